From an optimization exercise on the open Yosys and OpenROAD flow, aimed at small area; shortcuts taken in it are not production practice.
Only simulation tests tie the RTL to the original design; equivalence was not proved.
Order is by start time. A run may have started before the one above it ended, and the first run may already hold edits.
Not every run is shown, and edits may drop behaviour that the tests do not exercise.
Power is estimated from default activity; no workload was simulated.

--- config.mk ---
export PLATFORM = sky130hd
export DESIGN_NAME = rv32_register_file
export DESIGN_NICKNAME = rv32_register_file
export VERILOG_FILES = /design/flow/design.v
export SDC_FILE = /design/flow/constraint.sdc
export NUM_CORES = 4
export LEC_CHECK = 0
export CAP_MARGIN = 20
export CORE_MARGIN = 2
export CORE_UTILIZATION = 40
export SETUP_SLACK_MARGIN = 0.2
export SLEW_MARGIN = 20
--- constraint.sdc ---
create_clock -name core_clock -period 5.0 [get_ports {clk}]
set_input_delay 1.0000 -clock core_clock [delete_from_list [all_inputs] [get_ports {clk}]]
set_output_delay 1.0000 -clock core_clock [all_outputs]
set_load 0.01 [all_outputs]
--- design.v ---
module rv32_register_file #(
  parameter int unsigned DATA_W   = 32,
  parameter int unsigned ADDR_W   = 5,
  parameter int unsigned NUM_REGS = 32
) (
  input  logic              clk,
  input  logic              reset,
  input  logic              reg_file_wr_en,
  input  logic [ADDR_W-1:0] wr_addr,
  input  logic [DATA_W-1:0] data_in,
  input  logic [ADDR_W-1:0] rd_addr_1,
  input  logic [ADDR_W-1:0] rd_addr_2,
  output logic [DATA_W-1:0] rd_data_1,
  output logic [DATA_W-1:0] rd_data_2
);
  logic [NUM_REGS-1:0][DATA_W-1:0] reg_file;
  always_ff @(posedge clk) begin
    if (reset) begin
      for (int i = 0; i < NUM_REGS; i++) begin
        reg_file[i] <= '0;
      end
    end else if (reg_file_wr_en && (wr_addr != '0)) begin
      reg_file[wr_addr] <= data_in;
    end
  end
  always_comb begin
    rd_data_1 = '0;
    rd_data_2 = '0;
    if (rd_addr_1 != '0) rd_data_1 = reg_file[rd_addr_1];
    if (rd_addr_2 != '0) rd_data_2 = reg_file[rd_addr_2];
  end
endmodule
--- run.sh ---
#!/bin/bash
# synth_recipe.tcl (not shown) runs the flow's synth.tcl, then flattens the netlist and writes it again
# the make line also repeats each setting of config.mk as NAME=value (left out here)
make -C /OpenROAD-flow-scripts/flow DESIGN_CONFIG=/design/flow/config.mk WORK_HOME=/design/flow/orfs CLKGATE_MAP_FILE= SYNTH_SCRIPT=/design/flow/synth_recipe.tcl finish
==> notes.md, run 1 <==
- The run finished with no timing, DRC or antenna violations.
- Global routing consumed, over all layers together, between 30% and 40% of the routing resources.
- In this run the cell area measured after placement is between 50000 and 60000 sq um.
- After synthesis, the netlist uses between 50 and 60 different library cells.
- The largest total area in the synthesized netlist belongs to sky130_fd_sc_hd__dfxtp_1.
- The synthesis-stage register bit count is 1024.
- The tree is rooted in a sky130_fd_sc_hd__clkbuf_16.
- The core area is 129500 sq um.
- The effective utilization at floorplan is roughly two fifths.
- Counting flops per register, the top entry is reg_file.
- For this run the aggregate overflow at the end of global routing stands at 0.
- The floorplan has 132 rows.
- The internal power is between 10000 and 15000 uW.
- The via count of the first global-routing pass is approximately 45000.
- For this run, the post-layout net count is roughly 5900.
- The wire-length estimate of the detail-placed layout is ~130000 microns.
- Setup repair after global routing could not meet its margin everywhere.
- The time the final worst path needs with I/O delays and setup is approximately 4900 ps.
- The first-pass GRT wire length is 313100 microns.
- After synthesis the cells add up to approximately 52000 sq um.
- The net switching power is 5031 uW.
- The number of flip-flops under the largest register name is 1024.
- Summing all multi-input logic gate instances after layout gives between 20000 and 30000 sq um.
- Of all flip-flops after synthesis, the portion carrying an async set or reset was 0%.
- The die covers around 130000 sq um.
- The part of the total power dissipated in combinational logic is approximately a tenth.
- The critical path arrival is slightly below 4000 ps.
- The portion of the post-synthesis area used by sequential elements is 39.29%.
- The cell count after placement is 7437.
- Counting flops with a built-in enable in the synthesized netlist gives 0.
- The leading cell type in the layout, fill and taps excluded is sky130_fd_sc_hd__nand2_1.
- The maximum number of pins on one net before global-route repair is 120.
- The worst setup path is launched from an input port.
- The post-route cell area is approximately 60000 sq um.
- The overall power after layout is ~19000 uW.
- The max-slew violation count is 0.
- The clock latency on the worst-skew pair is roughly 760 ps.
- The worst vdd rail ir drop is between 0.2 and 0.3 mV.
- Adding up every negative setup slack in the final design gives 0 ps.
- The count of cells in the finished layout, fillers not included, comes to around 7700.
- The worst path required time is roughly 4000 ps.
- Detailed routing inserted a total of slightly below 50000 vias.
- Compared with the post-synthesis result, the final layout area differs by 15.52%.
- For this design the static power due to leakage is about 0.021 uW.
- The fraction of power consumed by the clock network is 46.4%.
- At the pin with the least slew margin, the transition time is ~1100 ps.
- Synthesis produced a netlist with a net count of 5963.
- For this block, the routed nets add up to 217400 microns of wire.
- The largest fanout on the critical path is 15.
- The routed wire length per instance is roughly 28 microns.
- The share of power burned in registers is 43.4%.
- Synthesis handed over a netlist of a little under 6000 instances.
- The critical path in this run is classified as input port to primary output.
- The final-report hold violation count was 0.
- The kind of capture point of the worst setup path is a primary output.
- The worst pin sits at a relative slew slack of 24.73%.
- The buffer depth of the longest clock path is 3.
- The area fraction of the dominant cell type after synthesis is approximately 39%.
- The tree built by TritonCTS fans out to between 1000 and 1500 sinks.
- For the final database, setup skew stands at 0 ps.
- The mean instance size in the synthesized netlist is 8.827 sq um.
- The share of the cycle needed by the critical path after routing is between 90% and 100%.
- Clock-pin slew was measured on the worst setup and hold paths at about 60 ps.
- The total power divided by cell area is between 300 and 400 nW/um^2.
- The worst min-delay path category is flop to flop.
- The synthesis warning total is 1.
- The top cell types in the final layout, fill and taps aside, are sky130_fd_sc_hd__nand2_1 (1841), sky130_fd_sc_hd__dfxtp_1 (1024), sky130_fd_sc_hd__a21oi_1 (916), sky130_fd_sc_hd__mux4_2 (382), sky130_fd_sc_hd__mux2i_1 (334).
- In the routed layout, each cell is associated on average with a via count of around 6.3.
- The most used flip-flop cell after synthesis is sky130_fd_sc_hd__dfxtp_1.
- The antenna violation net count after detailed routing is 0.
- The layout has roughly 12000 filler cells.
- The clock buffer count from CTS is between 100 and 150.
- The highest achievable clock rate is 205.9 MHz.
- Setup violations remaining at the end of the flow were counted as 0.
- Across the run, the number of max-cap violations was 0.
- The footprint of the flip-flops and latches is ~20000 sq um.
- The largest registers in the layout are reg_file x1024.
- In the post-synthesis netlist, the biggest area contributors are sky130_fd_sc_hd__dfxtp_1 (39%), sky130_fd_sc_hd__mux4_2 (16%), sky130_fd_sc_hd__nand2_1 (13%).
- The congestion estimate from routability-driven global placement came to between 0.9 and 1.
- Measured along the x axis, the die boundary spans roughly 370 microns.
- In this run, the number of DRC markers left after iteration 0 of detailed routing was around 7100.
- For this design the top-level I/O count stands at approximately 110.
- Before antenna repair, the detailed router went through 7 iterations.
- The vertical die dimension is 365.2 microns.
- The switching portion of total power is between 20% and 30%.
- The number of H-tree branching levels is 3.
- Measured on the finished design, the core utilization comes to around 47%.
- TritonCTS built the clock tree.
- Of the cells placed in the final design, the portion with a size suffix greater than 1 is 17.84%.
- In this run the tool buffered the top-level ports with about 110 buffer cells.
- The initial antenna violation count is 4.
- The final routed DRC violation total is 0.
==> area by class of cell <==
class | instances | share of cell area [%]
Antenna cell | 5 | 0.02076
Clock buffer | 163 | 5.482
Clock inverter | 48 | 1.021
Inverter | 5 | 0.03114
Multi-Input combinational cell | 4255 | 48.77
Sequential cell | 1024 | 34.01
Tap cell | 1742 | 3.616
Timing Repair Buffer | 419 | 7.045
==> synth_stat cells, types with 8 or more instances <==
cell                        count
sky130_fd_sc_hd__o22ai_1       57
sky130_fd_sc_hd__buf_4         20
sky130_fd_sc_hd__a22o_1        77
sky130_fd_sc_hd__buf_2        139
sky130_fd_sc_hd__a221o_1       32
sky130_fd_sc_hd__nand3_1       26
sky130_fd_sc_hd__nor2_1       128
sky130_fd_sc_hd__nor3_1        22
sky130_fd_sc_hd__mux4_2       382
sky130_fd_sc_hd__mux2_2        74
sky130_fd_sc_hd__mux2i_1      334
sky130_fd_sc_hd__buf_1         13
sky130_fd_sc_hd__a2111oi_0     26
sky130_fd_sc_hd__o221ai_1      21
sky130_fd_sc_hd__nand2_1     1847
sky130_fd_sc_hd__nor4_1        33
sky130_fd_sc_hd__nand2b_1      20
sky130_fd_sc_hd__a21oi_1      916
sky130_fd_sc_hd__a211oi_1      74
sky130_fd_sc_hd__and4_1         8
sky130_fd_sc_hd__clkbuf_1     450
sky130_fd_sc_hd__dfxtp_1     1024
sky130_fd_sc_hd__nor2b_1       88
sky130_fd_sc_hd__a22oi_1       10
sky130_fd_sc_hd__and3_1        12
sky130_fd_sc_hd__nand4_1       11
==> stage by stage <==
step | hold slack, ps | setup WS, ps
after global routing | 482.2 | 124.4
after CTS | 465.5 | 57.70
after floorplan | 442.7 | 1187
after detailed placement | 456.7 | -96.97
final | 465.9 | 143.0
after global placement | 450.5 | -287.3
==> critical path, cell delays in order <==
cell                              delay (ps)
sky130_fd_sc_hd__clkdlybuf4s50_1         580
sky130_fd_sc_hd__nor2_4                  460
sky130_fd_sc_hd__buf_4                   470
sky130_fd_sc_hd__a22o_1                  530
sky130_fd_sc_hd__nor4_1                  160
sky130_fd_sc_hd__buf_4                   170
sky130_fd_sc_hd__clkdlybuf4s50_1         470
==> path summary, 6_finish.rpt <==
path / from / end / slack [ps] / cells past startpoint
setup / recovery: rd_addr_2[4] / rd_data_2[16] / 140 / 7
hold / removal: reg_file[962] / reg_file[962] / 470 / 2
setup reg to reg: reg_file[912] / reg_file[912] / 4260 / 2
hold reg to reg: reg_file[962] / reg_file[962] / 470 / 2
==> cells by family after synthesis <==
family,after synthesis,synth area share (%)
fa+ha+maj,2,0.04795
flops,1024,39.29
mux,790,24.49
compound gates,1240,13.80
buf+inv,632,5.096
xor+xnor,3,0.05037
simple gates,2220,17.22
==> power groups by stage <==
stage	sequential (uW)	clock (uW)	combinational, uW
after global placement	8460	0	1870
final	8280	8850	1950
after detailed placement	8460	0	1870
after CTS	8280	8900	1890
after global routing	8290	9200	2000
after floorplan	8440	0	1050
==> per-layer routing <==
layer	share of wire (%)	track usage (%)	vias up	routed length [microns]
li1	-	-	20570	-
met1	38	42.53	23630	83540
met2	43	48.07	3276	94350
met4	5.7	16.63	6	12410
met5	0.017	0	-	38
met3	12	7.103	677	27110
==> what timing repair did <==
| item | 4_1_cts | 5_1_grt |
|---|---|---|
| gates cloned | 0 | 1 |
| hold buffers | 0 | 0 |
| resized for setup | 13 | 19 |
| endpoints found under the setup margin | 13 | 19 |
| pin swaps | 1 | 1 |
| setup buffers | 5 | 2 |
==> run 2, diff against run 1 <==
==> design.v (replaced) <==
module rf_nand2 (input logic a, b, output logic y);
  assign y = ~(a & b);
endmodule
module rf_nand3 (input logic a, b, c, output logic y);
  assign y = ~(a & b & c);
endmodule
module rf_nand4 (input logic a, b, c, d, output logic y);
  assign y = ~(a & b & c & d);
endmodule
module rf_or3 (input logic a, b, c, output logic y);
  assign y = a | b | c;
endmodule
module rf_o21ai (input logic a1, a2, b1, output logic y);
  assign y = ~((a1 | a2) & b1);
endmodule
module rf_a222oi (input logic a1, a2, b1, b2, c1, c2, output logic y);
  assign y = ~((a1 & a2) | (b1 & b2) | (c1 & c2));
endmodule
module rf_hold (input logic wr_n, d_n, q, output logic q_next);
  logic g;
  rf_nand2 u_g (.a(wr_n), .b(q), .y(g));
  rf_o21ai u_o (.a1(wr_n), .a2(d_n), .b1(g), .y(q_next));
endmodule
module rf_rdbit (input logic [31:1] sel, input logic [31:1] d, output logic y);
  logic [10:0] t;
  logic [2:0]  p;
  for (genvar g = 0; g < 10; g++) begin : g_aoi
    rf_a222oi u_a (.a1(sel[3*g+1]), .a2(d[3*g+1]),
                   .b1(sel[3*g+2]), .b2(d[3*g+2]),
                   .c1(sel[3*g+3]), .c2(d[3*g+3]), .y(t[g]));
  end
  rf_nand2 u_t10 (.a(sel[31]), .b(d[31]), .y(t[10]));
  rf_nand4 u_p0 (.a(t[0]), .b(t[1]), .c(t[2]),  .d(t[3]), .y(p[0]));
  rf_nand4 u_p1 (.a(t[4]), .b(t[5]), .c(t[6]),  .d(t[7]), .y(p[1]));
  rf_nand3 u_p2 (.a(t[8]), .b(t[9]), .c(t[10]),           .y(p[2]));
  rf_or3   u_y  (.a(p[0]), .b(p[1]), .c(p[2]), .y(y));
endmodule
module rv32_register_file #(
  parameter int unsigned DATA_W   = 32,
  parameter int unsigned ADDR_W   = 5,
  parameter int unsigned NUM_REGS = 32
) (
  input  logic              clk,
  input  logic              reset,
  input  logic              reg_file_wr_en,
  input  logic [ADDR_W-1:0] wr_addr,
  input  logic [DATA_W-1:0] data_in,
  input  logic [ADDR_W-1:0] rd_addr_1,
  input  logic [ADDR_W-1:0] rd_addr_2,
  output logic [DATA_W-1:0] rd_data_1,
  output logic [DATA_W-1:0] rd_data_2
);
  logic [NUM_REGS-1:1][DATA_W-1:0] reg_file;
  logic [NUM_REGS-1:1][DATA_W-1:0] reg_next;
  logic [DATA_W-1:0] wr_data_n;
  assign wr_data_n = ~(data_in & {DATA_W{~reset}});
  logic [NUM_REGS-1:1] wr_sel_n;
  always_comb begin
    for (int i = 1; i < NUM_REGS; i++) begin
      wr_sel_n[i] = ~(reset | (reg_file_wr_en && (wr_addr == ADDR_W'(i))));
    end
  end
  for (genvar i = 1; i < NUM_REGS; i++) begin : g_reg
    for (genvar b = 0; b < DATA_W; b++) begin : g_bit
      rf_hold u_hold (.wr_n(wr_sel_n[i]), .d_n(wr_data_n[b]),
                      .q(reg_file[i][b]), .q_next(reg_next[i][b]));
    end
  end
  always_ff @(posedge clk) begin
    reg_file <= reg_next;
  end
  logic [NUM_REGS-1:1] rd_sel_1, rd_sel_2;
  always_comb begin
    for (int i = 1; i < NUM_REGS; i++) begin
      rd_sel_1[i] = (rd_addr_1 == ADDR_W'(i));
      rd_sel_2[i] = (rd_addr_2 == ADDR_W'(i));
    end
  end
  for (genvar b = 0; b < DATA_W; b++) begin : g_rd
    logic [NUM_REGS-1:1] col;
    for (genvar i = 1; i < NUM_REGS; i++) begin : g_col
      assign col[i] = reg_file[i][b];
    end
    rf_rdbit u_rd1 (.sel(rd_sel_1), .d(col), .y(rd_data_1[b]));
    rf_rdbit u_rd2 (.sel(rd_sel_2), .d(col), .y(rd_data_2[b]));
  end
endmodule
--- a/config.mk
+++ b/config.mk
@@ -11,2 +11,3 @@
 export SETUP_SLACK_MARGIN = 0.2
 export SLEW_MARGIN = 20
+export SYNTH_HIERARCHICAL = 1
==> run 2 against run 1 <==
  * Flip-flop and latch count fell by 32
  * First-iteration DRC count rose by 8.6%
  * Synthesized cell count fell by 30%
  * Utilization rose by 5.8 points
==> notes.md, run 2 <==
- Between clock sinks in the finished design, the worst skew comes to 0 ps.
- The die width is 310.9 microns.
- Of the post-synthesis cell area, the dominant cell type holds a little over half.
- The buffer depth of the longest clock path is 3.
- The leading cell type in the layout, fill and taps excluded is sky130_fd_sc_hd__nand2_1.
- The area growth from synthesis to layout is 29.66%.
- Yosys instantiated no cell more often than sky130_fd_sc_hd__nand2_1.
- In this run the worst hold path is classified as flop to flop.
- The number of distinct standard cells referenced by the synthesized netlist is 22.
- In this run the most critical hold path is launched from reg_file[716].
- The half-perimeter wire length after placement is between 90000 and 100000 microns.
- For this run the aggregate overflow at the end of global routing stands at 0.
- The total power divided by cell area is 395.6 nW/um^2.
- The via count of the first global-routing pass is 35560.
- The critical path launch point is rd_addr_1[3].
- The antenna violation net count after detailed routing is 0.
- The final routed DRC violation total is 0.
- For this run, the top clock speed supported by timing is between 200 and 250 MHz.
- The total area inside the core boundary comes to 93330 sq um.
- The synthesized netlist occupies a cell area of between 30000 and 40000 sq um.
- On the critical path, the stage with the largest delay is an instance of sky130_fd_sc_hd__clkdlybuf4s50_1.
- Using the TritonRoute via totals, the vias-per-cell ratio works out to approximately 6.5.
- The worst-margin pin slew is about 1000 ps.
- The number of enable-type register cells in the synthesized netlist is 0.
- Setup repair after global routing could not meet its margin everywhere.
- The final wirelength is 159600 microns.
- The clock reaches the later pin of the worst-skew pair after 670 ps.
- STA puts the critical path data required time at ~4000 ps.
- The floorplan row count is 112.
- The synthesis-stage register bit count is just under 1000.
- The share of the cycle needed by the critical path after routing is between 90 and 100%.
- The flow ran to the end and the layout has no timing, DRC or antenna violations.
- The critical path arrival is 3910 ps.
- In this design, the stage delay of the slowest critical-path cell is between 500 and 600 ps.
- The most common flop cell mapped by yosys is sky130_fd_sc_hd__dfxtp_1.
- Global routing used about a third of the available tracks across all layers.
- The first global-routing pass estimated around 230000 microns of wire.
- The register with the most flip-flops in the layout has a little under 1000 of them.
- The synthesis warning total is 7.
- The worst setup path is captured at a primary output.
- The maximum number of pins on one net before global-route repair is 65.
- The number of vias after detailed routing is slightly below 40000.
- The number of nets in the synthesized netlist is ~4200.
- In this run, post-CTS hold repair placed 0 buffers.
- The placer's final routability congestion estimate is about 0.9.
- The time the final worst path needs with I/O delays and setup is just under 5000 ps.
- The clock transition time at the flip-flop clock pins of the worst setup and hold paths is around 60 ps.
- Cells with a size suffix above 1 make up roughly 15% of the layout.
- The synthesized design spends more area on one cell type than any other, namely sky130_fd_sc_hd__dfxtp_1.
- The startpoint-to-endpoint class of the critical path is input port to primary output.
- The largest registers in the layout are reg_file x992.
- The die covers 96660 sq um.
- The detailed-router iteration count before antenna repair is 12.
- The worst slack on hold paths is roughly 460 ps.
- By count the netlist is led by sky130_fd_sc_hd__nand2_1 (1060), sky130_fd_sc_hd__dfxtp_1 (992), sky130_fd_sc_hd__o21ai_1 (992), sky130_fd_sc_hd__a222oi_1 (640), sky130_fd_sc_hd__nand4_1 (128).
- The final-report hold violation count came to 0.
- The worst vdd rail ir drop is around 0.28 mV.
- CTS saw between 900 and 1000 sinks.
- Once placement completed, the tool counted placed cells totaling roughly 5800.
- The count of max-cap constraint violations is 0.
- The clock buffer count from CTS is between 100 and 150.
- The portion of the post-synthesis area used by sequential elements is between 50 and 60%.
- Among the stages of the critical path, the cell type that occurs most often is sky130_fd_sc_hd__buf_4.
- After detailed routing, the average wire length per cell comes to around 26 microns.
- The total of endpoints with negative setup slack in the final report is 0.
- The count of routing violations after the opening detailed-route iteration is between 7000 and 8000.
- The count of input and output buffers is roughly 110.
- Setup slack on the worst reg-to-reg path comes out at between 4000 and 5000 ps.
- The final standard cell count with taps included and fillers excluded is ~6000.
- In the synthesized netlist, the number of instances is ~4100.
- In the final design database the tool counted 4751 nets.
- The number of I/O pins is around 110.
- In this run the mean area of a mapped cell was roughly 9 sq um.
- The number of H-tree branching levels is 3.
- The initial antenna violation count is 7.
- The overall power after layout is roughly 19000 uW.
- By area the synthesized netlist is led by sky130_fd_sc_hd__dfxtp_1 (53%), sky130_fd_sc_hd__a222oi_1 (17%), sky130_fd_sc_hd__o21ai_1 (13%).
- The beginning of the worst register-to-register path is reg_file[561].
- In the layout the commonest cells are sky130_fd_sc_hd__nand2_1 (1058), sky130_fd_sc_hd__o21ai_1 (992), sky130_fd_sc_hd__dfxtp_1 (992), sky130_fd_sc_hd__a222oi_1 (640), sky130_fd_sc_hd__buf_4 (284).
- Traced cell by cell, the critical path runs through clkdlybuf4s15_2, nand2b_1, buf_12, nor3_2, buf_4, a222oi_1, buf_4, nand4_1, or3_1, clkdlybuf4s50_1.
- The analysis attributes to cell leakage a power of about 0.018 uW.
- The share of synthesized flip-flops with an asynchronous set or reset is 0%.
- The root buffer cell is sky130_fd_sc_hd__clkbuf_16.
- In this run the vertical extent of the chip is approximately 310 microns.
- The critical path startpoint category is an input port.
- The effective utilization at floorplan is 40.37%.
- The max-slew violation count is 0.
- reg_file holds more flip-flops than any other register.
- The worst slew margin relative to its limit is a little under a third.
- The largest fanout on the critical path is 9.
- TritonCTS built the clock tree.
-- run 2: per-module statistics from Yosys, one instance, submodules excluded, a selection --
module,times used,area (sq um),cells
rf_a222oi,640,10.01,1
rf_nand2,1056,3.754,1
rf_nand3,64,5.005,1
rf_nand4,128,6.256,1
rf_o21ai,992,5.005,1
rf_or3,64,6.256,1
rv32_register_file,1,20820,1171
-- run 2: kinds of logic (layout without fill, tap and decap cells) --
family                 Yosys count  after routing  synth area share [%]
AOI/OAI and AO/OA             1663           1663                 30.59
buffers and inverters           16            669                0.1694
DFF                            992            992                 52.71
other                            0              1                     0
and+or+nand+nor               1444           1461                 16.53
-- run 2: worst paths after layout --
check                                      to  cells after the start
worst min register to register  reg_file[716]                      2
worst max-delay path             rd_data_1[5]                     10
worst min-delay path            reg_file[716]                      2
worst max register to register  reg_file[561]                      2
-- run 2: area by class of cell --
class,count,area (sq um)
flip-flops and latches,992,19860
well taps,1254,1569
clock inverters,40,630.6
clock buffers,149,2950
diodes,1,2.502
repair buffers,480,4816
fillers,8852,44480
multi-input cells,3124,19020
-- run 2: power by group --
group	internal, uW	switching [uW]
clock network	4870	3320
registers	8590	518
logic	754	1270
-- run 2: layer usage --
layer / vias up / share of wire (%) / track usage (%)
li1: 18040 / - / -
met1: 18260 / 41 / 44.55
met2: 2462 / 42 / 46.22
met3: 404 / 13 / 6.112
met4: 2 / 4.5 / 14.13
met5: - / 0.0044 / 0
-- run 2: metrics by stage --
step	setup TNS, ps	worst slack, ps	util [%]	instance area, sq um
6_report	0	90.06	52.34	48850
4_1_cts	0	62.27	52.01	48540
3_3_place_gp	-10350	-336.7	47.26	44110
5_1_grt	0	163.2	52.34	48850
3_5_place_dp	-10670	-343.3	47.26	44110
2_1_floorplan	0	415.9	-	37670
-- run 2: critical path: cells and delay by family --
kind,cells,cell delay (ps)
buf+inv,5,1370
compound gates,1,440
simple gates,4,1080
-- run 2: timing repair --
item,4_1_cts,5_1_grt
setup buffers,33,19
gates resized for setup,119,30
pin swaps,126,44
setup endpoints to repair,64,58
gates cloned,16,1
==> run 3, diff against run 2 <==
==> design.v (replaced) <==
module rf_nand2 (input logic a, b, output logic y);
  assign y = ~(a & b);
endmodule
module rf_nand4 (input logic a, b, c, d, output logic y);
  assign y = ~(a & b & c & d);
endmodule
module rf_nor2 (input logic a, b, output logic y);
  assign y = ~(a | b);
endmodule
module rf_o21ai (input logic a1, a2, b1, output logic y);
  assign y = ~((a1 | a2) & b1);
endmodule
module rf_a222oi (input logic a1, a2, b1, b2, c1, c2, output logic y);
  assign y = ~((a1 & a2) | (b1 & b2) | (c1 & c2));
endmodule
module rf_hold (input logic wr_n, d_n, q, output logic q_next);
  logic g;
  rf_nand2 u_g (.a(wr_n), .b(q), .y(g));
  rf_o21ai u_o (.a1(wr_n), .a2(d_n), .b1(g), .y(q_next));
endmodule
module rf_predec (input logic [4:0] a, output logic [7:0] hi_n, output logic [3:0] lo_n);
  always_comb begin
    for (int h = 0; h < 8; h++) hi_n[h] = (a[4:2] != 3'(h));
    for (int l = 0; l < 4; l++) lo_n[l] = (a[1:0] != 2'(l));
  end
endmodule
module rf_rdbit (input logic [31:1] sel, input logic [31:1] d, output logic y);
  logic [10:0] t;
  logic [1:0]  p;
  logic        q;
  for (genvar g = 0; g < 10; g++) begin : g_aoi
    rf_a222oi u_a (.a1(sel[3*g+1]), .a2(d[3*g+1]),
                   .b1(sel[3*g+2]), .b2(d[3*g+2]),
                   .c1(sel[3*g+3]), .c2(d[3*g+3]), .y(t[g]));
  end
  rf_nand2 u_t10 (.a(sel[31]), .b(d[31]), .y(t[10]));
  rf_nand4 u_p0 (.a(t[0]), .b(t[1]), .c(t[2]),  .d(t[3]), .y(p[0]));
  rf_nand4 u_p1 (.a(t[4]), .b(t[5]), .c(t[6]),  .d(t[7]), .y(p[1]));
  rf_nor2  u_q  (.a(p[0]), .b(p[1]), .y(q));
  rf_nand4 u_y  (.a(q), .b(t[8]), .c(t[9]), .d(t[10]), .y(y));
endmodule
module rv32_register_file #(
  parameter int unsigned DATA_W   = 32,
  parameter int unsigned ADDR_W   = 5,
  parameter int unsigned NUM_REGS = 32
) (
  input  logic              clk,
  input  logic              reset,
  input  logic              reg_file_wr_en,
  input  logic [ADDR_W-1:0] wr_addr,
  input  logic [DATA_W-1:0] data_in,
  input  logic [ADDR_W-1:0] rd_addr_1,
  input  logic [ADDR_W-1:0] rd_addr_2,
  output logic [DATA_W-1:0] rd_data_1,
  output logic [DATA_W-1:0] rd_data_2
);
  localparam int unsigned SEL_GRP  = 8;
  localparam int unsigned DATA_GRP = 16;
  logic [NUM_REGS-1:1][DATA_W-1:0] reg_file;
  logic [NUM_REGS-1:1][DATA_W-1:0] reg_next;
  logic [7:0] wr_hi;
  logic [3:0] wr_lo;
  always_comb begin
    for (int h = 0; h < 8; h++)
      wr_hi[h] = reset | (reg_file_wr_en && (wr_addr[4:2] == 3'(h)));
    for (int l = 0; l < 4; l++)
      wr_lo[l] = reset | (wr_addr[1:0] == 2'(l));
  end
  logic rst_n;
  assign rst_n = ~reset;
  logic [NUM_REGS-1:1][DATA_W/SEL_GRP-1:0] wr_n;
  logic [(NUM_REGS-1)/DATA_GRP:0][DATA_W-1:0] d_n;
  for (genvar i = 1; i < NUM_REGS; i++) begin : g_en
    for (genvar g = 0; g < DATA_W / SEL_GRP; g++) begin : g_grp
      rf_nand2 u_en (.a(wr_hi[i/4]), .b(wr_lo[i%4]), .y(wr_n[i][g]));
    end
  end
  for (genvar c = 0; c <= (NUM_REGS - 1) / DATA_GRP; c++) begin : g_d
    for (genvar b = 0; b < DATA_W; b++) begin : g_bit
      rf_nand2 u_d (.a(data_in[b]), .b(rst_n), .y(d_n[c][b]));
    end
  end
  for (genvar i = 1; i < NUM_REGS; i++) begin : g_reg
    for (genvar b = 0; b < DATA_W; b++) begin : g_bit
      rf_hold u_hold (.wr_n(wr_n[i][b/SEL_GRP]), .d_n(d_n[(i-1)/DATA_GRP][b]),
                      .q(reg_file[i][b]), .q_next(reg_next[i][b]));
    end
  end
  always_ff @(posedge clk) begin
    reg_file <= reg_next;
  end
  localparam int unsigned PRE_GRP = 16;
  logic [DATA_W/PRE_GRP-1:0][7:0] rd_hi_n_1, rd_hi_n_2;
  logic [DATA_W/PRE_GRP-1:0][3:0] rd_lo_n_1, rd_lo_n_2;
  for (genvar p = 0; p < DATA_W / PRE_GRP; p++) begin : g_pre
    rf_predec u_p1 (.a(rd_addr_1), .hi_n(rd_hi_n_1[p]), .lo_n(rd_lo_n_1[p]));
    rf_predec u_p2 (.a(rd_addr_2), .hi_n(rd_hi_n_2[p]), .lo_n(rd_lo_n_2[p]));
  end
  for (genvar g = 0; g < DATA_W / SEL_GRP; g++) begin : g_grp
    logic [NUM_REGS-1:1] sel_1, sel_2;
    for (genvar i = 1; i < NUM_REGS; i++) begin : g_sel
      rf_nor2 u_s1 (.a(rd_hi_n_1[g*SEL_GRP/PRE_GRP][i/4]),
                    .b(rd_lo_n_1[g*SEL_GRP/PRE_GRP][i%4]), .y(sel_1[i]));
      rf_nor2 u_s2 (.a(rd_hi_n_2[g*SEL_GRP/PRE_GRP][i/4]),
                    .b(rd_lo_n_2[g*SEL_GRP/PRE_GRP][i%4]), .y(sel_2[i]));
    end
    for (genvar b = g * SEL_GRP; b < (g + 1) * SEL_GRP; b++) begin : g_rd
      logic [NUM_REGS-1:1] col;
      for (genvar i = 1; i < NUM_REGS; i++) begin : g_col
        assign col[i] = reg_file[i][b];
      end
      rf_rdbit u_rd1 (.sel(sel_1), .d(col), .y(rd_data_1[b]));
      rf_rdbit u_rd2 (.sel(sel_2), .d(col), .y(rd_data_2[b]));
    end
  end
endmodule
==> flow/run.sh (new file) <==
#!/bin/bash
# Layout flow: the standard ORFS flow (standard.sh, unchanged synthesis,
# floorplan, power grid and tap cells) with extra ORFS settings:
#  - port buffers are buf_2 cells instead of the delay cells buffer_ports
#    picks on its own;
#  - CTS clusters up to 25 flip-flops (within 100 um) per leaf buffer and inserts no dummy
#    loads.
# The whole make output goes to flow_make.log in the work folder; ORFS keeps
# each step's own log under orfs/logs/.
set -euo pipefail
bash standard.sh \
  "BUFFER_PORTS_ARGS=-buffer_cell sky130_fd_sc_hd__buf_2" \
  "CTS_ARGS=-sink_clustering_enable -repair_clock_nets -dont_use_dummy_load -sink_clustering_size 25 -sink_clustering_max_diameter 100" \
  finish > flow_make.log 2>&1
==> standard.sh (new file) <==
#!/bin/bash
# synth_recipe.tcl (not shown) runs the flow's synth.tcl, then flattens the netlist and writes it again
# the make line also repeats each setting of config.mk as NAME=value (left out here)
make -C /OpenROAD-flow-scripts/flow DESIGN_CONFIG=/design/flow/config.mk WORK_HOME=/design/flow/orfs CLKGATE_MAP_FILE= SYNTH_SCRIPT=/design/flow/synth_recipe.tcl "${@:-finish}"
--- a/config.mk
+++ b/config.mk
@@ -9,4 +9,5 @@
 export CORE_MARGIN = 2
 export CORE_UTILIZATION = 40
+export GPL_TIMING_DRIVEN = 0
 export SETUP_SLACK_MARGIN = 0.2
 export SLEW_MARGIN = 20
removed: run.sh
==> run 3 against run 2 <==
  * The layout now fails its checks (negative setup slack)
  * First-iteration DRC count fell by 4.8%
  * Wire length fell by 5.6%
  * Hold slack improved by 5.5 ps
==> notes.md, run 3 <==
- The flow ran to the end, but the layout failed its checks.
- The violated checks flagged are negative setup slack.
- The end of the worst register-to-register path is reg_file[497].
- In this run, the combinational gates consume about 14% of the power.
- For the final database, setup skew stands at 0 ps.
- The max-slew violation count is 0.
- The leading cell type by number of instances after synthesis is sky130_fd_sc_hd__nand2_1.
- The total congestion overflow after global routing is 0.
- The final-report hold violation count was 0.
- The synthesized design contains 0 enable-type register cells.
- The fraction of power consumed by the clock network is between 20% and 30%.
- The synthesis warning total is 8.
- The first-pass GRT wire length is between 200000 and 250000 microns.
- The floorplan step defined a die boundary enclosing 99350 sq um.
- The critical path launch point is rd_addr_2[1].
- The beginning of the worst register-to-register path is reg_file[497].
- Input and output buffers added on the ports amount to about 110.
- Across all setup checks in the final design, the least slack found is -57.36 ps.
- The die is roughly 320 microns wide.
- Clock-pin slew was measured on the worst setup and hold paths at roughly 80 ps.
- The number of nets in the synthesized netlist is between 4000 and 5000.
- By count the netlist is led by sky130_fd_sc_hd__nand2_1 (1248), sky130_fd_sc_hd__dfxtp_1 (992), sky130_fd_sc_hd__o21ai_1 (992), sky130_fd_sc_hd__a222oi_1 (640), sky130_fd_sc_hd__nor2_1 (313).
- The CTS tree is built.
- The overall power after layout is roughly 16000 uW.
- The number of buffers added to fix hold violations after cts is 0.
- The routed wire length per instance is roughly 26 microns.
- The most common flop cell mapped by yosys is sky130_fd_sc_hd__dfxtp_1.
- Setup repair after global routing could not meet its margin everywhere.
- The sum of routed wire segments on met1 is 62600 microns.
- Measured along the y axis, the die boundary spans 315.2 microns.
- The library cell used most frequently in the layout, excluding fill and tap cells, is sky130_fd_sc_hd__nand2_1.
- The critical path arrival is a little over 4000 ps.
- The cell family with the largest share of critical-path delay is simple AND/OR/NAND/NOR gates.
- The detailed route wirelength on metal3 is around 15000 microns.
- The time the final worst path needs with I/O delays and setup is around 5000 ps.
- The share of the cycle needed by the critical path after routing is 101.1%.
- The post-route netlist has 4.358% of its cells at a drive strength greater than 1.
- After synthesis the netlist holds a flip-flop and latch count of between 900 and 1000.
- The library cells used most frequently in the layout, excluding fill and tap cells, are sky130_fd_sc_hd__nand2_1 (1244), sky130_fd_sc_hd__o21ai_1 (992), sky130_fd_sc_hd__dfxtp_1 (992), sky130_fd_sc_hd__a222oi_1 (640), sky130_fd_sc_hd__nor2_1 (313).
- The worst min-delay path category is flop to flop.
- The floorplan row count is roughly 110.
- For the pin with the worst max-slew slack, the measured transition is 1142 ps.
- The length of routed met2 wiring is between 60000 and 70000 microns.
- The maximum cell stage delay along the critical path is 750 ps.
- The worst path required time is 4000 ps.
- The routed layout has about 38000 vias.
- Net switching is between 30% and 40% of the power.
- After detailed placement, the design holds a cell count of ~5800.
- The final wirelength is ~150000 microns.
- Prior to clock tree synthesis, the placed netlist has a worst setup slack of 57.20 ps.
- The startpoint-to-endpoint class of the critical path is input port to primary output.
- The internal power is between 10000 and 15000 uW.
- The total power divided by cell area is between 300 and 400 nW/um^2.
- The clock reaches the later pin of the worst-skew pair after 640 ps.
- The net switching power is ~4800 uW.
- The share of synthesized flip-flops with an asynchronous set or reset is 0%.
- By area the synthesized netlist is led by sky130_fd_sc_hd__dfxtp_1 (51%), sky130_fd_sc_hd__a222oi_1 (17%), sky130_fd_sc_hd__o21ai_1 (13%).
- The maximum number of pins on one net before global-route repair is 41.
- Synthesis handed over a netlist of between 4000 and 5000 instances.
- Counting cells, the worst reg-to-reg path comes to 2.
- The initial antenna violation count is 1.
- The area fraction of the dominant cell type after synthesis is between 50% and 60%.
- The final setup TNS is -114.5 ps.
- The startpoint of the tightest hold check path is reg_file[917].
- Clock tree synthesis found a total of around 990 sinks.
- The kind of capture point of the worst setup path is a primary output.
- The antenna violation net count after detailed routing is 0.
- The number of distinct standard cells referenced by the synthesized netlist is 21.
- The via count of the first global-routing pass is about 34000.
- The final standard cell count with taps included and fillers excluded is 5891.
- The tree is rooted in a sky130_fd_sc_hd__clkbuf_16.
- The core area is about 96000 sq um.
- The number of H-tree branching levels is 2.
- The wire-length estimate of the detail-placed layout is slightly above 100000 microns.
- The number of flip-flops under the largest register name is 992.
- The final routed DRC violation total is 0.
- The register ranked first by flip-flop count is reg_file.
- The mean instance size in the synthesized netlist is 8.725 sq um.
- The worst hold path was traced through 2 stages.
- The highest layer used for signal routing is met4.
- After synthesis the cells add up to 38740 sq um.
- The effective utilization at floorplan is approximately 40%.
- Across all register-to-register paths, the minimum setup slack is between 4000 and 5000 ps.
- Global routing consumed, over all layers together, between 20% and 30% of the routing resources.
- The clock buffer count from CTS is 46.
- Static timing analysis puts the maximum clock frequency at approximately 200 MHz.
- In the final layout, the registers with the most flip-flops are reg_file x992.
- The critical path contains buffers and inverters numbering 2 combined.
- The count of max-cap constraint violations is 0.
- The worst slew margin relative to its limit is 23.85%.
- The number of I/O pins is 114.
- Routability-driven placement finished with a final weighted congestion of slightly below 1.
- The detailed-router iteration count before antenna repair is 13.
- Along the worst path, the maximum fanout reaches 16.
- The per-cell via count in the routed design is between 6 and 7.
- The library cell with the largest summed area after synthesis is sky130_fd_sc_hd__dfxtp_1.
- In this run the static leakage power is about 0.015 uW.
- The total of endpoints with negative setup slack in the final report is 4.
- The number of filler instances in the final layout is about 9800.
- The worst-case hold path end point is reg_file[917].
- From synthesis to final layout, the design area changed by 9.773%.
- The critical path startpoint category is an input port.
- The share of power burned in registers is between 50% and 60%.
- The master of the slowest instance on the critical path is sky130_fd_sc_hd__nand2b_2.
- The portion of the post-synthesis area used by sequential elements is 51.26%.
- The first routing iteration left about 7400 violations.
- The final layout contains around 4700 nets.
- The buffer depth of the longest clock path is 3.
- IR analysis of the VDD net gives a maximum drop of 0.2935 mV.
- The signal on the critical path passes through buf_2, nand2b_2, nor2_1, a222oi_1, nand4_1, nor2_1, nand4_1, buf_2.
## run 3: logic make-up after synthesis
logic type	count (synthesis)	share of synthesized area, %
and+or+nand+nor	1798	19.08
buffers and inverters	6	0.06136
DFF	992	51.26
AOI/OAI and AO/OA	1644	29.60
## run 3: repair_timing
item / in CTS / in global routing
setup buffers: 0 / 2
endpoints found under the setup margin: 56 / 25
pin swaps: 0 / 1
gates resized for setup: 4 / 7
endpoints found under the hold margin: 0 / 0
## run 3: stage by stage
stage	hold WS (ps)	util, %	instance area, sq um
3_3_place_gp	446.6	42.48	40900
4_1_cts	468.3	44.10	42460
2_1_floorplan	441.4	-	38740
3_5_place_dp	454.4	42.89	41300
6_report	466.2	44.17	42520
5_1_grt	483.2	44.16	42520
## run 3: how the worst max path moves through the flow
| stage | slack [ps] | cells past startpoint | to |
|---|---|---|---|
| 5_1_grt | 40 | 8 | rd_data_2[0] |
| 6_report | -60 | 8 | rd_data_2[10] |
| 3_5_place_dp | 60 | 8 | rd_data_2[24] |
| 4_1_cts | 250 | 8 | rd_data_1[10] |
| 3_3_place_gp | -6430 | 6 | reg_file[837] |
| 2_1_floorplan | 780 | 6 | reg_file[160] |
## run 3: final cells by class
cell class | instances | area, sq um | share of cell area, %
flip-flops and latches | 992 | 19860 | 46.70
well taps | 1276 | 1597 | 3.754
repair buffers | 126 | 918.4 | 2.160
inverters | 5 | 21.27 | 0.05002
multi-input cells | 3442 | 18970 | 44.60
diodes | 3 | 7.507 | 0.01765
clock buffers | 46 | 1151 | 2.707
plain buffers | 1 | 5.005 | 0.01177
## run 3: power by group through the flow
stage                     combinational (uW)  sequential [uW]  clock (uW)
after global routing                    2400             9680        4550
after detailed placement                2150             9710           0
after floorplan                         1340             9520           0
after global placement                  2080             9670           0
final                                   2200             9570        4200
after CTS                               2140             9530        4300
## run 3: worst reg2reg max path, delay by kind of cell (launching register included)
family          cells  cell delay [ps]
flops               1              430
compound gates      1               90
simple gates        1               70
## run 3: modules after synthesis (local to each module, per instance), a selection
module,cells inside,copies in the design
rf_a222oi,1,640
rf_predec,12,4
rf_nand2,1,1244
rf_nand4,1,192
rv32_register_file,1012,1
rf_nor2,1,312
rf_o21ai,1,992
## run 3: layer usage
metal,vias up,global-route usage (%)
li1,18060,-
met1,17770,39.27
met2,2153,45.54
met3,360,4.611
met4,0,12.54
met5,-,0
==> run 4, diff against run 3 <==
--- a/config.mk
+++ b/config.mk
@@ -8,7 +8,7 @@
 export CAP_MARGIN = 20
 export CORE_MARGIN = 2
-export CORE_UTILIZATION = 40
+export CORE_UTILIZATION = 55
 export GPL_TIMING_DRIVEN = 0
-export SETUP_SLACK_MARGIN = 0.2
+export SETUP_SLACK_MARGIN = 0.3
 export SLEW_MARGIN = 20
 export SYNTH_HIERARCHICAL = 1
==> run 4 against run 3 <==
  * The run now finishes clean
  * Critical path depth unchanged
  * Non-clock buffer count decreased by 3
  * Cell count decreased by 5.8%
  * Synthesized cell count unchanged
  * Sequential power about the same
  * Combinational power about the same
  * Design area decreased by 1.3%
  * Worst setup slack improved by 240 ps
  * First-iteration DRC count increased by 17%
  * Die area decreased by 27%
  * Maximum frequency increased by 5.0%
==> notes.md, run 4 <==
- The flow ran to the end and the layout has no timing, DRC or antenna violations.
- The master of the slowest instance on the critical path is sky130_fd_sc_hd__nand2b_2.
- The full die area is 72570 sq um.
- Among all cell types in the netlist, the one instantiated most often is sky130_fd_sc_hd__nand2_1.
- The initial antenna violation count is 5.
- The final routed DRC violation total is 0.
- STA classifies the critical path endpoint as a primary output.
- In this run the power density over the cells is between 300 and 400 nW/um^2.
- The clock buffer count from CTS is 45.
- Yosys mapped the design onto 21 distinct sky130hd cell types.
- On the worst path, the slowest cell contributes a delay of ~670 ps.
- The worst path required time is 4000 ps.
- The total of endpoints with negative setup slack in the final report is 0.
- More flip-flops sit in one register than any other, and that register is reg_file.
- The half-perimeter wire length after placement is approximately 100000 microns.
- The final standard cell count with taps included and fillers excluded is roughly 5500.
- The largest total area in the synthesized netlist belongs to sky130_fd_sc_hd__dfxtp_1.
- The share of the cycle needed by the critical path after routing is 96.37%.
- The buffer and inverter count on the worst path is 2.
- Static timing analysis puts the maximum clock frequency at between 200 and 250 MHz.
- Synthesis produced a netlist whose cell count is 4440.
- The library cells used most frequently in the layout, excluding fill and tap cells, are sky130_fd_sc_hd__nand2_1 (1244), sky130_fd_sc_hd__o21ai_1 (992), sky130_fd_sc_hd__dfxtp_1 (992), sky130_fd_sc_hd__a222oi_1 (640), sky130_fd_sc_hd__nor2_1 (313).
- The portion of the post-synthesis area used by sequential elements is about 51%.
- Among cell families on the critical path, the largest total delay comes from simple AND/OR/NAND/NOR gates.
- The leading cell type in the layout, fill and taps excluded is sky130_fd_sc_hd__nand2_1.
- The tightest hold path in the finished design has a slack of 468.4 ps.
- The synthesis warning total is 8.
- After detailed routing, the number of vias per cell comes to 7.030.
- The max-slew violation count is 0.
- The number of enable-type register cells in the synthesized netlist is 0.
- The number of flip-flops under the largest register name is about 990.
- The routed wire length per instance is between 20 and 30 microns.
- The number of nets handed over by synthesis was around 4500.
- The die width is around 270 microns.
- The startpoint-to-endpoint class of the critical path is input port to primary output.
- The placer's final routability congestion estimate is roughly 1.0.
- The largest fanout on the critical path is 16.
- The cell count after placement is 5501.
- After floorplanning, the core was divided into a little under 100 placement rows.
- Clock-pin slew was measured on the worst setup and hold paths at about 100 ps.
- The min-delay analysis places its worst path in the category flop to flop.
- After synthesis the cells add up to around 39000 sq um.
- The tree is rooted in a sky130_fd_sc_hd__clkbuf_16.
- Setup repair after global routing could not meet its margin everywhere.
- The via count of the first global-routing pass is 34320.
- The area used by multi-input combinational logic is between 15000 and 20000 sq um.
- Setup slack on the worst reg-to-reg path comes out at between 4000 and 5000 ps.
- The later pin in the worst-skew pair is clocked with a latency of approximately 630 ps.
- The number of vias after detailed routing is 39010.
- The area fraction of the dominant cell type after synthesis is between 50% and 60%.
- Walking the worst path, the cells encountered are buf_2, nand2b_2, nor2_1, a222oi_1, nand4_1, nor2_1, nand4_1, buf_2.
- The worst-margin pin slew is between 1000 and 1500 ps.
- Max-cap violations in this run came to 0.
- The routed design could run at a clock period as short as 4819 ps.
- The H-tree was split into 2 levels.
- For this run, the post-layout net count is roughly 4700.
- Measured along the y axis, the die boundary spans between 200 and 300 microns.
- The total overflow left after global routing is 0.
- The final-report hold violation count is 0.
- The maximum clock skew at final layout is 0 ps.
- By area the synthesized netlist is led by sky130_fd_sc_hd__dfxtp_1 (51%), sky130_fd_sc_hd__a222oi_1 (17%), sky130_fd_sc_hd__o21ai_1 (13%).
- In the final layout, the registers with the most flip-flops are reg_file x992.
- The initial utilization of the core area, before any placement, comes to a little under three fifths.
- The detail route stage leaves a number of antenna-violating nets equal to 0.
- The number of buffers added to fix hold violations after cts is 0.
- The worst vdd rail ir drop is 0.2867 mV.
- Pin placement for this block handled between 100 and 150 I/O pins.
- The count of input and output buffers is 112.
- The first routing iteration left 8653 violations.
- The worst hold path was traced through 2 stages.
- Counting flops and latches in the post-synthesis netlist gives between 900 and 1000.
- The number of sinks handled by clock tree synthesis is 992.
- Ranked by instance count, the synthesized netlist is headed by sky130_fd_sc_hd__nand2_1 (1248), sky130_fd_sc_hd__dfxtp_1 (992), sky130_fd_sc_hd__o21ai_1 (992), sky130_fd_sc_hd__a222oi_1 (640), sky130_fd_sc_hd__nor2_1 (313).
- The core area is around 70000 sq um.
- The cell count of the worst reg-to-reg path is 2.
- The critical path depth in cells is 8.
- For this run, asynchronously set or reset flops after synthesis account for 0%.
- The worst pin sits at a relative slew slack of 18.52%.
- The buffer depth of the longest clock path is 3.
- The first global-routing pass estimated between 200000 and 250000 microns of wire.
- The area growth from synthesis to layout is 8.343%.
- Data arrives at the worst endpoint at between 3000 and 4000 ps.
- The critical path startpoint category is an input port.
- The mean instance size in the synthesized netlist is between 8 and 9 sq um.
- The analysis attributes to cell leakage a power of approximately 0.015 uW.
- The fraction of layout instances using a drive strength above 1 is 4.297%.
- The first TritonRoute pass finished after 14 iterations.
- Fill cells in the final layout number 6618.
- The most common flop cell mapped by yosys is sky130_fd_sc_hd__dfxtp_1.
- After detailed routing, the total wire length is 145000 microns.
- The overall track demand over capacity in global routing is a little under two fifths.
- The maximum number of pins on one net before global-route repair is 37.
- The CTS tree is built.
- The footprint of the flip-flops and latches is 19860 sq um.
run 4: cells by family after synthesis:
logic type / share of synthesized area (%)
AND/OR/NAND/NOR: 19.08
AO/OA/AOI/OAI: 29.60
flip-flops: 51.26
buffers and inverters: 0.06136
run 4: area by class of cell:
class                      instances  area share [%]
tap                              940           2.802
inverter                           5         0.05068
antenna                            1        0.005962
timing repair buffer             123           1.896
clock buffer                      45           2.683
multi-input combinational       3442           45.23
buffer                             1         0.01192
sequential                       992           47.32
run 4: repair_timing:
action	CTS	global route
setup buffers	0	2
setup endpoints to repair	60	14
resized for setup	6	12
pin swaps	0	1
run 4: per-module statistics from Yosys, one instance, submodules excluded, a selection:
module,flip-flops and latches,copies in the design,cells,cell area [sq um]
rf_a222oi,0,640,1,10.01
rf_nand2,0,1244,1,3.754
rf_nand4,0,192,1,6.256
rf_nor2,0,312,1,3.754
rf_o21ai,0,992,1,5.005
rf_predec,0,4,12,82.58
rv32_register_file,992,1,1012,20000
run 4: per-stage QoR:
stage                     utilization (%)  setup WS (ps)  power (uW)   TNS, ps  cell area, sq um
after floorplan                         -          784.7       10860         0             38740
after global placement              57.90          -5179       11700  -4770990             40480
after detailed placement            58.30         -108.0       11800    -236.4             40760
after CTS                           59.94          337.4       15810         0             41900
after global routing                60.03          257.8       16470         0             41970
final                               60.04          181.3       15880         0             41970
run 4: worst paths after layout:
path	startpoint	endpoint
hold reg to reg	reg_file[815]	reg_file[815]
setup reg to reg	reg_file[556]	reg_file[556]
setup / recovery	rd_addr_2[0]	rd_data_2[23]
hold / removal	reg_file[815]	reg_file[815]
run 4: routing by layer:
metal  track usage (%)  routed length (microns)  up-vias
met5                 0                       50        -
met4             13.52                     5871        8
met3             7.516                    18290      368
met2             56.69                    61870     2535
met1             53.79                    58950    18020
li1                  -                        -    18080
run 4: power by group:
group / switching, uW / internal (uW)
clock: 2520 / 1620
sequential: 725 / 8840
combinational: 1510 / 662
run 4: worst register-to-register path, cell delays in order (launching register included):
cell and delay, ps:
sky130_fd_sc_hd__dfxtp_1 410, sky130_fd_sc_hd__nand2_1 80, sky130_fd_sc_hd__o21ai_1 90
==> run 5, diff against run 4 <==
==> flow/run.sh (replaced) <==
#!/bin/bash
# Layout flow: the standard ORFS flow (standard.sh, unchanged synthesis,
# floorplan, power grid and tap cells) with extra ORFS settings:
#  - every port is buffered: inputs with buf_2, outputs with buf_1 (flow/ports.tcl),
#    instead of the delay cells buffer_ports picks on its own;
#  - CTS clusters up to 16 flip-flops (within 100 um) per clkbuf_8 leaf buffer
#    and inserts no dummy loads.
# The whole make output goes to flow_make.log in the work folder; ORFS keeps
# each step's own log under orfs/logs/.
set -euo pipefail
bash standard.sh \
  "PRE_GLOBAL_PLACE_TCL=$PWD/flow/ports.tcl" \
  "BUFFER_PORTS_ARGS=-inputs -buffer_cell sky130_fd_sc_hd__buf_2" \
  "CTS_ARGS=-sink_clustering_enable -repair_clock_nets -dont_use_dummy_load -sink_clustering_size 16 -sink_clustering_max_diameter 100 -sink_clustering_buffer sky130_fd_sc_hd__clkbuf_8" \
  finish > flow_make.log 2>&1
==> flow/ports.tcl (new file) <==
# Run before global placement (PRE_GLOBAL_PLACE_TCL): buffer every output
# port with a buf_1; the inputs get buf_2 buffers from the standard
# buffer_ports call that follows (BUFFER_PORTS_ARGS -inputs).
buffer_ports -outputs -buffer_cell sky130_fd_sc_hd__buf_1
==> run 5 against run 4 <==
  * Still clean on timing, DRC and antenna
  * Die area is the same
  * Sequential power about the same
  * Clock skew unchanged
  * Cell count up 0.54%
  * Hold slack lost 1.6 ps
  * Sequential share of layout area increased by 0.083 points
  * Utilization shrank 0.11 points
  * Critical path type unchanged
==> notes.md, run 5 <==
- Leaving out fill and tap cells, the most frequent cells in the layout are sky130_fd_sc_hd__nand2_1 (1244), sky130_fd_sc_hd__o21ai_1 (992), sky130_fd_sc_hd__dfxtp_1 (992), sky130_fd_sc_hd__a222oi_1 (640), sky130_fd_sc_hd__nor2_1 (313).
- The leading cell type in the layout, fill and taps excluded is sky130_fd_sc_hd__nand2_1.
- Setup violations remaining at the end of the flow were counted as 0.
- Of the total power, registers draw around three fifths.
- The critical path goes through buf_2, or2_2, nor2_1, a222oi_1, nand4_1, nor2_1, nand4_1, buf_1.
- In the synthesized netlist the dominant register cell turns out to be sky130_fd_sc_hd__dfxtp_1.
- Yosys mapped a number of flops with a built-in enable equal to 0.
- The highest achievable clock rate is just over 200 MHz.
- After detailed routing, the number of remaining DRC violations is 0.
- The final standard cell count with taps included and fillers excluded is approximately 5600.
- In the final layout, the share of cells above drive strength 1 is 3.578%.
- The die is 269.4 microns wide.
- The area fraction of the dominant cell type after synthesis is about half.
- The run finished with no timing, DRC or antenna violations.
- The leakage power is 0.01476 uW.
- The buffer depth of the longest clock path is 3.
- The total power divided by cell area is around 370 nW/um^2.
- The detailed router placed 38980 vias in this run.
- The end of the worst register-to-register path is reg_file[226].
- The effective utilization at floorplan is between 50% and 60%.
- In this run the standard cell core region covers ~70000 sq um.
- The antenna violation net count after detailed routing is 0.
- Once detailed placement completed, the half-perimeter wirelength came to roughly 99000 microns.
- The max-slew violation count came to 0.
- Timing analysis after detailed placement gives a worst setup slack of -104.8 ps.
- For the worst setup path, the data arrival time is about 3800 ps.
- The detailed-router iteration count before antenna repair is 13.
- The vertical die dimension is 269.4 microns.
- The via count of the first global-routing pass came to 35090.
- In the post-route analysis, the smallest setup slack over all paths is about 180 ps.
- The worst setup path is captured at a primary output.
- The placer's final routability congestion estimate is about 0.96.
- In this design, the stage delay of the slowest critical-path cell is just under 700 ps.
- The clock latency on the worst-skew pair is between 600 and 700 ps.
- Setup repair after global routing could not meet its margin everywhere.
- The number of flip-flops under the largest register name is a little under 1000.
- The startpoint identified for the worst register-to-register timing path is reg_file[226].
- The internal power is between 10000 and 15000 uW.
- The master of the slowest instance on the critical path is sky130_fd_sc_hd__a222oi_1.
- The startpoint of the tightest hold check path is reg_file[898].
- The critical path is of the input port to primary output type.
- The largest fanout on the critical path is 14.
- The root buffer cell is sky130_fd_sc_hd__clkbuf_16.
- The number of sinks handled by clock tree synthesis is 992.
- For this block, the routed nets add up to roughly 150000 microns of wire.
- Ranked by flip-flop count, first place goes to reg_file.
- The netlist uses 21 different library cells.
- The worst register-to-register path has a depth of 2.
- The leading cell type by number of instances after synthesis is sky130_fd_sc_hd__nand2_1.
- The clock transition time at the flip-flop clock pins of the worst setup and hold paths is around 100 ps.
- The net switching power is between 4000 and 5000 uW.
- In this run, placement finished with an instance count of about 5500.
- The share of synthesized flip-flops with an asynchronous set or reset is 0%.
- In this run, the combinational gates consume about 14% of the power.
- For the pin with the worst max-slew slack, the measured transition is around 1200 ps.
- Across the run, the number of max-cap violations was 0.
- Yosys printed 8 warnings.
- The count of routing violations after the opening detailed-route iteration is 8609.
- The worst vdd rail ir drop is 0.3139 mV.
- The first-pass GRT wire length is around 220000 microns.
- The clock buffer count from CTS is 71.
- Row generation in the floorplan step produced 97 rows.
- The die covers 72570 sq um.
- By area the synthesized netlist is led by sky130_fd_sc_hd__dfxtp_1 (51%), sky130_fd_sc_hd__a222oi_1 (17%), sky130_fd_sc_hd__o21ai_1 (13%).
- The number of cells traversed by the worst hold path is 2.
- The cell family with the largest share of critical-path delay is simple AND/OR/NAND/NOR gates.
- STA classifies the critical path startpoint as an input port.
- The worst-case hold path end point is reg_file[898].
- The CTS tree is built.
- The overall track demand over capacity in global routing is between 30% and 40%.
- The count of input and output buffers is ~110.
- The worst slew margin relative to its limit is between 10% and 20%.
- The final-report hold violation count is 0.
- Entering global routing, the biggest net connects 37 pins.
- The worst min-delay path category is flop to flop.
- The commonest cells after synthesis are sky130_fd_sc_hd__nand2_1 (1248), sky130_fd_sc_hd__dfxtp_1 (992), sky130_fd_sc_hd__o21ai_1 (992), sky130_fd_sc_hd__a222oi_1 (640), sky130_fd_sc_hd__nor2_1 (313).
- The largest total area in the synthesized netlist belongs to sky130_fd_sc_hd__dfxtp_1.
- Summed over all layers, the global routing overflow is 0.
- The mean instance size in the synthesized netlist is 8.725 sq um.
- The synthesis-stage register bit count is about 990.
- When the netlist entered floorplanning its net count stood at 4490.
- The largest registers in the layout are reg_file x992.
- The worst path uses between 90% and 100% of the clock period.
- The fraction of power consumed by the clock network is around a quarter.
- The buffer and inverter count on the worst path is 2.
- The setup check on the worst reg-to-reg path leaves a slack of between 4000 and 5000 ps.
- The number of inserted diodes is 0.
- Compared with the post-synthesis result, the final layout area differs by 8.152%.
- The synthesized netlist occupies a cell area of between 30000 and 40000 sq um.
- The initial antenna violation count is 4.
- In this run switching power makes up slightly above 30% of total power.
- The maximum clock skew at final layout is 0 ps.
- In the routed layout, each cell is associated on average with a via count of approximately 7.
- The number of I/O pins is 114.
- The time the final worst path needs with I/O delays and setup is about 4800 ps.
- In this run the number of H-tree levels came out at 3.
- The worst path required time is around 4000 ps.
- Dividing the detail-routed wire length by the instance count gives roughly 26 microns.
- The instance count of the mapped netlist is about 4400.
- The net count of the finished layout is about 4700.
- The number of buffers added to fix hold violations after cts is 0.
- The share of the Yosys chip area taken by registers is about 51%.
==> run 5: layout make-up <==
cell class / instances / area, sq um
plain buffers: 1 / 5.005
clock buffers: 71 / 1079
fillers: 6630 / 28010
inverters: 5 / 21.27
multi-input cells: 3442 / 18990
flip-flops and latches: 992 / 19860
well taps: 940 / 1176
repair buffers: 128 / 765.7
==> run 5: modules after synthesis, one instance, submodules excluded, a selection <==
module              cells  times used  cell area [sq um]  flops+latches
rf_o21ai                1         992              5.005              0
rf_a222oi               1         640              10.01              0
rv32_register_file   1012           1              20000            992
rf_predec              12           4              82.58              0
rf_nor2                 1         312              3.754              0
rf_nand2                1        1244              3.754              0
rf_nand4                1         192              6.256              0
==> run 5: through the flow <==
step / setup TNS (ps) / total power, uW / cell area (sq um) / hold WS, ps / utilization (%)
global route: 0 / 16390 / 41900 / 482.8 / 59.93
CTS: 0 / 15670 / 41790 / 468.3 / 59.77
floorplan: 0 / 10860 / 38740 / 441.4 / -
finish: 0 / 15710 / 41900 / 466.9 / 59.93
detailed placement: -248.5 / 11790 / 40690 / 454.4 / 58.21
global placement: -4946060 / 11690 / 40400 / 447.5 / 57.78
==> run 5: worst max path at each step <==
| stage | from | end | slack, ps | depth (start not counted) |
|---|---|---|---|---|
| final | rd_addr_2[1] | rd_data_2[0] | 180 | 8 |
| after global routing | rd_addr_1[1] | rd_data_1[0] | 240 | 8 |
| after CTS | rd_addr_1[1] | rd_data_1[0] | 350 | 8 |
| after detailed placement | rd_addr_1[1] | rd_data_1[0] | -100 | 8 |
| after global placement | reset | reg_file[966] | -5380 | 6 |
| after floorplan | reset | reg_file[160] | 780 | 6 |
==> run 5: cell families after synthesis <==
family	synth area share (%)
buf+inv	0.06136
simple gates	19.08
flops	51.26
compound gates	29.60
==> run 5: power groups by stage <==
| stage | clock (uW) | combinational [uW] | sequential, uW |
|---|---|---|---|
| after floorplan | 0 | 1340 | 9520 |
| after global placement | 0 | 2010 | 9680 |
| after detailed placement | 0 | 2070 | 9720 |
| after CTS | 4060 | 2070 | 9540 |
| after global routing | 4350 | 2350 | 9680 |
| final | 3990 | 2150 | 9580 |
==> run 5: worst register-to-register path: stages, from the launching register on <==
cell                      delay (ps)
sky130_fd_sc_hd__dfxtp_1         350
sky130_fd_sc_hd__nand2_1          70
sky130_fd_sc_hd__o21ai_1         100
==> run 5: routing by layer <==
| metal | vias up | track usage, % | wire (microns) |
|---|---|---|---|
| li1 | 18100 | - | - |
| met4 | 8 | 17.31 | 7336 |
| met1 | 18010 | 53.87 | 59370 |
| met2 | 2425 | 56.55 | 60940 |
| met3 | 448 | 8.612 | 18160 |
| met5 | - | 0 | 57 |
==> run 5: timing repair <==
| item | 4_1_cts | 5_1_grt |
|---|---|---|
| resized for setup | 6 | 13 |
| pin swaps | 0 | 2 |
| endpoints found under the setup margin | 52 | 11 |
| endpoints found under the hold margin | 0 | 0 |
| setup buffers | 0 | 7 |
==> run 6, diff against run 5 <==
--- a/design.v
+++ b/design.v
@@ -56,5 +56,6 @@
 );
   localparam int unsigned SEL_GRP  = 8;
-  localparam int unsigned DATA_GRP = 16;
+  localparam int unsigned WEN_GRP  = 16;
+  localparam int unsigned DATA_GRP = 32;
   logic [NUM_REGS-1:1][DATA_W-1:0] reg_file;
   logic [NUM_REGS-1:1][DATA_W-1:0] reg_next;
@@ -69,8 +70,8 @@
   logic rst_n;
   assign rst_n = ~reset;
-  logic [NUM_REGS-1:1][DATA_W/SEL_GRP-1:0] wr_n;
+  logic [NUM_REGS-1:1][DATA_W/WEN_GRP-1:0] wr_n;
   logic [(NUM_REGS-1)/DATA_GRP:0][DATA_W-1:0] d_n;
   for (genvar i = 1; i < NUM_REGS; i++) begin : g_en
-    for (genvar g = 0; g < DATA_W / SEL_GRP; g++) begin : g_grp
+    for (genvar g = 0; g < DATA_W / WEN_GRP; g++) begin : g_grp
       rf_nand2 u_en (.a(wr_hi[i/4]), .b(wr_lo[i%4]), .y(wr_n[i][g]));
     end
@@ -83,5 +84,5 @@
   for (genvar i = 1; i < NUM_REGS; i++) begin : g_reg
     for (genvar b = 0; b < DATA_W; b++) begin : g_bit
-      rf_hold u_hold (.wr_n(wr_n[i][b/SEL_GRP]), .d_n(d_n[(i-1)/DATA_GRP][b]),
+      rf_hold u_hold (.wr_n(wr_n[i][b/WEN_GRP]), .d_n(d_n[(i-1)/DATA_GRP][b]),
                       .q(reg_file[i][b]), .q_next(reg_next[i][b]));
     end
==> run 6 against run 5 <==
  * First-iteration DRC count about the same
  * Critical path depth up 1
  * Maximum frequency down 2.3%
  * Synthesized cell count down 2.1%
  * Global-route usage up 1.5 points
  * Wire length up 2.6%
  * Clock skew unchanged
  * Utilization up 1.6 points
  * Flip-flop and latch count unchanged
  * Clock-buffer cell count unchanged
  * Critical path type unchanged
  * Largest cell class unchanged
  * Largest power group unchanged
==> notes.md, run 6 <==
- The run finished with no timing, DRC or antenna violations.
- For hold timing, the worst endpoint is reg_file[820].
- Input and output buffers added on the ports amount to around 110.
- The clock tree synthesis step divided the H-tree into 3 levels.
- Across the run, the number of max-cap violations was 0.
- For this run, the leading register cell type out of synthesis is sky130_fd_sc_hd__dfxtp_1.
- Clock tree synthesis found a total of 992 sinks.
- The largest individual stage delay along the critical path comes from the cell sky130_fd_sc_hd__a222oi_1.
- The final routed DRC violation total is 0.
- The portion of the post-synthesis area used by sequential elements is around 52%.
- The leakage power is between 0.01 and 0.015 uW.
- For flop-to-flop paths, the worst setup slack is around 4300 ps.
- The final wirelength is around 150000 microns.
- In this run, CTS created clock tree buffers numbering 71.
- The worst-margin pin slew is 1081 ps.
- On the worst path, the slowest cell contributes a delay of 580 ps.
- Cell internal power was estimated by the tool at around 11000 uW.
- The die is between 200 and 300 microns tall.
- At the end of routability-driven placement, the weighted congestion stood at 1.036.
- The critical path startpoint category is an input port.
- The maximum number of pins on one net before global-route repair is 37.
- The per-cell via count in the routed design is 7.018.
- The share of the cycle needed by the critical path after routing is about 100%.
- Per report_power, the combinational group accounts for 14.3% of the total.
- The effective utilization at floorplan is roughly 56%.
- The leading cell type in the layout, fill and taps excluded is sky130_fd_sc_hd__nand2_1.
- The buffer depth of the longest clock path is 3.
- Counting flops with an async set or reset pin after synthesis yields a share of 0%.
- In the post-synthesis netlist, the cell with the most instances is sky130_fd_sc_hd__nand2_1.
- The total congestion overflow after global routing is 0.
- The initial antenna violation count was 6.
- The routed wire length per instance is about 27 microns.
- The clock latency on the worst-skew pair is around 600 ps.
- The number of filler instances in the final layout is ~6300.
- The die width is 268.2 microns.
- The floorplan row count is 96.
- In the layout the commonest cells are sky130_fd_sc_hd__nand2_1 (1064), sky130_fd_sc_hd__o21ai_1 (992), sky130_fd_sc_hd__dfxtp_1 (992), sky130_fd_sc_hd__a222oi_1 (640), sky130_fd_sc_hd__nor2_1 (295).
- The number of buffers added to fix hold violations after cts is 0.
- The first routing iteration left about 8600 violations.
- The number of vias after detailed routing is about 39000.
- The number of cells traversed by the worst hold path is 2.
- The clock transition time at the flip-flop clock pins of the worst setup and hold paths is roughly 90 ps.
- The via count of the first global-routing pass came to ~34000.
- The end of the worst register-to-register path is reg_file[457].
- The worst path required time is around 4000 ps.
- The maximum clock skew at final layout is 0 ps.
- Yosys attributes the largest share of cell area to sky130_fd_sc_hd__dfxtp_1 (52%), sky130_fd_sc_hd__a222oi_1 (17%), sky130_fd_sc_hd__o21ai_1 (13%).
- The register with the most flip-flops in the layout has approximately 990 of them.
- The first global-routing pass estimated approximately 220000 microns of wire.
- The worst slack on hold paths is around 470 ps.
- After floorplanning, the core was sized to cover approximately 69000 sq um.
- The tightest min-delay check is of the flop to flop type.
- The area growth from synthesis to layout is 10.31%.
- The half-perimeter wire length after placement is 99220 microns.
- The max-slew violation count is 0.
- The synthesis-stage register bit count is about 990.
- At the worst endpoint, the arrival time is about 3900 ps.
- For this run, the detailed router's first-pass iteration total came to 13.
- Of the cells placed in the final design, the portion with a size suffix greater than 1 is around 7%.
- STA classifies the critical path endpoint as a primary output.
- Counting flops with a built-in enable in the synthesized netlist gives 0.
- The instance count of the mapped netlist is ~4300.
- Summed over its instances, the top area cell type makes up 51.74% of the synthesized netlist area.
- In this run the power density over the cells is between 300 and 400 nW/um^2.
- The startpoint-to-endpoint class of the critical path is input port to primary output.
- Of the total power, the share spent switching nets is 30.71%.
- The CTS tree is built.
- The worst-case IR drop observed on VDD is about 0.31 mV.
- Of the total power, the clock network draws between 20% and 30%.
- The full die area is 71920 sq um.
- Setup repair after global routing could not meet its margin everywhere.
- In this run, distinct cell masters in the synthesized netlist total 21.
- Clock tree synthesis selected as its root buffer the cell sky130_fd_sc_hd__clkbuf_16.
- The share of power burned in registers is between 60% and 70%.
- Sorting the synthesized cells by how often they occur yields sky130_fd_sc_hd__nand2_1 (1154), sky130_fd_sc_hd__dfxtp_1 (992), sky130_fd_sc_hd__o21ai_1 (992), sky130_fd_sc_hd__a222oi_1 (640), sky130_fd_sc_hd__nor2_1 (313).
- The beginning of the worst register-to-register path is reg_file[457].
- Traced cell by cell, the critical path runs through buf_6, nand3b_1, buf_4, nor2_2, a222oi_1, nand4_1, nor2_2, nand4_1, buf_2.
- The highest achievable clock rate is slightly above 200 MHz.
- A synthesized cell averages 8.832 sq um.
- The final-report hold violation count was 0.
- Counting I/O delays and the setup requirement, the final critical path takes slightly below 5000 ps.
- In the final layout, the registers with the most flip-flops are reg_file x992.
- The final layout contains ~4600 nets.
- The register with the most flip-flops in the final layout is reg_file.
- ~110 I/O pins were placed.
- The startpoint of the tightest hold check path is reg_file[820].
- The analysis attributes to net switching a power of 4864 uW.
- The number of nets in the synthesized netlist is ~4400.
- Global routing consumed, over all layers together, 39.94% of the routing resources.
- The cell count of the worst reg-to-reg path is 2.
- The overall power after layout is 15840 uW.
- The total of endpoints with negative setup slack in the final report is 0.
- Once detail routing completed, the nets flagged for antenna violations numbered 0.
- The library cell with the largest summed area after synthesis is sky130_fd_sc_hd__dfxtp_1.
- Of all nets on the critical path, the largest fanout is 16.
- The cell area that synthesis handed to floorplanning was between 30000 and 40000 sq um.
- The synthesis warning total is 8.
- The worst slew margin relative to its limit is 27.73%.
## run 6: area by class of cell
class,instances,area (sq um),area share [%]
diodes,3,7.507,0.01773
plain buffers,1,5.005,0.01182
clock buffers,71,1079,2.547
inverters,5,20.02,0.04728
multi-input cells,3348,18930,44.70
flip-flops and latches,992,19860,46.90
well taps,931,1165,2.751
repair buffers,175,1281,3.026
## run 6: power by group through the flow
| stage | clock network (uW) | registers (uW) | logic, uW |
|---|---|---|---|
| floorplan | 0 | 9520 | 1310 |
| global placement | 0 | 9660 | 2020 |
| detailed placement | 0 | 9700 | 2120 |
| CTS | 4050 | 9520 | 2150 |
| global route | 4320 | 9670 | 2440 |
| finish | 4010 | 9560 | 2270 |
## run 6: through the flow
stage          util (%)  std cells  setup WS (ps)  setup TNS (ps)  instance area [sq um]
3_3_place_gp      58.16       5389         -769.6         -537250                  40030
3_5_place_dp      58.93       5401         -456.2           -4555                  40560
6_report          61.52       5526          69.63               0                  42340
5_1_grt           61.52       5524          194.7               0                  42340
4_1_cts           61.06       5506          290.8               0                  42030
2_1_floorplan         -       4346           1741               0                  38390
## run 6: worst max path at each step
stage | startpoint | end | slack, ps | cells past startpoint
final | rd_addr_1[3] | rd_data_1[23] | 70 | 9
after global routing | rd_addr_1[4] | rd_data_1[23] | 190 | 9
after CTS | rd_addr_1[3] | rd_data_1[23] | 290 | 9
after detailed placement | rd_addr_1[0] | rd_data_1[23] | -460 | 8
after global placement | wr_addr[0] | reg_file[785] | -770 | 6
after floorplan | reset | reg_file[0] | 1740 | 6
## run 6: routing by layer
layer | share of wire [%] | track usage [%]
met5 | 0.045 | 0
met4 | 4.4 | 15.14
met3 | 13 | 11.47
met2 | 42 | 58.51
met1 | 41 | 55.63
## run 6: cells by family after synthesis
| group | after synthesis | synth area share (%) |
|---|---|---|
| AND/OR/NAND/NOR | 1704 | 18.33 |
| AO/OA/AOI/OAI | 1644 | 29.87 |
| flip-flops | 992 | 51.74 |
| buffers and inverters | 6 | 0.06192 |
## run 6: per-module statistics from Yosys, one instance, submodules excluded, a selection
module / flops+latches / copies in the design / area [sq um]
rf_nor2: 0 / 312 / 3.754
rf_nand4: 0 / 192 / 6.256
rf_o21ai: 0 / 992 / 5.005
rf_a222oi: 0 / 640 / 10.01
rv32_register_file: 992 / 1 / 20000
rf_predec: 0 / 4 / 82.58
rf_nand2: 0 / 1150 / 3.754
## run 6: what timing repair did
item,in CTS,in global routing
pin swaps,9,17
setup buffers,34,14
gates resized for setup,37,39
endpoints found under the setup margin,64,19
## run 6: critical path: cells and delay by family
kind | cells | cell delay, ps
buffers and inverters | 3 | 730
and+or+nand+nor | 5 | 1590
AOI/OAI and AO/OA | 1 | 580
==> run 7, diff against run 6 <==
--- a/design.v
+++ b/design.v
@@ -56,6 +56,5 @@
 );
   localparam int unsigned SEL_GRP  = 8;
-  localparam int unsigned WEN_GRP  = 16;
-  localparam int unsigned DATA_GRP = 32;
+  localparam int unsigned DATA_GRP = 16;
   logic [NUM_REGS-1:1][DATA_W-1:0] reg_file;
   logic [NUM_REGS-1:1][DATA_W-1:0] reg_next;
@@ -70,8 +69,8 @@
   logic rst_n;
   assign rst_n = ~reset;
-  logic [NUM_REGS-1:1][DATA_W/WEN_GRP-1:0] wr_n;
+  logic [NUM_REGS-1:1][DATA_W/SEL_GRP-1:0] wr_n;
   logic [(NUM_REGS-1)/DATA_GRP:0][DATA_W-1:0] d_n;
   for (genvar i = 1; i < NUM_REGS; i++) begin : g_en
-    for (genvar g = 0; g < DATA_W / WEN_GRP; g++) begin : g_grp
+    for (genvar g = 0; g < DATA_W / SEL_GRP; g++) begin : g_grp
       rf_nand2 u_en (.a(wr_hi[i/4]), .b(wr_lo[i%4]), .y(wr_n[i][g]));
     end
@@ -84,5 +83,5 @@
   for (genvar i = 1; i < NUM_REGS; i++) begin : g_reg
     for (genvar b = 0; b < DATA_W; b++) begin : g_bit
-      rf_hold u_hold (.wr_n(wr_n[i][b/WEN_GRP]), .d_n(d_n[(i-1)/DATA_GRP][b]),
+      rf_hold u_hold (.wr_n(wr_n[i][b/SEL_GRP]), .d_n(d_n[(i-1)/DATA_GRP][b]),
                       .q(reg_file[i][b]), .q_next(reg_next[i][b]));
     end
--- a/config.mk
+++ b/config.mk
@@ -6,9 +6,9 @@
 export NUM_CORES = 4
 export LEC_CHECK = 0
-export CAP_MARGIN = 20
+export CAP_MARGIN = 0
 export CORE_MARGIN = 2
 export CORE_UTILIZATION = 55
 export GPL_TIMING_DRIVEN = 0
 export SETUP_SLACK_MARGIN = 0.3
-export SLEW_MARGIN = 20
+export SLEW_MARGIN = 0
 export SYNTH_HIERARCHICAL = 1
==> run 7 against run 6 <==
  * Cell count grew 0.87%
  * Sequential power is essentially flat
  * Die area grew 0.91%
  * Sequential share of layout area grew 0.62 points
  * Non-clock buffer count shrank 52
  * Combinational power shrank 6%
  * Worst setup slack gained 120 ps
  * Largest cell class unchanged
  * Largest power group unchanged
  * Highest routed layer unchanged
==> notes.md, run 7 <==
- The flow ran to the end and the layout has no timing, DRC or antenna violations.
- The share of synthesized flip-flops with an asynchronous set or reset is 0%.
- The final setup TNS is 0 ps.
- The vertical die dimension is 269.4 microns.
- The detailed-router iteration count before antenna repair is 13.
- By area, the combinational part of the netlist is dominated by compound AO/OA/AOI/OAI gates.
- The initial antenna violation count was 4.
- By area the synthesized netlist is led by sky130_fd_sc_hd__dfxtp_1 (51%), sky130_fd_sc_hd__a222oi_1 (17%), sky130_fd_sc_hd__o21ai_1 (13%).
- The leading cell type by number of instances after synthesis is sky130_fd_sc_hd__nand2_1.
- The worst-margin pin slew is about 1500 ps.
- Once the floorplan was initialized, standard cells occupied 55.41% of the core.
- Setup violations remaining at the end of the flow were counted as 0.
- Entering global routing, the biggest net connects 69 pins.
- The instance count of the mapped netlist is between 4000 and 5000.
- Measured on the finished design, the core utilization comes to 59.78%.
- After clock tree synthesis, the clock-pin slew on the worst setup and hold paths is around 100 ps.
- The max-slew violation count came to 0.
- Detailed placement finished with a half-perimeter wire length of just under 100000 microns.
- STA classifies the critical path endpoint as a primary output.
- The number of enable-type register cells in the synthesized netlist is 0.
- The number of flip-flops under the largest register name is ~990.
- After global routing the overflow that remains totals 0.
- The total power divided by cell area is about 380 nW/um^2.
- Summing the areas of all and, or, nand and nor instances in the mapped netlist gives between 10% and 20% of the synthesized area.
- The placer's final routability congestion estimate is about 0.96.
- Buffers placed on the I/O ports in this run total roughly 110.
- Summing the areas of all fa, ha and maj instances in the mapped netlist gives 0% of the synthesized area.
- The number of sinks handled by clock tree synthesis is a little under 1000.
- The clock reaches the later pin of the worst-skew pair after approximately 600 ps.
- The worst slew margin relative to its limit is approximately 3.2%.
- The buffer depth of the longest clock path is 3.
- The die width is around 270 microns.
- Static timing analysis puts the maximum clock frequency at 207.8 MHz.
- The register ranked first by flip-flop count is reg_file.
- The top cell types in the final layout, fill and taps aside, are sky130_fd_sc_hd__nand2_1 (1244), sky130_fd_sc_hd__o21ai_1 (992), sky130_fd_sc_hd__dfxtp_1 (992), sky130_fd_sc_hd__a222oi_1 (640), sky130_fd_sc_hd__nor2_1 (313).
- The most critical setup path has its startpoint at rd_addr_2[0].
- The number of distinct standard cells referenced by the synthesized netlist is 21.
- The smallest clock period supported by the final layout is computed as just under 5000 ps.
- The startpoint of the tightest hold check path is reg_file[437].
- The overall track demand over capacity in global routing is a little under two fifths.
- The area growth from synthesis to layout is 7.881%.
- The worst setup path is launched from an input port.
- In the synthesized netlist, the cells that appear most often are sky130_fd_sc_hd__nand2_1 (1248), sky130_fd_sc_hd__dfxtp_1 (992), sky130_fd_sc_hd__o21ai_1 (992), sky130_fd_sc_hd__a222oi_1 (640), sky130_fd_sc_hd__nor2_1 (313).
- The antenna violation net count after detailed routing is 0.
- The final layout contains routed wiring with a total length of around 150000 microns.
- The largest fanout on the critical path is 16.
- TritonCTS built the clock tree.
- In this run the cell area of the synthesized design comes to 38740 sq um.
- The largest registers in the layout are reg_file x992.
- The final routed DRC violation total is 0.
- The number of inserted diodes is 0.
- The count of max-cap constraint violations is 0.
- After synthesis, flip-flops and latches occupy between 50% and 60% of the total area.
- The first global-routing pass estimated 214200 microns of wire.
- Setup repair after global routing could not meet its margin everywhere.
- The floorplan row count is between 90 and 100.
- The share of the cycle needed by the critical path after routing is 96.23%.
- Of the post-synthesis cell area, the dominant cell type holds approximately 51%.
- Across all hold checks on the routed design, the worst slack comes to approximately 470 ps.
- Summing the areas of all xor and xnor instances in the mapped netlist gives 0% of the synthesized area.
- The via count of the first global-routing pass is between 30000 and 40000.
- Data on the critical path arrives at its endpoint at 3810 ps.
- The min-delay analysis places its worst path in the category flop to flop.
- In the routed layout, each cell is associated on average with a via count of 6.977.
- In this run the clock root is driven by a sky130_fd_sc_hd__clkbuf_16.
- The fraction of layout instances using a drive strength above 1 is ~3.4%.
- The mux cell area share after synthesis is 0%.
- For this design the static power due to leakage is 0.01471 uW.
- After the last flow step, the layout net total stands at between 4000 and 5000.
- The number of nets in the synthesized netlist is 4490.
- The final-report hold violation count is 0.
- Data on the critical path is required at its endpoint by approximately 4000 ps.
- The leading cell type in the layout, fill and taps excluded is sky130_fd_sc_hd__nand2_1.
- The synthesis warning total is 8.
- The synthesis-stage register bit count is about 1000.
- The maximum clock skew at final layout is 0 ps.
- The core area is 69910 sq um.
- The setup path with the least slack is of type input port to primary output.
- In this run the number of H-tree levels came out at 3.
- The routed wire length per instance is 26.13 microns.
- The library cell with the largest summed area after synthesis is sky130_fd_sc_hd__dfxtp_1.
- The fraction of the mapped netlist area in compound gates is 29.60%.
- The mean instance size in the synthesized netlist is approximately 8.7 sq um.
- The beginning of the worst register-to-register path is reg_file[481].
- The number of buffers added to fix hold violations after cts is 0.
- The worst vdd rail ir drop is 0.2749 mV.
- For this design the top-level I/O count stands at about 110.
- The number of vias after detailed routing is a little under 40000.
- The first routing iteration left 8367 violations.
- Buffers inserted during clock tree synthesis total 71.
- The die covers just over 70000 sq um.
- For this run, the leading register cell type out of synthesis is sky130_fd_sc_hd__dfxtp_1.
## run 7: kinds of logic after synthesis
group,Yosys count
compound gates,1644
buf+inv,6
flops,992
simple gates,1798
## run 7: worst max-delay path, stage by stage
cell                       delay [ps]
sky130_fd_sc_hd__buf_2            190
sky130_fd_sc_hd__nand2_2          530
sky130_fd_sc_hd__nor2_1           320
sky130_fd_sc_hd__a222oi_1         800
sky130_fd_sc_hd__nand4_1          200
sky130_fd_sc_hd__nor2_1           260
sky130_fd_sc_hd__nand4_1          280
sky130_fd_sc_hd__buf_1            220
## run 7: per-stage QoR
step	setup slack [ps]	total power (uW)	cell area (sq um)	instances
floorplan	784.7	10860	38740	4440
global placement	-5380	11690	40400	5492
detailed placement	-111.2	11780	40590	5498
CTS	361.9	15640	41700	5569
global route	285.3	16350	41790	5574
finish	188.6	15690	41790	5574
## run 7: path summary, 6_finish.rpt
check	depth (start not counted)	endpoint	slack (ps)
worst min-delay path	2	reg_file[437]	470
worst max-delay path	8	rd_data_2[0]	190
worst min register to register	2	reg_file[437]	470
worst max register to register	2	reg_file[481]	4340
## run 7: Yosys stat by module (local to each module, per instance), a selection
| module | cell area [sq um] | cells |
|---|---|---|
| rv32_register_file | 20000 | 1012 |
| rf_predec | 82.58 | 12 |
| rf_a222oi | 10.01 | 1 |
| rf_nand4 | 6.256 | 1 |
| rf_o21ai | 5.005 | 1 |
| rf_nand2 | 3.754 | 1 |
| rf_nor2 | 3.754 | 1 |
## run 7: timing repair
item,in CTS,in global routing
setup endpoints to repair,64,13
gates cloned,0,0
pin swaps,0,3
setup buffers,0,5
gates resized for setup,12,12
## run 7: power by group
group / switching [uW] / leakage [uW] / internal, uW
Sequential: 735 / 0.00824 / 8840
Combinational: 1500 / 0.00591 / 633
Clock: 2530 / 0.000557 / 1450
Total: 4760 / 0.0147 / 10900
## run 7: routing by layer
layer  up-vias  GRT usage, %  routed length [microns]
met5         -             0                       56
met4         8         15.64                     6631
li1      18100             -                        -
met1     17900         54.19                    59530
met2      2446         56.68                    61150
met3       437         8.051                    18300
## run 7: layout make-up
| class | instances | area (sq um) |
|---|---|---|
| Buffer | 1 | 5.005 |
| Inverter | 5 | 21.27 |
| Clock buffer | 71 | 1079 |
| Fill cell | 6648 | 28120 |
| Tap cell | 940 | 1176 |
| Sequential cell | 992 | 19860 |
| Multi-Input combinational cell | 3442 | 18980 |
| Timing Repair Buffer | 123 | 668.1 |
==> run 8, diff against run 7 <==
==> flow/run.sh (replaced) <==
#!/bin/bash
# Layout flow: the standard ORFS flow (standard.sh, unchanged synthesis,
# floorplan, power grid and tap cells) with extra ORFS settings:
#  - every input and output port is buffered with a buf_1, instead of the
#    delay cells buffer_ports picks on its own;
#  - CTS clusters up to 16 flip-flops (within 100 um) per clkbuf_8 leaf buffer
#    and inserts no dummy loads.
# The whole make output goes to flow_make.log in the work folder; ORFS keeps
# each step's own log under orfs/logs/.
set -euo pipefail
bash standard.sh \
  "BUFFER_PORTS_ARGS=-buffer_cell sky130_fd_sc_hd__buf_1" \
  "CTS_ARGS=-sink_clustering_enable -repair_clock_nets -dont_use_dummy_load -sink_clustering_size 16 -sink_clustering_max_diameter 100 -sink_clustering_buffer sky130_fd_sc_hd__clkbuf_8" \
  finish > flow_make.log 2>&1
--- a/config.mk
+++ b/config.mk
@@ -9,5 +9,5 @@
 export CORE_MARGIN = 2
 export CORE_UTILIZATION = 55
-export GPL_TIMING_DRIVEN = 0
+export GPL_TIMING_DRIVEN = 1
 export SETUP_SLACK_MARGIN = 0.3
 export SLEW_MARGIN = 0
removed: flow/ports.tcl
==> run 8 against run 7 <==
  * Critical endpoint is now rd_data_2[14]
  * Sequential power rose by 0.4%
  * Combinational power barely moved
  * Largest power group unchanged
  * Synthesized area did not move
==> notes.md, run 8 <==
- The netlist area before placement is approximately 39000 sq um.
- The share of synthesized flip-flops with an asynchronous set or reset is 0%.
- The die is about 270 microns wide.
- The number of H-tree branching levels is 3.
- The number of flip-flops under the largest register name is 992.
- The largest fanout on the critical path is 16.
- The number of sinks handled by clock tree synthesis is between 900 and 1000.
- The critical path goes through buf_1, nand2b_1, buf_4, nor2_1, a222oi_1, nand4_1, nor2_1, nand4_1, buf_1.
- The antenna violation net count after detailed routing is 0.
- The commonest cells after synthesis are sky130_fd_sc_hd__nand2_1 (1248), sky130_fd_sc_hd__dfxtp_1 (992), sky130_fd_sc_hd__o21ai_1 (992), sky130_fd_sc_hd__a222oi_1 (640), sky130_fd_sc_hd__nor2_1 (313).
- Synthesis produced 4440 cells.
- The kind of capture point of the worst setup path is a primary output.
- The overall track demand over capacity in global routing is between 30% and 40%.
- The total of endpoints with negative setup slack in the final report is 0.
- Summed over all layers, the global routing overflow is 0.
- The cell family with the largest share of critical-path delay is simple AND/OR/NAND/NOR gates.
- The time the final worst path needs with I/O delays and setup is 4753 ps.
- The area growth from synthesis to layout is 8.478%.
- The half-perimeter wire length after placement is roughly 100000 microns.
- When the netlist entered floorplanning its net count stood at about 4500.
- Entering global routing, the biggest net connects 49 pins.
- Before antenna repair, the detailed router went through 14 iterations.
- The run finished with no timing, DRC or antenna violations.
- 0 antenna diodes ended up in the layout.
- The first-pass GRT wire length is between 200000 and 250000 microns.
- The worst slew margin relative to its limit is between 10 and 15%.
- The vertical die dimension is about 270 microns.
- After detailed routing, the total wire length is roughly 150000 microns.
- The portion of the post-synthesis area used by sequential elements is about half.
- The congestion estimate from routability-driven global placement came to between 1 and 1.5.
- The register ranked first by flip-flop count is reg_file.
- The mean instance size in the synthesized netlist is 8.725 sq um.
- The overall power after layout is 15750 uW.
- The clock transition time at the flip-flop clock pins of the worst setup and hold paths is about 90 ps.
- The count of nets after finishing is 4750.
- Prior to clock tree synthesis, the placed netlist has a worst setup slack of around 480 ps.
- The root buffer cell is sky130_fd_sc_hd__clkbuf_16.
- The leading cell type in the layout, fill and taps excluded is sky130_fd_sc_hd__nand2_1.
- The most common flop cell mapped by yosys is sky130_fd_sc_hd__dfxtp_1.
- The clock passes through at most 3 buffers.
- The master of the slowest instance on the critical path is sky130_fd_sc_hd__a222oi_1.
- After routing, the total negative slack on setup checks comes to 0 ps.
- The largest registers in the layout are reg_file x992.
- The count of max-cap constraint violations is 0.
- The core area is 69910 sq um.
- After detailed routing, the number of vias per cell comes to roughly 7.0.
- During placement, the flow inserted port buffers numbering about 110.
- The path class of the tightest hold or removal check is flop to flop.
- The buffer and inverter count on the worst path is 3.
- The number of distinct standard cells referenced by the synthesized netlist is 21.
- The synthesis warning total is 8.
- The synthesis-stage register bit count is a little under 1000.
- TritonCTS built the clock tree.
- The max-slew violation count was 0.
- The critical path startpoint category is an input port.
- The number of enable-type register cells in the synthesized netlist is 0.
- The fraction of layout instances using a drive strength above 1 is 3.384%.
- The final routed DRC violation total is 0.
- For this block, the via count after detailed routing is 39480.
- The die covers between 70000 and 80000 sq um.
- The worst path uses 95.05% of the clock period.
- The final-report hold violation count was 0.
- The top cell types in the final layout, fill and taps aside, are sky130_fd_sc_hd__nand2_1 (1248), sky130_fd_sc_hd__o21ai_1 (992), sky130_fd_sc_hd__dfxtp_1 (992), sky130_fd_sc_hd__a222oi_1 (640), sky130_fd_sc_hd__nor2_1 (313).
- For the final database, setup skew stands at 0 ps.
- By instance count, the leading cell after synthesis is sky130_fd_sc_hd__nand2_1.
- The routed wire length per instance is approximately 26 microns.
- The via count of the first global-routing pass is about 35000.
- Setup slack closes at about 250 ps.
- The clock buffer count from CTS is 71.
- The highest achievable clock rate is around 210 MHz.
- Setup repair after global routing left no endpoint under its margin.
- The total power divided by cell area is ~370 nW/um^2.
- The startpoint-to-endpoint class of the critical path is input port to primary output.
- The clock latency on the worst-skew pair is 600 ps.
- The worst path required time is approximately 4000 ps.
- The area fraction of the dominant cell type after synthesis is roughly half.
- IR analysis of the VDD net gives a maximum drop of between 0.2 and 0.3 mV.
- After synthesis, the cell types taking the most area are sky130_fd_sc_hd__dfxtp_1 (51%), sky130_fd_sc_hd__a222oi_1 (17%), sky130_fd_sc_hd__o21ai_1 (13%).
- Summed over all instances, the cell type with the most area after synthesis is sky130_fd_sc_hd__dfxtp_1.
- The critical path arrival is 3750 ps.
- The maximum cell stage delay along the critical path is 710 ps.
- The initial utilization of the core area, before any placement, comes to 55.41%.
- After filler insertion, the fill cell instance count of the layout stands at 6532.
- The number of I/O pins is 114.
- The initial antenna violation count is 1.
- The leakage power is around 0.015 uW.
- At the pin with the least slew margin, the transition time is 1286 ps.
- For this block, the initial DRC count from the detailed router was ~8400.
- The floorplan row count is 97.
run 8: cell counts after synthesis:
No cell type changed its count.
run 8: cells by family (layout without fill, tap and decap cells):
logic type | Yosys count | after routing | share of synthesized area (%)
flops | 992 | 992 | 51.26
compound gates | 1644 | 1644 | 29.60
buf+inv | 6 | 264 | 0.06136
simple gates | 1798 | 1798 | 19.08
run 8: modules after synthesis (local to each module, per instance), excerpt:
module              flops+latches  cells inside  times used
rf_nand2                        0             1        1244
rf_nor2                         0             1         312
rf_a222oi                       0             1         640
rv32_register_file            992          1012           1
rf_o21ai                        0             1         992
rf_nand4                        0             1         192
rf_predec                       0            12           4
run 8: worst paths after layout:
kind                 start            end  slack (ps)  depth (start not counted)
max reg2reg  reg_file[107]  reg_file[107]        4310                          2
min reg2reg  reg_file[348]  reg_file[348]         470                          2
max           rd_addr_2[0]  rd_data_2[14]         250                          9
min          reg_file[348]  reg_file[348]         470                          2
run 8: routing by layer:
layer | GRT usage (%) | part of all wire (%) | vias to the layer above
met1 | 55.17 | 41 | 18250
li1 | - | - | 18160
met4 | 16.10 | 4.6 | 2
met5 | 0 | 0.0088 | -
met2 | 58.57 | 43 | 2649
met3 | 7.347 | 12 | 417
run 8: layout make-up:
| cell class | count | area [sq um] | area share (%) |
|---|---|---|---|
| well taps | 940 | 1176 | 2.799 |
| repair buffers | 188 | 987.2 | 2.349 |
| multi-input cells | 3442 | 18900 | 44.98 |
| inverters | 5 | 18.77 | 0.04466 |
| flip-flops and latches | 992 | 19860 | 47.26 |
| clock buffers | 71 | 1079 | 2.567 |
run 8: timing repair:
item	in CTS	in global routing
setup buffers	0	2
resized for setup	0	1
setup endpoints to repair	0	1
hold buffers	0	0
hold endpoints to repair	0	0
run 8: worst min-delay path: cells and delay by family, from the launching register on:
family / cells / cell delay, ps
AO/OA/AOI/OAI: 1 / 50
AND/OR/NAND/NOR: 1 / 50
flip-flops: 1 / 330
run 8: metrics by stage:
step | cell area, sq um | hold WS, ps | instances | utilization [%]
6_report | 42020 | 466.8 | 5638 | 60.11
5_1_grt | 42020 | 482.0 | 5638 | 60.11
4_1_cts | 42010 | 467.8 | 5636 | 60.09
3_5_place_dp | 40930 | 454.7 | 5565 | 58.54
3_3_place_gp | 40930 | 447.3 | 5565 | 58.54
2_1_floorplan | 38740 | 441.4 | 4440 | -
run 8: where the power goes:
part           switching, uW  total, uW  internal (uW)
sequential               776       9620           8840
clock                   2560       4010           1450
combinational           1490       2120            634
total                   4820      15700          10900

## re-timing with driven ports
Ports are ideal in the flow. The routed layouts listed here were re-timed in OpenROAD.
Step 1, drivers: a clkbuf_16 drives clk and a buf_2 each remaining input, both assumed.
Step 2 also shifts input and output timing later by t, the mid clock arrival at the registers, as if the neighbouring blocks saw the same clock.
Slacks: ideal / step 1 / step 2; pairs: ideal / step 1.
run | shift t [ns] | setup WS [ns] | worst setup path at the end | clock arrival spread, ns | slew at the worst register clock pin (ns)
run 1 | 0.826 | 0.143 / 0.056 / 0.056 | input to output | 0.049 / 0.049 | 0.07 / 0.07
run 2 | 0.752 | 0.090 / 0.046 / 0.046 | input to output | 0.030 / 0.029 | 0.07 / 0.07
run 3 | 0.700 | -0.057 / -0.083 / -0.083 | input to output | 0.037 / 0.036 | 0.11 / 0.11
run 4 | 0.691 | 0.181 / 0.108 / 0.108 | input to output | 0.027 / 0.028 | 0.11 / 0.11
run 5 | 0.678 | 0.183 / 0.105 / 0.105 | input to output | 0.039 / 0.040 | 0.12 / 0.12
run 6 | 0.685 | 0.070 / 0.033 / 0.033 | input to output | 0.052 / 0.052 | 0.11 / 0.11
run 7 | 0.670 | 0.189 / 0.131 / 0.131 | input to output | 0.038 / 0.038 | 0.11 / 0.11
run 8 | 0.683 | 0.247 / 0.177 / 0.177 | input to output | 0.035 / 0.035 | 0.11 / 0.11
The setup slack of run 1, which loses most, moves by -0.087 ns with the drivers and by -0.087 ns with both steps.
